From an optimization exercise on the open Yosys and OpenROAD flow, aimed at small area, a short achievable clock period and few clock cycles per item; shortcuts taken in it are not production practice. RTL that was checked went through simulation tests only; none was proved equivalent to the original. Runs are listed by start time; runs that overlapped did not see each other's results, and the first one shown may already differ from the original design. Not every run is shown, and edits may drop behaviour that the tests do not exercise. Only the layout flow was run in runs 3 and 4; the RTL was not checked for function there. Power and IR drop assume default switching activity.

$ cat flow/config.mk
export PLATFORM = sky130hd
export DESIGN_NAME = sequential_list_engine
export DESIGN_NICKNAME = sequential_list_engine
export VERILOG_FILES = /design/flow/design.v
export SDC_FILE = /design/flow/constraint.sdc
export NUM_CORES = 4
export LEC_CHECK = 0
export CAP_MARGIN = 20
export CORE_MARGIN = 2
export CORE_UTILIZATION = 40
export SLEW_MARGIN = 20
$ cat flow/constraint.sdc
create_clock -name core_clock -period 6.0 [get_ports {clk}]
set_input_delay 1.2000 -clock core_clock [delete_from_list [all_inputs] [get_ports {clk}]]
set_output_delay 1.2000 -clock core_clock [all_outputs]
set_load 0.01 [all_outputs]
$ cat flow/design.v
package sle_pkg;
  localparam int DEPTH_DEF      = 16;
  localparam int DATA_WIDTH_DEF = 32;
  localparam logic [2:0] CMD_APPEND  = 3'd0;
  localparam logic [2:0] CMD_INSERT  = 3'd1;
  localparam logic [2:0] CMD_FIND    = 3'd2;
  localparam logic [2:0] CMD_REMOVE  = 3'd3;
  localparam logic [2:0] CMD_WRITE   = 3'd4;
  localparam logic [2:0] CMD_READ    = 3'd5;
  localparam logic [2:0] CMD_CLEAR   = 3'd6;
  typedef struct packed {
    logic [2:0]         cmd;
    logic signed [31:0] value;
    logic [3:0]         position;
  } req_t;
  typedef struct packed {
    logic               ok;
    logic [3:0]         found_index;
    logic signed [31:0] read_value;
    logic [4:0]         count;
  } rsp_t;
  typedef enum logic [2:0] {
    PTR_HOLD,
    PTR_ZERO,
    PTR_INC,
    PTR_DEC,
    PTR_COUNT
  } ptr_op_t;
  typedef enum logic [1:0] {
    RD_PTR,
    RD_PTR_P1,
    RD_PTR_M1,
    RD_POS
  } rd_sel_t;
  typedef enum logic [1:0] {
    WA_PTR,
    WA_POS,
    WA_COUNT
  } wa_sel_t;
  typedef enum logic {
    WD_VAL,
    WD_RDATA
  } wd_sel_t;
  typedef enum logic [1:0] {
    CNT_HOLD,
    CNT_INC,
    CNT_DEC,
    CNT_ZERO
  } cnt_op_t;
  typedef struct packed {
    logic    load;
    ptr_op_t ptr_op;
    logic    rd_en;
    rd_sel_t rd_sel;
    logic    wr_en;
    wa_sel_t wa_sel;
    wd_sel_t wd_sel;
    cnt_op_t cnt_op;
  } ctrl_t;
  typedef struct packed {
    logic full;
    logic cnt_zero;
    logic pos_le_cnt;
    logic pos_lt_cnt;
    logic match;
    logic ptr_last;
    logic ptr_at_pos;
  } stat_t;
  typedef struct packed {
    logic capture;
    logic ok;
    logic found;
    logic rd;
  } res_t;
endpackage
module sle_ctrl (
  input  logic           clk,
  input  logic           rst,
  input  logic           req_valid,
  input  logic [2:0]     req_cmd,
  input  logic           out_free,
  input  sle_pkg::stat_t stat,
  output logic           req_ready,
  output sle_pkg::ctrl_t ctrl,
  output sle_pkg::res_t  res
);
  typedef enum logic [8:0] {
    S_IDLE    = 9'b000000001,
    S_DECODE  = 9'b000000010,
    S_INS_CHK = 9'b000000100,
    S_INS_WR  = 9'b000001000,
    S_SCAN    = 9'b000010000,
    S_REM_CHK = 9'b000100000,
    S_REM_WR  = 9'b001000000,
    S_RDWAIT  = 9'b010000000,
    S_POST    = 9'b100000000
  } state_t;
  state_t     state;
  state_t     state_next;
  logic [2:0] cmd_q;
  logic       ok_q;
  logic       found_q;
  logic       rd_q;
  logic       fin;
  logic       fin_ok;
  logic       fin_found;
  logic       fin_rd;
  always_comb begin
    state_next  = state;
    req_ready   = 1'b0;
    ctrl.load   = 1'b0;
    ctrl.ptr_op = sle_pkg::PTR_HOLD;
    ctrl.rd_en  = 1'b0;
    ctrl.rd_sel = sle_pkg::RD_PTR;
    ctrl.wr_en  = 1'b0;
    ctrl.wa_sel = sle_pkg::WA_PTR;
    ctrl.wd_sel = sle_pkg::WD_VAL;
    ctrl.cnt_op = sle_pkg::CNT_HOLD;
    fin         = 1'b0;
    fin_ok      = 1'b0;
    fin_found   = 1'b0;
    fin_rd      = 1'b0;
    res.capture = 1'b0;
    res.ok      = ok_q;
    res.found   = found_q;
    res.rd      = rd_q;
    unique case (state)
      S_IDLE: begin
        req_ready = 1'b1;
        if (req_valid) begin
          ctrl.load   = 1'b1;
          ctrl.ptr_op = sle_pkg::PTR_ZERO;
          state_next  = S_DECODE;
        end
      end
      S_DECODE: begin
        unique case (cmd_q)
          sle_pkg::CMD_APPEND: begin
            fin = 1'b1;
            if (!stat.full) begin
              ctrl.wr_en  = 1'b1;
              ctrl.wa_sel = sle_pkg::WA_COUNT;
              ctrl.cnt_op = sle_pkg::CNT_INC;
              fin_ok      = 1'b1;
            end
          end
          sle_pkg::CMD_INSERT: begin
            if (!stat.full && stat.pos_le_cnt) begin
              ctrl.ptr_op = sle_pkg::PTR_COUNT;
              state_next  = S_INS_CHK;
            end else begin
              fin = 1'b1;
            end
          end
          sle_pkg::CMD_FIND, sle_pkg::CMD_REMOVE: begin
            if (stat.cnt_zero) begin
              fin = 1'b1;
            end else begin
              ctrl.rd_en  = 1'b1;
              ctrl.rd_sel = sle_pkg::RD_PTR;
              state_next  = S_SCAN;
            end
          end
          sle_pkg::CMD_WRITE: begin
            fin = 1'b1;
            if (stat.pos_lt_cnt) begin
              ctrl.wr_en  = 1'b1;
              ctrl.wa_sel = sle_pkg::WA_POS;
              fin_ok      = 1'b1;
            end
          end
          sle_pkg::CMD_READ: begin
            if (stat.pos_lt_cnt) begin
              ctrl.rd_en  = 1'b1;
              ctrl.rd_sel = sle_pkg::RD_POS;
              state_next  = S_RDWAIT;
            end else begin
              fin = 1'b1;
            end
          end
          sle_pkg::CMD_CLEAR: begin
            fin         = 1'b1;
            fin_ok      = 1'b1;
            ctrl.cnt_op = sle_pkg::CNT_ZERO;
          end
          default: begin
            fin = 1'b1;
          end
        endcase
      end
      S_INS_CHK: begin
        if (stat.ptr_at_pos) begin
          ctrl.wr_en  = 1'b1;
          ctrl.wa_sel = sle_pkg::WA_POS;
          ctrl.cnt_op = sle_pkg::CNT_INC;
          fin         = 1'b1;
          fin_ok      = 1'b1;
        end else begin
          ctrl.rd_en  = 1'b1;
          ctrl.rd_sel = sle_pkg::RD_PTR_M1;
          state_next  = S_INS_WR;
        end
      end
      S_INS_WR: begin
        ctrl.wr_en  = 1'b1;
        ctrl.wa_sel = sle_pkg::WA_PTR;
        ctrl.wd_sel = sle_pkg::WD_RDATA;
        ctrl.ptr_op = sle_pkg::PTR_DEC;
        state_next  = S_INS_CHK;
      end
      S_SCAN: begin
        if (stat.match) begin
          if (cmd_q == sle_pkg::CMD_FIND) begin
            fin       = 1'b1;
            fin_ok    = 1'b1;
            fin_found = 1'b1;
          end else begin
            state_next = S_REM_CHK;
          end
        end else if (stat.ptr_last) begin
          fin = 1'b1;
        end else begin
          ctrl.rd_en  = 1'b1;
          ctrl.rd_sel = sle_pkg::RD_PTR_P1;
          ctrl.ptr_op = sle_pkg::PTR_INC;
        end
      end
      S_REM_CHK: begin
        if (stat.ptr_last) begin
          ctrl.cnt_op = sle_pkg::CNT_DEC;
          fin         = 1'b1;
          fin_ok      = 1'b1;
        end else begin
          ctrl.rd_en  = 1'b1;
          ctrl.rd_sel = sle_pkg::RD_PTR_P1;
          state_next  = S_REM_WR;
        end
      end
      S_REM_WR: begin
        ctrl.wr_en  = 1'b1;
        ctrl.wa_sel = sle_pkg::WA_PTR;
        ctrl.wd_sel = sle_pkg::WD_RDATA;
        ctrl.ptr_op = sle_pkg::PTR_INC;
        state_next  = S_REM_CHK;
      end
      S_RDWAIT: begin
        fin    = 1'b1;
        fin_ok = 1'b1;
        fin_rd = 1'b1;
      end
      S_POST: begin
        if (out_free) begin
          res.capture = 1'b1;
          state_next  = S_IDLE;
        end
      end
      default: begin
        state_next = S_IDLE;
      end
    endcase
    if (fin) begin
      state_next = S_POST;
    end
  end
  always_ff @(posedge clk) begin
    if (rst) begin
      state   <= S_IDLE;
      cmd_q   <= sle_pkg::CMD_APPEND;
      ok_q    <= 1'b0;
      found_q <= 1'b0;
      rd_q    <= 1'b0;
    end else begin
      state <= state_next;
      if (state == S_IDLE && req_valid) begin
        cmd_q <= req_cmd;
      end
      if (fin) begin
        ok_q    <= fin_ok;
        found_q <= fin_found;
        rd_q    <= fin_rd;
      end
    end
  end
endmodule
module sle_dpath #(
  parameter int DEPTH      = sle_pkg::DEPTH_DEF,
  parameter int DATA_WIDTH = sle_pkg::DATA_WIDTH_DEF,
  localparam int AW = (DEPTH > 1) ? $clog2(DEPTH) : 1,
  localparam int CW = $clog2(DEPTH + 1)
) (
  input  logic                  clk,
  input  logic                  rst,
  input  sle_pkg::ctrl_t        ctrl,
  input  logic signed [31:0]    value,
  input  logic [3:0]            position,
  output sle_pkg::stat_t        stat,
  output logic [DATA_WIDTH-1:0] rdata,
  output logic [AW-1:0]         ptr,
  output logic [CW-1:0]         count
);
  localparam int PW = (CW > 4) ? CW : 4;
  logic [DATA_WIDTH-1:0] mem [DEPTH];
  logic [DATA_WIDTH-1:0] val_q;
  logic [3:0]            pos_q;
  logic [63:0]           val_ext;
  logic [PW-1:0]         pos_ext;
  logic [PW-1:0]         count_ext;
  logic [AW-1:0]         pos_addr;
  logic [AW-1:0]         ra;
  logic [AW-1:0]         wa;
  logic [DATA_WIDTH-1:0] wd;
  assign val_ext = 64'(value);
  always_ff @(posedge clk) begin
    if (ctrl.load) begin
      val_q <= val_ext[DATA_WIDTH-1:0];
      pos_q <= position;
    end
  end
  assign pos_ext   = PW'(pos_q);
  assign count_ext = PW'(count);
  assign pos_addr  = pos_ext[AW-1:0];
  always_ff @(posedge clk) begin
    if (rst) begin
      ptr <= '0;
    end else begin
      case (ctrl.ptr_op)
        sle_pkg::PTR_ZERO:  ptr <= '0;
        sle_pkg::PTR_INC:   ptr <= ptr + AW'(1);
        sle_pkg::PTR_DEC:   ptr <= ptr - AW'(1);
        sle_pkg::PTR_COUNT: ptr <= count[AW-1:0];
        default:            ptr <= ptr;
      endcase
    end
  end
  always_ff @(posedge clk) begin
    if (rst) begin
      count <= '0;
    end else begin
      case (ctrl.cnt_op)
        sle_pkg::CNT_INC:  count <= count + CW'(1);
        sle_pkg::CNT_DEC:  count <= count - CW'(1);
        sle_pkg::CNT_ZERO: count <= '0;
        default:           count <= count;
      endcase
    end
  end
  always_comb begin
    case (ctrl.rd_sel)
      sle_pkg::RD_PTR_P1: ra = ptr + AW'(1);
      sle_pkg::RD_PTR_M1: ra = ptr - AW'(1);
      sle_pkg::RD_POS:    ra = pos_addr;
      default:            ra = ptr;
    endcase
    case (ctrl.wa_sel)
      sle_pkg::WA_POS:   wa = pos_addr;
      sle_pkg::WA_COUNT: wa = count[AW-1:0];
      default:           wa = ptr;
    endcase
    case (ctrl.wd_sel)
      sle_pkg::WD_RDATA: wd = rdata;
      default:           wd = val_q;
    endcase
  end
  always_ff @(posedge clk) begin
    if (ctrl.wr_en) begin
      mem[wa] <= wd;
    end
    if (ctrl.rd_en) begin
      rdata <= mem[ra];
    end
  end
  assign stat.full       = (count == CW'(DEPTH));
  assign stat.cnt_zero   = (count == '0);
  assign stat.pos_le_cnt = (pos_ext <= count_ext);
  assign stat.pos_lt_cnt = (pos_ext < count_ext);
  assign stat.match      = (rdata == val_q);
  assign stat.ptr_last   = ((CW'(ptr) + CW'(1)) >= count);
  assign stat.ptr_at_pos = (PW'(ptr) == pos_ext);
endmodule
module sequential_list_engine #(
  parameter int DEPTH      = sle_pkg::DEPTH_DEF,
  parameter int DATA_WIDTH = sle_pkg::DATA_WIDTH_DEF
) (
  input  logic          clk,
  input  logic          rst,
  input  logic          req_valid,
  output logic          req_ready,
  input  logic [2:0]    req_cmd,
  input  logic [31:0]   req_value,
  input  logic [3:0]    req_position,
  output logic          rsp_valid,
  input  logic          rsp_ready,
  output logic          rsp_ok,
  output logic [3:0]    rsp_found_index,
  output logic [31:0]   rsp_read_value,
  output logic [4:0]    rsp_count
);
  sle_pkg::req_t req;
  sle_pkg::rsp_t rsp;
  assign req.cmd         = req_cmd;
  assign req.value       = req_value;
  assign req.position    = req_position;
  assign rsp_ok          = rsp.ok;
  assign rsp_found_index = rsp.found_index;
  assign rsp_read_value  = rsp.read_value;
  assign rsp_count       = rsp.count;
  localparam int AW = (DEPTH > 1) ? $clog2(DEPTH) : 1;
  localparam int CW = $clog2(DEPTH + 1);
  sle_pkg::ctrl_t        ctrl;
  sle_pkg::stat_t        stat;
  sle_pkg::res_t         res;
  logic [DATA_WIDTH-1:0] rdata;
  logic [AW-1:0]         ptr;
  logic [CW-1:0]         count;
  logic [63:0]           rdata_ext;
  logic                  out_free;
  sle_ctrl u_ctrl (
    .clk       (clk),
    .rst       (rst),
    .req_valid (req_valid),
    .req_cmd   (req.cmd),
    .out_free  (out_free),
    .stat      (stat),
    .req_ready (req_ready),
    .ctrl      (ctrl),
    .res       (res)
  );
  sle_dpath #(
    .DEPTH      (DEPTH),
    .DATA_WIDTH (DATA_WIDTH)
  ) u_dpath (
    .clk      (clk),
    .rst      (rst),
    .ctrl     (ctrl),
    .value    (req.value),
    .position (req.position),
    .stat     (stat),
    .rdata    (rdata),
    .ptr      (ptr),
    .count    (count)
  );
  assign rdata_ext = 64'($signed(rdata));
  assign out_free  = !rsp_valid || rsp_ready;
  always_ff @(posedge clk) begin
    if (rst) begin
      rsp_valid <= 1'b0;
    end else if (res.capture) begin
      rsp_valid <= 1'b1;
    end else if (rsp_ready) begin
      rsp_valid <= 1'b0;
    end
  end
  always_ff @(posedge clk) begin
    if (res.capture) begin
      rsp.ok          <= res.ok;
      rsp.found_index <= res.found ? 4'(ptr) : 4'd0;
      rsp.read_value  <= res.rd ? rdata_ext[31:0] : 32'd0;
      rsp.count       <= 5'(count);
    end
  end
endmodule
$ cat flow/run.sh
#!/bin/bash
# synth_recipe.tcl (not shown) runs the flow's synth.tcl, then flattens the netlist and writes it again
# the make line also repeats each setting of config.mk as NAME=value (left out here)
make -C /OpenROAD-flow-scripts/flow DESIGN_CONFIG=/design/flow/config.mk WORK_HOME=/design/flow/orfs CLKGATE_MAP_FILE= SYNTH_SCRIPT=/design/flow/synth_recipe.tcl finish
==> impl_metrics.toml, run 1 <==
[logic_synthesis]
yosysSeqAreaShare = 0.703
synth_cell_type_count = 73
syn_inst = 1960
syn_area_um2 = 27300
yosys_warnings = 3
synth-edff-count = 622
ys_ff_latch = 647
ys.flop_type = "edfxtp_1"
async_reset_ff_frac = 0
netlist.top_cell.by_area = "edfxtp_1"
yosys-top-cells-area = "edfxtp_1 68%, nand3_1 6.1%, and4_1 1.9%"
synth_top_cell_area_share = 0.685
syn_area_per_cell_um2 = 13.9

[layout]
drive_above_1_share = 0.104
nNetsFinal = 2072
diodes = 0
final_area_um2 = 31400
syn2layout_area_growth_pct = 15.3

[detailed_routing]
drtIter0Drc = 1840
detail_route.wl_per_cell_um = 25.5
route.detailed.drc = 0
vias_per_cell = 6.04
dr_total_vias = 17738
drt-pass1-iter-count = 5
routed_wl_mm = 74.8
ant_nets = 0

[clocking]
hold_buffers = 0
postCtsSetupBuffers = 0
clock-sinks = 647
cts.htree.levels = 3
clk_pin_slew_ns = 0.06
clk_latency_ns = 0.61
tritoncts = "built"
cts.path.max_buffers = 3
cts_root_buf = "clkbuf_16"
cts_resized = 0
cts_buffers = 68

[worst_setup_path]
slowest_delay_ns = 0.68
crit_type = "reg2reg"
crit_buf_inv = 2
path_max_fanout = 59
cpMaxStageDelayCell = "o311a_4"
crit_required_ns = 6.31
cp-end-kind = "flip-flop"
cp_cell_sequence = "inv_1 > ha_1 > ha_1 > nand2_1 > o21ai_0 > a21oi_1 > o21ai_0 > o311a_4 > nand2_4 > buf_12 > a211oi_1 > a2bb2oi_1 > o221ai_1"
start_kind = "flip-flop"
crit_family = "compound AO/OA/AOI/OAI gates"
cp.arrival_ns = 5.47

[floorplan]
rows = 95
die_h_um = 265
dieArea_um2 = 70300
die_w_um = 265
initial_utilization = 0.405
coreArea_um2 = 67400
num_io_pins = 87

[global_route]
grt-ovfl-total = 0
grt_start_max_net_pins = 131
grt_pass1_vias = 17080
grtUsageTotal = 0.211
antenna_found_initial = 2
grt_pass1_wl_mm = 111

[flow_run]
max-cap-violations = 0

[sta]
layout_min_cycle_time_ns = 5.16
max_slew_margin = 0.275
tightest_slew_ns = 1.09
rsz0062_at_grt = "false"
hold_viol = 0
finalClockSkew_ns = 0.0149
fmax_mhz = 194
drv_slew = 0
setup_violations = 0
worst_slack_ns = 0.842
fin_crit_sh = 0.860
final.setup.tns_ns = 0

[outcome]
status = "finished clean"

[power_and_ir_drop]
p_leak_nw = 10.0
switching_power_w = 0.00246
pwr-share-clk = 0.393
irDropWorstVdd_mv = 0.174
seq_power_share = 0.524
p_per_area_nw_per_um2 = 329
p_int_w = 0.00788
p_sw_frac = 0.238
p_comb_frac = 0.083

[min_path]
hold_path.class = "reg2reg"

[placed_design]
hpwlAfterDp_mm = 42.4
post-place-ws_ns = 0.965
place.gp.congestion = 0.904
place_area_um2 = 29300
port_buffers = 86
## stage by stage
| stage | util | total power (W) | hold WS [ns] | instances |
|---|---|---|---|---|
| final | 0.467 | 0.0103 | 0.428 | 2939 |
| after global routing | 0.467 | 0.0107 | 0.448 | 2939 |
| after CTS | 0.467 | 0.0104 | 0.432 | 2939 |
| after detailed placement | 0.435 | 0.00636 | 0.419 | 2815 |
| after global placement | 0.435 | 0.00634 | 0.418 | 2815 |
| after floorplan | - | 0.00597 | 0.408 | 1960 |
## state kept, by name (all words and copies together), names as in the netlist
| name | cells |
|---|---|
| rsp | 42 |
| rsp_valid | 1 |
| u_ctrl.cmd_q | 3 |
| u_ctrl.found_q | 1 |
| u_ctrl.ok_q | 1 |
| u_ctrl.rd_q | 1 |
| u_ctrl.state | 9 |
| u_dpath.count | 5 |
| u_dpath.mem | 512 |
| u_dpath.pos_q | 4 |
| u_dpath.ptr | 4 |
| u_dpath.rdata | 32 |
| u_dpath.val_q | 32 |
## cells in the mapped netlist (all sizes together), types with 4 or more instances
| master | n |
|---|---|
| a211o | 6 |
| a211oi | 37 |
| a21boi | 29 |
| a21o | 5 |
| a21oi | 40 |
| a221o | 4 |
| a22oi | 6 |
| a2bb2oi | 32 |
| a311oi | 29 |
| and2 | 40 |
| and3 | 66 |
| and4 | 59 |
| buf | 50 |
| clkbuf | 105 |
| dfxtp | 25 |
| edfxtp | 622 |
| ha | 16 |
| inv | 22 |
| mux2 | 33 |
| mux2i | 7 |
| nand2 | 61 |
| nand2b | 6 |
| nand3 | 331 |
| nand4 | 9 |
| nor2 | 48 |
| nor2b | 6 |
| nor3 | 14 |
| nor4 | 17 |
| o21a | 5 |
| o21ai | 72 |
| o221ai | 30 |
| o311ai | 31 |
| or2 | 6 |
| or3 | 4 |
| xnor2 | 8 |
| xor2 | 37 |
## area by class of cell
| type | count | area [um2] |
|---|---|---|
| Tap cell | 873 | 1090 |
| Inverter | 23 | 86.3 |
| Timing Repair Buffer | 137 | 1380 |
| Clock buffer | 91 | 1830 |
| Sequential cell | 647 | 19200 |
| Multi-Input combinational cell | 1135 | 7580 |
| Clock inverter | 33 | 287 |
| Fill cell | 5817 | 36000 |
## cells in the final DEF (no fill, tap or decap), types with 30 or more instances in the layout
master and n:
nand2_1 58, and4_1 59, nor2_1 30, clkbuf_16 70, o21ai_0 63, edfxtp_1 622, nand3_1 331, buf_4 40
clkdlybuf4s50_1 86, and2_1 39, and3_1 66, mux2_2 32, xor2_1 37, a2bb2oi_1 32, a211oi_1 36, a21oi_1 40
## power by group through the flow
stage / Sequential (W) / Clock (W) / Combinational, W
after global placement: 0.00551 / 0 / 0.000828
after floorplan: 0.00544 / 0 / 0.000537
after CTS: 0.00541 / 0.00413 / 0.000855
after detailed placement: 0.00550 / 0 / 0.000853
final: 0.00542 / 0.00406 / 0.000859
after global routing: 0.00543 / 0.00430 / 0.000933
## worst paths after layout
path                                startpoint          endpoint  slack [ns]  cells past startpoint
worst max register to register  u_dpath.ptr[1]  u_dpath.rdata[7]        0.84                     13
worst min-delay path               u_ctrl.ok_q           rsp[41]        0.43                      0
worst min register to register     u_ctrl.ok_q           rsp[41]        0.43                      0
worst max-delay path            u_dpath.ptr[1]  u_dpath.rdata[7]        0.84                     13
## routing by layer
layer,vias up,share of wire,global-route usage
li1,7867,-,-
met1,9008,0.41,0.275
met2,738,0.49,0.351
met3,125,0.076,0.0413
met4,0,0.027,0.0754
met5,-,0,0
## kinds of logic after synthesis
family                     Yosys count  synth area share
AOI/OAI and AO/OA                  354            0.0952
xor gates and xnor gates            45            0.0144
adders and majority gates           17           0.00807
buffers and inverters              178            0.0262
DFF                                647             0.703
muxes                               40            0.0163
and+or+nand+nor                    679             0.137
Testbench counts, summed over its fixed seeds: cycles 97,660, items 16,000.
==> run 2, diff against run 1 <==
==> flow/design.v (replaced) <==
package sle_pkg;
  localparam int DEPTH_DEF      = 16;
  localparam int DATA_WIDTH_DEF = 32;
  localparam logic [2:0] CMD_APPEND  = 3'd0;
  localparam logic [2:0] CMD_INSERT  = 3'd1;
  localparam logic [2:0] CMD_FIND    = 3'd2;
  localparam logic [2:0] CMD_REMOVE  = 3'd3;
  localparam logic [2:0] CMD_WRITE   = 3'd4;
  localparam logic [2:0] CMD_READ    = 3'd5;
  localparam logic [2:0] CMD_CLEAR   = 3'd6;
endpackage
module sequential_list_engine (
  input  logic          clk,
  input  logic          rst,
  input  logic          req_valid,
  output logic          req_ready,
  input  logic [2:0]    req_cmd,
  input  logic [31:0]   req_value,
  input  logic [3:0]    req_position,
  output logic          rsp_valid,
  input  logic          rsp_ready,
  output logic          rsp_ok,
  output logic [3:0]    rsp_found_index,
  output logic [31:0]   rsp_read_value,
  output logic [4:0]    rsp_count
);
  localparam int N = 16;
  logic [31:0] ent [N];
  logic [4:0]  cnt;
  logic        r_valid;
  logic [2:0]  r_cmd;
  logic [31:0] r_val;
  logic [3:0]  r_pos;
  logic stall, exec, take;
  assign stall     = rsp_valid && !rsp_ready;
  assign exec      = r_valid && !stall;
  assign req_ready = !(r_valid && stall);
  assign take      = req_valid && req_ready;
  always_ff @(posedge clk) begin
    if (rst) begin
      r_valid <= 1'b0;
    end else if (take) begin
      r_valid <= 1'b1;
    end else if (exec) begin
      r_valid <= 1'b0;
    end
  end
  always_ff @(posedge clk) begin
    if (take) begin
      r_cmd <= req_cmd;
      r_val <= req_value;
      r_pos <= req_position;
    end
  end
  logic is_app, is_ins, is_find, is_rem, is_wr, is_rd, is_clr;
  assign is_app  = (r_cmd == sle_pkg::CMD_APPEND);
  assign is_ins  = (r_cmd == sle_pkg::CMD_INSERT);
  assign is_find = (r_cmd == sle_pkg::CMD_FIND);
  assign is_rem  = (r_cmd == sle_pkg::CMD_REMOVE);
  assign is_wr   = (r_cmd == sle_pkg::CMD_WRITE);
  assign is_rd   = (r_cmd == sle_pkg::CMD_READ);
  assign is_clr  = (r_cmd == sle_pkg::CMD_CLEAR);
  logic full, pos_le, pos_lt;
  assign full   = cnt[4];
  assign pos_le = ({1'b0, r_pos} <= cnt);
  assign pos_lt = ({1'b0, r_pos} < cnt);
  logic [N-1:0] match;
  logic [N-1:0] geh;       
  logic         hit;
  logic [3:0]   hidx;
  always_comb begin
    for (int j = 0; j < N; j++) begin
      match[j] = (ent[j] == r_val) && (5'(j) < cnt);
    end
    geh[0] = match[0];
    for (int j = 1; j < N; j++) begin
      geh[j] = geh[j-1] | match[j];
    end
    hit  = geh[N-1];
    hidx = 4'd0;
    for (int j = N - 1; j >= 0; j--) begin
      if (match[j]) hidx = 4'(j);
    end
  end
  logic       ins_ok, rem_ok, wr_ok, ok;
  logic [3:0] ipos;
  logic [4:0] cnt_nx;
  assign ins_ok = (is_app || (is_ins && pos_le)) && !full;
  assign rem_ok = is_rem && hit;
  assign wr_ok  = is_wr && pos_lt;
  assign ipos   = is_app ? cnt[3:0] : r_pos;
  always_comb begin
    ok = 1'b0;
    if (ins_ok || rem_ok || wr_ok || is_clr) ok = 1'b1;
    if (is_find && hit) ok = 1'b1;
    if (is_rd && pos_lt) ok = 1'b1;
    cnt_nx = cnt;
    if (ins_ok) cnt_nx = cnt + 5'd1;
    if (rem_ok) cnt_nx = cnt - 5'd1;
    if (is_clr) cnt_nx = 5'd0;
  end
  always_ff @(posedge clk) begin
    if (rst) begin
      cnt <= 5'd0;
    end else if (exec) begin
      cnt <= cnt_nx;
    end
  end
  always_ff @(posedge clk) begin
    if (exec) begin
      for (int j = 0; j < N; j++) begin
        if (ins_ok && 4'(j) == ipos) begin
          ent[j] <= r_val;
        end else if (ins_ok && 4'(j) > ipos) begin
          ent[j] <= ent[(j == 0) ? 0 : j - 1];
        end else if (rem_ok && geh[j]) begin
          ent[j] <= ent[(j == N - 1) ? N - 1 : j + 1];
        end else if (wr_ok && 4'(j) == r_pos) begin
          ent[j] <= r_val;
        end
      end
    end
  end
  always_ff @(posedge clk) begin
    if (rst) begin
      rsp_valid <= 1'b0;
    end else if (exec) begin
      rsp_valid <= 1'b1;
    end else if (rsp_ready) begin
      rsp_valid <= 1'b0;
    end
  end
  always_ff @(posedge clk) begin
    if (exec) begin
      rsp_ok          <= ok;
      rsp_found_index <= (is_find && hit) ? hidx : 4'd0;
      rsp_read_value  <= (is_rd && pos_lt) ? ent[r_pos] : 32'd0;
      rsp_count       <= cnt_nx;
    end
  end
endmodule
==> run 2 against run 1 <==
Synthesized cell count increased by 90%. Sequential share of layout area decreased by 19 points. Worst hold slack improved by 0.12 ns. First-iteration DRC count increased to 4.1 times the previous value. Power increased by 4.6%. Maximum frequency increased by 1.4%. Count of clock-buffer cells in the layout increased by 4. Still clean on timing, DRC and antenna. Routed wire length increased to 2.7 times the previous value. Highest routed layer is now met5. Core utilization decreased by 0.95 points. Largest cell class is now multi-input gates. Sequential power decreased by 9.2%. Critical endpoint is now ent[0][27]. Critical path type unchanged. Non-clock buffer count increased by 115. Register-to-register slack improved by 0.07 ns.
==> impl_metrics.toml, run 2 <==
[outcome]
status = "finished clean"

[power_and_ir_drop]
p_per_area_nw_per_um2 = 253
p_leak_nw = 14.1
irDropWorstVdd_mv = 0.222

[global_route]
antenna_found_initial = 6
grt-ovfl-total = 0
grtUsageTotal = 0.399
grt_pass1_vias = 30895
grt_start_max_net_pins = 65
grt_pass1_wl_mm = 269

[logic_synthesis]
async_reset_ff_frac = 0
yosys_warnings = 2
synth_top_cell_area_share = 0.469
syn_inst = 3722
synth_cell_type_count = 83
syn_area_um2 = 37900
netlist.top_cell.by_area = "edfxtp_1"
synth_top_cells_by_count = "593 x edfxtp_1, 355 x nor2_1, 307 x nand2_1"
ys.flop_type = "edfxtp_1"
yosys-top-cells-area = "edfxtp_1 47%, xor2_1 6.0%, xnor2_1 5.9%"
synth-edff-count = 593
ys_ff_latch = 600
synth.most_common_cell = "edfxtp_1"
yosysSeqAreaShare = 0.473
syn_area_per_cell_um2 = 10.2

[placed_design]
place_area_um2 = 40500
hpwlAfterDp_mm = 150
port_buffers = 86
place.gp.congestion = 1.06
dpl.cell_count = 4881

[min_path]
min_to = "rsp_valid"
hold-path-cell-count = 2
hold_path.class = "reg2reg"
min_from = "r_valid"

[sta]
drv_slew = 0
rsz0062_at_grt = "false"
fmax_mhz = 197
finalClockSkew_ns = 0.0311
tightest_slew_ns = 1.22
final.setup.tns_ns = 0
setup_violations = 0
layout_min_cycle_time_ns = 5.09
fin_crit_sh = 0.848
max_slew_margin = 0.189
hold_viol = 0

[worst_setup_path]
cp-end-kind = "flip-flop"
slowest_delay_ns = 0.97
rr_startpoint = "r_val[21]"
cp.arrival_ns = 5.43
crit_family = "simple AND/OR/NAND/NOR gates"
cpMaxStageDelayCell = "edfxtp_1"
path_max_fanout = 32
crit_type = "reg2reg"
reg2regPathDepth = 12
start_kind = "flip-flop"
crit_buf_inv = 3
r2r_slack_ns = 0.91
r2r_end = "ent[0][27]"
crit_required_ns = 6.34
cp_cell_sequence = "buf_12 > xor2_1 > nor4_1 > nand3_1 > a2111oi_2 > buf_4 > or4_4 > or4_4 > and3_2 > a211oi_1 > nor2_4 > buf_4"

[detailed_routing]
routed.top_layer = "met5"
wl_met1_mm = 75.3
drtIter0Drc = 7505
drt-pass1-iter-count = 6
wl_met3_mm = 30.4
route.detailed.drc = 0
vias_per_cell = 6.84
wl_met2_mm = 80.6
dr_total_vias = 34319
routed_wl_mm = 200
ant_nets = 0
detail_route.wl_per_cell_um = 39.9

[clocking]
cts.htree.levels = 3
cts_root_buf = "clkbuf_16"
cts_resized = 0
clk_pin_slew_ns = 0.06
postCtsSetupBuffers = 0
tritoncts = "built"
cts.path.max_buffers = 3
clock-sinks = 600
hold_buffers = 0
cts_buffers = 74
clk_latency_ns = 0.66

[floorplan]
coreArea_um2 = 93600
initial_utilization = 0.405
die_w_um = 312
dieArea_um2 = 97300
num_io_pins = 87
die_h_um = 312
rows = 112

[layout]
syn2layout_area_growth_pct = 12.8
final_util = 0.457
nNetsFinal = 3754
largest_register_ffs = 512
seq_area_um2 = 17900
mostFrequentLayoutCell = "edfxtp_1"
top_register = "ent"
nFillCells = 8851
mostFrequentLayoutCells = "593 x edfxtp_1, 333 x nor2_1, 305 x nand2_1"
instances_no_fill = 5018
largestRegisters = "ent (512), r_val (32), rsp_read_value (32)"
final_area_um2 = 42800
multi_input_area_um2 = 18500
drive_above_1_share = 0.109

[flow_run]
max-cap-violations = 0
==> run 2: cell types whose count changed after synthesis, sizes merged, moves of 58 or more <==
cell,previous run,this run
and4,59,1
nand2,61,307
a21oi,40,247
nand3,331,73
mux2i,7,148
a22oi,6,226
xnor2,8,254
buf,50,163
o22ai,2,122
and3,66,2
clkbuf,105,183
nand4,9,111
xor2,37,260
nor2,48,356
==> run 2: cells by family (layout without fill, tap and decap cells) <==
group / count (synthesis) / after routing / synth area share
XOR/XNOR: 514 / 514 / 0.119
adder cells (fa/ha/maj): 7 / 7 / 0.00231
multiplexers: 201 / 201 / 0.0564
flip-flops: 600 / 600 / 0.473
AND/OR/NAND/NOR: 1055 / 1055 / 0.131
AO/OA/AOI/OAI: 937 / 937 / 0.167
buffers and inverters: 408 / 448 / 0.0523
other: 0 / 2 / 0
==> run 2: worst max path at each step <==
stage,from,to,slack (ns),cells past startpoint
after detailed placement,r_val[30],ent[5][27],1.16,10
final,r_val[21],ent[0][27],0.91,12
after floorplan,cnt[1],ent[12][0],1.06,12
after global placement,r_val[17],ent[5][2],0.89,11
after CTS,r_val[30],ent[5][27],1.15,10
after global routing,r_val[5],ent[6][3],0.94,11
==> run 2: area by class of cell <==
class                      count  area share
sequential                   600       0.420
clock buffer                  95      0.0456
tap                         1254      0.0367
inverter                      62     0.00544
antenna                        2    0.000117
timing repair buffer         252      0.0524
multi-input combinational   2714       0.432
clock inverter                39     0.00813
==> run 2: routing by layer <==
layer / global-route usage / up-vias
met5: 0.00677 / -
met4: 0.226 / 2
met3: 0.127 / 440
met2: 0.554 / 3258
met1: 0.545 / 16767
li1: - / 13852
==> run 2: worst min-delay path: stages (launching register included) <==
cell     delay [ns]
dfxtp_1        0.34
nor2_1         0.11
nor2_1         0.04
==> run 2: where the power goes <==
part	switching [W]	internal [W]
Combinational	0.000931	0.000465
Sequential	0.000185	0.00473
Clock	0.00198	0.00252
==> run 2: through the flow <==
stage          power (W)  setup WS (ns)  hold slack (ns)
5_1_grt           0.0110          0.944            0.552
2_1_floorplan    0.00569           1.06            0.487
3_3_place_gp     0.00631          0.893            0.509
4_1_cts           0.0107           1.15            0.529
3_5_place_dp     0.00632           1.16            0.522
6_report          0.0108          0.912            0.547
Testbench counts for the RTL of run 2, summed over its fixed seeds: cycles 17,071, items 16,000.
==> run 3, diff against run 2 <==
--- a/flow/design.v
+++ b/flow/design.v
@@ -31,11 +31,16 @@
   logic [2:0]  r_cmd;
   logic [31:0] r_val;
   logic [3:0]  r_pos;
-  logic stall, exec, take;
-  assign stall     = rsp_valid && !rsp_ready;
-  assign exec      = r_valid && !stall;
-  assign req_ready = !(r_valid && stall);
+  logic        s_valid;
+  logic        s_ok;
+  logic [3:0]  s_idx;
+  logic [31:0] s_rd;
+  logic [4:0]  s_cnt;
+  logic exec, take, o_take;
+  assign exec      = r_valid && !s_valid;
+  assign req_ready = !r_valid || !s_valid;
   assign take      = req_valid && req_ready;
+  assign o_take    = rsp_valid && rsp_ready;
   always_ff @(posedge clk) begin
     if (rst) begin
       r_valid <= 1'b0;
@@ -106,35 +111,62 @@
       cnt <= cnt_nx;
     end
   end
+  logic [N-1:0] s_h, s_l, s_r, s_v;
+  always_comb begin
+    for (int j = 0; j < N; j++) begin
+      s_l[j] = exec && ins_ok && (4'(j) > ipos);
+      s_v[j] = exec && ((ins_ok && 4'(j) == ipos) || (wr_ok && 4'(j) == r_pos));
+      s_r[j] = exec && rem_ok && geh[j];
+      s_h[j] = !(s_l[j] || s_v[j] || s_r[j]);
+    end
+  end
   always_ff @(posedge clk) begin
-    if (exec) begin
-      for (int j = 0; j < N; j++) begin
-        if (ins_ok && 4'(j) == ipos) begin
-          ent[j] <= r_val;
-        end else if (ins_ok && 4'(j) > ipos) begin
-          ent[j] <= ent[(j == 0) ? 0 : j - 1];
-        end else if (rem_ok && geh[j]) begin
-          ent[j] <= ent[(j == N - 1) ? N - 1 : j + 1];
-        end else if (wr_ok && 4'(j) == r_pos) begin
-          ent[j] <= r_val;
-        end
+    for (int j = 0; j < N; j++) begin
+      ent[j] <= ({32{s_h[j]}} & ent[j])
+              | ({32{s_l[j]}} & ent[(j == 0) ? 0 : j - 1])
+              | ({32{s_r[j]}} & ent[(j == N - 1) ? N - 1 : j + 1])
+              | ({32{s_v[j]}} & r_val);
+    end
+  end
+  logic        x_ok;
+  logic [3:0]  x_idx;
+  logic [31:0] x_rd;
+  assign x_ok  = ok;
+  assign x_idx = (is_find && hit) ? hidx : 4'd0;
+  assign x_rd  = (is_rd && pos_lt) ? ent[r_pos] : 32'd0;
+  always_ff @(posedge clk) begin
+    if (rst) begin
+      rsp_valid <= 1'b0;
+      s_valid   <= 1'b0;
+    end else begin
+      if (exec) begin
+        rsp_valid <= 1'b1;
+        if (rsp_valid && !rsp_ready) s_valid <= 1'b1;
+      end else if (s_valid) begin
+        if (rsp_ready) s_valid <= 1'b0;
+      end else if (rsp_ready) begin
+        rsp_valid <= 1'b0;
       end
     end
   end
   always_ff @(posedge clk) begin
-    if (rst) begin
-      rsp_valid <= 1'b0;
-    end else if (exec) begin
-      rsp_valid <= 1'b1;
-    end else if (rsp_ready) begin
-      rsp_valid <= 1'b0;
+    if (exec && rsp_valid && !rsp_ready) begin
+      s_ok  <= x_ok;
+      s_idx <= x_idx;
+      s_rd  <= x_rd;
+      s_cnt <= cnt_nx;
     end
-  end
-  always_ff @(posedge clk) begin
-    if (exec) begin
-      rsp_ok          <= ok;
-      rsp_found_index <= (is_find && hit) ? hidx : 4'd0;
-      rsp_read_value  <= (is_rd && pos_lt) ? ent[r_pos] : 32'd0;
+    if (s_valid) begin
+      if (o_take) begin
+        rsp_ok          <= s_ok;
+        rsp_found_index <= s_idx;
+        rsp_read_value  <= s_rd;
+        rsp_count       <= s_cnt;
+      end
+    end else if (exec && (!rsp_valid || rsp_ready)) begin
+      rsp_ok          <= x_ok;
+      rsp_found_index <= x_idx;
+      rsp_read_value  <= x_rd;
       rsp_count       <= cnt_nx;
     end
   end
==> run 3 against run 2 <==
Still clean. Synthesized cell count is 3.4% higher. Global-route usage is 2.5 points lower. Critical path depth shrank 1. Combinational power grew 42%. Core utilization is 0.086 points lower. Sequential share of layout area decreased by 8.2 points. Power up 21%.
==> impl_metrics.toml, run 3 <==
[outcome]
status = "finished clean"

[placed_design]
place_area_um2 = 39200
place.gp.congestion = 1.15
port_buffers = 86
dpl.cell_count = 4896
hpwlAfterDp_mm = 138

[clocking]
clk_pin_slew_ns = 0.06
cts_resized = 0
clock-sinks = 643
cts_buffers = 79
cts.path.max_buffers = 3
cts_root_buf = "clkbuf_16"
postCtsSetupBuffers = 0
clk_latency_ns = 0.67
tritoncts = "built"
cts.htree.levels = 3
hold_buffers = 0

[logic_synthesis]
ys_ff_latch = 643
netlist.top_cell.by_area = "dfxtp_1"
async_reset_ff_frac = 0
syn_inst = 3848
syn_area_per_cell_um2 = 9.60
synth_cell_type_count = 81
syn_area_um2 = 36900
synth-edff-count = 123
yosys_warnings = 2
synth_top_cells_by_count = "520 x dfxtp_1, 369 x xor2_1, 345 x a22o_1"
yosysSeqAreaShare = 0.382
synth.most_common_cell = "dfxtp_1"
synth_top_cell_area_share = 0.282
ys.flop_type = "dfxtp_1"
yosys-top-cells-area = "dfxtp_1 28%, edfxtp_1 10%, xor2_1 8.7%"

[layout]
mostFrequentLayoutCell = "dfxtp_1"
nNetsFinal = 3841
mostFrequentLayoutCells = "519 x dfxtp_1, 369 x xor2_1, 345 x a22o_1"
largest_register_ffs = 512
final_area_um2 = 41800
final_util = 0.456
instances_no_fill = 5039
syn2layout_area_growth_pct = 13.2
top_register = "ent"
drive_above_1_share = 0.131
nFillCells = 8798

[detailed_routing]
route.detailed.drc = 0
detail_route.wl_per_cell_um = 36.2
ant_nets = 0
drtIter0Drc = 6376
vias_per_cell = 7.06
dr_total_vias = 35574
drt-pass1-iter-count = 7
routed_wl_mm = 182

[sta]
tightest_slew_ns = 1.24
layout_min_cycle_time_ns = 5.34
drv_slew = 0
max_slew_margin = 0.169
setup_violations = 0
fin_crit_sh = 0.890
fin_hold_ws_ns = 0.512
finalClockSkew_ns = 0.0268
rsz0062_at_grt = "false"
hold_viol = 0
final.setup.tns_ns = 0
fmax_mhz = 187

[worst_setup_path]
path_max_fanout = 32
reg2regPathDepth = 11
cp.arrival_ns = 5.95
start_kind = "flip-flop"
crit_required_ns = 6.60
crit_type = "reg2reg"
cp-end-kind = "flip-flop"

[floorplan]
rows = 111
initial_utilization = 0.403
die_h_um = 308
num_io_pins = 87
coreArea_um2 = 91700
die_w_um = 308
dieArea_um2 = 94800

[global_route]
antenna_found_initial = 1
grtUsageTotal = 0.374
grt_pass1_wl_mm = 255
grt_start_max_net_pins = 65
grt_pass1_vias = 32028
grt-ovfl-total = 0

[power_and_ir_drop]
p_leak_nw = 15.7
p_per_area_nw_per_um2 = 312
irDropWorstVdd_mv = 0.256

[flow_run]
max-cap-violations = 0

[min_path]
hold-path-cell-count = 2
hold_path.class = "reg2reg"
## run 3: metal layers
metal	vias to the layer above	routed length, um	global-route usage	share of wire
met4	0	12800	0.222	0.070
met1	17605	72400	0.504	0.40
met2	2684	74100	0.527	0.41
li1	14881	-	-	-
met3	404	23200	0.109	0.13
met5	-	0	0	0
## run 3: path summary, 6_finish.rpt
path / endpoint / from / slack (ns)
max: ent[10][27] / r_val[16] / 0.66
min: ent[7][11] / ent[7][11] / 0.51
max reg2reg: ent[10][27] / r_val[16] / 0.66
min reg2reg: ent[7][11] / ent[7][11] / 0.51
## run 3: cells by family (layout without fill, tap and decap cells)
family / count (synthesis) / in the layout / synth area share
AOI/OAI and AO/OA: 1308 / 1308 / 0.303
and+or+nand+nor: 890 / 890 / 0.120
DFF: 643 / 643 / 0.382
xor gates and xnor gates: 515 / 515 / 0.122
buffers and inverters: 447 / 451 / 0.0595
muxes: 38 / 38 / 0.0114
adders and majority gates: 7 / 7 / 0.00237
other: 0 / 1 / 0
## run 3: area by class of cell
class                           instances  area [um2]  area share
Antenna cell                            1        2.50   0.0000599
Timing Repair Buffer                  268        2330      0.0557
Tap cell                             1186        1480      0.0355
Clock buffer                          115        2310      0.0552
Multi-Input combinational cell       2758       21100       0.505
Sequential cell                       643       14100       0.337
Inverter                               41         154     0.00368
Clock inverter                         27         328     0.00784
## run 3: power by group
| part | internal, W | switching [W] | leakage [nW] | total (W) |
|---|---|---|---|---|
| combinational | 0.000810 | 0.00118 | 9.00 | 0.00199 |
| sequential | 0.00492 | 0.00117 | 5.41 | 0.00609 |
| clock | 0.00296 | 0.00202 | 1.30 | 0.00499 |
## run 3: through the flow
stage | total power (W) | setup WS, ns
3_3_place_gp | 0.00797 | 0.794
6_report | 0.0131 | 0.657
5_1_grt | 0.0133 | 0.840
3_5_place_dp | 0.00799 | 1.12
2_1_floorplan | 0.00678 | 2.24
4_1_cts | 0.0129 | 1.09
## run 3: critical path, stage by stage, from the launching register on
cell and delay, ns:
edfxtp_1 1.14, buf_4 0.42, xor2_1 0.28, nor4_1 0.08, nand4_1 0.17, nor3_1 0.12, nor4_1 1.05, and2_1 0.61
a31oi_4 0.48, nor3_4 0.23, buf_4 0.41, a221o_1 0.23
==> run 4, diff against run 3 <==
==> flow/design.v (replaced) <==
package sle_pkg;
  localparam int DEPTH_DEF      = 16;
  localparam int DATA_WIDTH_DEF = 32;
  localparam logic [2:0] CMD_APPEND  = 3'd0;
  localparam logic [2:0] CMD_INSERT  = 3'd1;
  localparam logic [2:0] CMD_FIND    = 3'd2;
  localparam logic [2:0] CMD_REMOVE  = 3'd3;
  localparam logic [2:0] CMD_WRITE   = 3'd4;
  localparam logic [2:0] CMD_READ    = 3'd5;
  localparam logic [2:0] CMD_CLEAR   = 3'd6;
endpackage
module sle_slot (
  input  logic        clk,
  input  logic        sel_hold,
  input  logic        sel_prev,
  input  logic        sel_val,
  input  logic [31:0] prev,
  input  logic [31:0] val_in,
  output logic [31:0] st
);
  always_ff @(posedge clk) begin
    st <= ~(({32{sel_hold}} & ~st) | ({32{sel_prev}} & prev) | ({32{sel_val}} & val_in));
  end
endmodule
module sequential_list_engine (
  input  logic          clk,
  input  logic          rst,
  input  logic          req_valid,
  output logic          req_ready,
  input  logic [2:0]    req_cmd,
  input  logic [31:0]   req_value,
  input  logic [3:0]    req_position,
  output logic          rsp_valid,
  input  logic          rsp_ready,
  output logic          rsp_ok,
  output logic [3:0]    rsp_found_index,
  output logic [31:0]   rsp_read_value,
  output logic [4:0]    rsp_count
);
  localparam int N = 16;
  logic [31:0] st [N];     
  logic [3:0]  head;       
  logic [4:0]  cnt;
  logic        r_valid;
  logic [2:0]  r_cmd;
  logic [31:0] r_val;
  logic [3:0]  r_pos;
  logic        s_valid;
  logic        s_ok;
  logic [3:0]  s_idx;
  logic        s_rdv;
  logic [3:0]  s_slot;
  logic exec, take, o_take;
  assign exec      = r_valid && !s_valid;
  assign take      = req_valid && req_ready;
  assign o_take    = rsp_valid && rsp_ready;
  logic r_valid_nx, s_valid_nx;
  always_comb begin
    r_valid_nx = r_valid;
    if (take) begin
      r_valid_nx = 1'b1;
    end else if (exec) begin
      r_valid_nx = 1'b0;
    end
  end
  always_ff @(posedge clk) begin
    if (rst) begin
      r_valid   <= 1'b0;
      req_ready <= 1'b1;
    end else begin
      r_valid   <= r_valid_nx;
      req_ready <= !r_valid_nx || !s_valid_nx;
    end
  end
  always_ff @(posedge clk) begin
    if (take) begin
      r_cmd <= req_cmd;
      r_val <= req_value;
      r_pos <= req_position;
    end
  end
  logic is_app, is_ins, is_find, is_rem, is_wr, is_rd, is_clr;
  assign is_app  = (r_cmd == sle_pkg::CMD_APPEND);
  assign is_ins  = (r_cmd == sle_pkg::CMD_INSERT);
  assign is_find = (r_cmd == sle_pkg::CMD_FIND);
  assign is_rem  = (r_cmd == sle_pkg::CMD_REMOVE);
  assign is_wr   = (r_cmd == sle_pkg::CMD_WRITE);
  assign is_rd   = (r_cmd == sle_pkg::CMD_READ);
  assign is_clr  = (r_cmd == sle_pkg::CMD_CLEAR);
  logic full, pos_le, pos_lt;
  assign full   = cnt[4];
  assign pos_le = ({1'b0, r_pos} <= cnt);
  assign pos_lt = ({1'b0, r_pos} < cnt);
  logic [3:0] ipos;        
  logic [3:0] q_ins;       
  logic [3:0] q_pos;       
  logic [3:0] t_end;       
  assign ipos  = is_app ? cnt[3:0] : r_pos;
  assign q_ins = head + ipos;
  assign q_pos = head + r_pos;
  assign t_end = head + cnt[3:0];
  logic [N-1:0] ge_h;      
  logic [N-1:0] occ;
  always_comb begin
    for (int s = 0; s < N; s++) begin
      ge_h[s] = (4'(s) >= head);
      if (full) begin
        occ[s] = 1'b1;
      end else if (t_end >= head) begin
        occ[s] = ge_h[s] && (4'(s) < t_end);
      end else begin
        occ[s] = ge_h[s] || (4'(s) < t_end);
      end
    end
  end
  logic [N-1:0] match, m_hi, none_before, first;
  logic         hit, hit_hi;
  logic [3:0]   hslot;
  always_comb begin
    logic p0, p1;
    for (int s = 0; s < N; s++) begin
      match[s] = (st[s] == (r_val ^ {32{s[0]}})) && occ[s];
      m_hi[s]  = match[s] && ge_h[s];
    end
    hit    = |match;
    hit_hi = |m_hi;
    p0 = 1'b0;
    p1 = 1'b0;
    for (int s = 0; s < N; s++) begin
      none_before[s] = ge_h[s] ? !p1 : !(hit_hi || p0);
      first[s]       = match[s] && none_before[s];
      p0 = p0 | match[s];
      p1 = p1 | m_hi[s];
    end
    hslot = 4'd0;
    for (int s = 0; s < N; s++) begin
      if (first[s]) hslot = hslot | 4'(s);
    end
  end
  logic       ins_ok, rem_ok, wr_ok, ok;
  logic [4:0] cnt_nx;
  assign ins_ok = (is_app || (is_ins && pos_le)) && !full;
  assign rem_ok = is_rem && hit;
  assign wr_ok  = is_wr && pos_lt;
  always_comb begin
    ok = 1'b0;
    if (ins_ok || rem_ok || wr_ok || is_clr) ok = 1'b1;
    if (is_find && hit) ok = 1'b1;
    if (is_rd && pos_lt) ok = 1'b1;
    cnt_nx = cnt;
    if (ins_ok) cnt_nx = cnt + 5'd1;
    if (rem_ok) cnt_nx = cnt - 5'd1;
    if (is_clr) cnt_nx = 5'd0;
  end
  always_ff @(posedge clk) begin
    if (rst) begin
      cnt  <= 5'd0;
      head <= 4'd0;
    end else if (exec) begin
      cnt <= cnt_nx;
      if (rem_ok) head <= head + 4'd1;
    end
  end
  logic [N-1:0] s_h, s_p, s_v;
  always_comb begin
    for (int s = 0; s < N; s++) begin
      logic in_ins;
      if (q_ins <= t_end) begin
        in_ins = (4'(s) > q_ins) && (4'(s) <= t_end);
      end else begin
        in_ins = (4'(s) > q_ins) || (4'(s) <= t_end);
      end
      s_p[s] = exec && ((ins_ok && in_ins) || (rem_ok && none_before[s] && (4'(s) != head)));
      s_v[s] = exec && ((ins_ok && 4'(s) == q_ins) || (wr_ok && 4'(s) == q_pos));
      s_h[s] = !(s_p[s] || s_v[s]);
    end
  end
  for (genvar s = 0; s < N; s++) begin : g_slot
    sle_slot u_slot (
      .clk      (clk),
      .sel_hold (s_h[s]),
      .sel_prev (s_p[s]),
      .sel_val  (s_v[s]),
      .prev     (st[(s + N - 1) % N]),
      .val_in   (r_val ^ {32{!s[0]}}),
      .st       (st[s])
    );
  end
  logic [3:0]  ra;
  logic        rdv;
  logic [31:0] rd;
  logic        x_ok;
  logic [3:0]  x_idx;
  logic        x_rdv;
  assign x_ok  = ok;
  assign x_idx = (is_find && hit) ? (hslot - head) : 4'd0;
  assign x_rdv = is_rd && pos_lt;
  assign ra    = s_valid ? s_slot : q_pos;
  assign rdv   = s_valid ? s_rdv : x_rdv;
  assign rd    = rdv ? (st[ra] ^ {32{ra[0]}}) : 32'd0;
  always_comb begin
    s_valid_nx = s_valid;
    if (exec) begin
      if (rsp_valid && !rsp_ready) s_valid_nx = 1'b1;
    end else if (s_valid) begin
      if (rsp_ready) s_valid_nx = 1'b0;
    end
  end
  always_ff @(posedge clk) begin
    if (rst) begin
      rsp_valid <= 1'b0;
      s_valid   <= 1'b0;
    end else begin
      s_valid <= s_valid_nx;
      if (exec) begin
        rsp_valid <= 1'b1;
      end else if (!s_valid && rsp_ready) begin
        rsp_valid <= 1'b0;
      end
    end
  end
  always_ff @(posedge clk) begin
    if (exec && rsp_valid && !rsp_ready) begin
      s_ok   <= x_ok;
      s_idx  <= x_idx;
      s_rdv  <= x_rdv;
      s_slot <= q_pos;
    end
    if (s_valid) begin
      if (o_take) begin
        rsp_ok          <= s_ok;
        rsp_found_index <= s_idx;
        rsp_read_value  <= rd;
        rsp_count       <= cnt;
      end
    end else if (exec && (!rsp_valid || rsp_ready)) begin
      rsp_ok          <= x_ok;
      rsp_found_index <= x_idx;
      rsp_read_value  <= rd;
      rsp_count       <= cnt_nx;
    end
  end
endmodule
--- a/flow/config.mk
+++ b/flow/config.mk
@@ -7,5 +7,8 @@
 export LEC_CHECK = 0
 export CAP_MARGIN = 20
 export CORE_MARGIN = 2
-export CORE_UTILIZATION = 40
+export CORE_UTILIZATION = 55
+export SETUP_SLACK_MARGIN = 3.5
 export SLEW_MARGIN = 20
+export SYNTH_HIERARCHICAL = 1
+export SYNTH_MINIMUM_KEEP_SIZE = 0
==> run 4 against run 3 <==
The run now fails in 5_1_grt. Area after synthesis down 5.0%. Synthesized cell count down 1.3%.
==> impl_metrics.toml, run 4 <==
[outcome]
error = "[ERROR GRT-0232] Routing congestion too high. Check the congestion heatmap in the GUI."
haltStage = "5_1_grt"
status = "did not finish"

[logic_synthesis]
synth_top_cell_area_share = 0.299
ys.flop_type = "dfxtp_1"
async_reset_ff_frac = 0
yosys-top-cells-area = "dfxtp_1 30%, a222oi_1 15%, xor2_1 7.9%"
synth-edff-count = 91
synth_top_cells_by_count = "576 x inv_1, 525 x dfxtp_1, 513 x a222oi_1"
syn_area_um2 = 35100
yosys_warnings = 9
synth.most_common_cell = "inv_1"
syn_area_per_cell_um2 = 9.24
syn_inst = 3797
netlist.top_cell.by_area = "dfxtp_1"
synth_cell_type_count = 88
ys_ff_latch = 616
yosysSeqAreaShare = 0.377

[floorplan]
die_w_um = 257
rows = 92
num_io_pins = 87
initial_utilization = 0.556
die_h_um = 257

[global_route]
grt_start_max_net_pins = 56
grtUsageTotal = 0.718
grt-ovfl-total = 4

[clocking]
hold_buffers = 0
cts_buffers = 69
cts_root_buf = "clkbuf_16"
cts.path.max_buffers = 3
clock-sinks = 616
cts.htree.levels = 3

[placed_design]
dpl.cell_count = 4758
port_buffers = 86
hpwlAfterDp_mm = 144
place.gp.congestion = 1.29
post-place-ws_ns = 0.204
-- run 4: how the worst min path moves through the flow --
| stage | to | start | slack (ns) |
|---|---|---|---|
| after floorplan | g_slot[14].u_slot.st[30] | g_slot[13].u_slot.st[30] | 0.48 |
| after global placement | rsp_valid | rsp_valid | 0.50 |
| after CTS | g_slot[12].u_slot.st[30] | g_slot[11].u_slot.st[30] | 0.52 |
| after detailed placement | g_slot[12].u_slot.st[30] | g_slot[11].u_slot.st[30] | 0.51 |
-- run 4: power by group through the flow --
stage	logic (W)	registers [W]	clock network, W
2_1_floorplan	0.00362	0.00728	0
3_3_place_gp	0.00588	0.00800	0
3_5_place_dp	0.00597	0.00809	0
4_1_cts	0.00620	0.00805	0.00432
-- run 4: layer usage --
metal	GRT overflow	track usage
met1	0	0.757
met2	0	0.844
met3	3	0.596
met4	0	0.627
met5	1	0.363
-- run 4: cell families after synthesis --
kind of cell               count (synthesis)  share of synthesized area
xor gates and xnor gates                 533                      0.133
and+or+nand+nor                          672                     0.0999
DFF                                      616                      0.377
AOI/OAI and AO/OA                       1044                      0.252
muxes                                     10                    0.00303
buffers and inverters                    880                      0.119
adders and majority gates                 42                     0.0152
-- run 4: per-module statistics from Yosys (local to each module, per instance) --
module,copies in the design,cells
sequential_list_engine,1,2117
sle_slot,16,105
-- run 4: through the flow --
| step | area, um2 | utilization |
|---|---|---|
| 2_1_floorplan | 35900 | - |
| 3_3_place_gp | 39000 | 0.618 |
| 3_5_place_dp | 39000 | 0.618 |
| 4_1_cts | 44800 | 0.710 |
-- run 4: what timing repair did --
| action | CTS |
|---|---|
| pin swaps | 172 |
| setup buffers | 155 |
| endpoints found under the hold margin | 0 |
| gates cloned | 30 |
| setup endpoints to repair | 612 |
| gates resized for setup | 404 |
==> run 5, diff against run 4 <==
==> flow/design.v (replaced) <==
package sle_pkg;
  localparam int DEPTH_DEF      = 16;
  localparam int DATA_WIDTH_DEF = 32;
  localparam logic [2:0] CMD_APPEND  = 3'd0;
  localparam logic [2:0] CMD_INSERT  = 3'd1;
  localparam logic [2:0] CMD_FIND    = 3'd2;
  localparam logic [2:0] CMD_REMOVE  = 3'd3;
  localparam logic [2:0] CMD_WRITE   = 3'd4;
  localparam logic [2:0] CMD_READ    = 3'd5;
  localparam logic [2:0] CMD_CLEAR   = 3'd6;
endpackage
module sle_entry (
  input  logic        clk,
  input  logic        sel_hold,
  input  logic        sel_lo,
  input  logic        sel_hi,
  input  logic        sel_val,
  input  logic [31:0] lo,
  input  logic [31:0] hi,
  input  logic [31:0] val,
  output logic [31:0] q
);
  always_ff @(posedge clk) begin
    q <= ({32{sel_hold}} & q) | ({32{sel_lo}} & lo) | ({32{sel_hi}} & hi) | ({32{sel_val}} & val);
  end
endmodule
module sequential_list_engine (
  input  logic          clk,
  input  logic          rst,
  input  logic          req_valid,
  output logic          req_ready,
  input  logic [2:0]    req_cmd,
  input  logic [31:0]   req_value,
  input  logic [3:0]    req_position,
  output logic          rsp_valid,
  input  logic          rsp_ready,
  output logic          rsp_ok,
  output logic [3:0]    rsp_found_index,
  output logic [31:0]   rsp_read_value,
  output logic [4:0]    rsp_count
);
  localparam int N = 16;
  logic [31:0]  ent [N];
  logic [4:0]   cnt;
  logic [N-1:0] occ;       
  logic         e_valid;
  logic         e_ins_ok;  
  logic         e_wr_ok;   
  logic         e_rd_ok;   
  logic         e_wv_ok;   
  logic         e_up_ok;   
  logic         e_app;
  logic         e_find;
  logic         e_rem;
  logic         e_clr;
  logic [31:0]  e_val;
  logic [3:0]   e_pos;
  logic [N-1:0] e_lp;      
  logic        s_valid;
  logic        s_ok;
  logic [3:0]  s_idx;
  logic [3:0]  ra;
  logic        rdv;
  logic exec, take;
  assign exec = e_valid && !s_valid;
  assign take = req_valid && req_ready;
  logic e_valid_nx, s_valid_nx;
  always_comb begin
    e_valid_nx = take || (e_valid && !exec);
    s_valid_nx = s_valid;
    if (exec) begin
      if (rsp_valid && !rsp_ready) s_valid_nx = 1'b1;
    end else if (s_valid) begin
      if (rsp_ready) s_valid_nx = 1'b0;
    end
  end
  always_ff @(posedge clk) begin
    if (rst) begin
      e_valid   <= 1'b0;
      s_valid   <= 1'b0;
      req_ready <= 1'b1;
    end else begin
      e_valid   <= e_valid_nx;
      s_valid   <= s_valid_nx;
      req_ready <= !e_valid_nx || !s_valid_nx;
    end
  end
  logic [N-1:0] geh;
  logic         hit;
  logic [3:0]   hidx;
  always_comb begin
    for (int j = 0; j < N; j++) begin
      geh[j] = e_lp[j];
      for (int k = 0; k < j / 4; k++) begin
        geh[j] = geh[j] || e_lp[4*k+3];
      end
    end
    hit  = geh[N-1];
    hidx = 4'd0;
    for (int j = 1; j < N; j++) begin
      if (geh[j] && !geh[j-1]) hidx = 4'(j);
    end
  end
  logic ex_ins, ex_rem, ex_clr, ok;
  assign ex_ins = exec && e_ins_ok;
  assign ex_rem = exec && e_rem && hit;
  assign ex_clr = exec && e_clr;
  assign ok     = e_ins_ok || e_wr_ok || e_rd_ok || e_clr || ((e_find || e_rem) && hit);
  logic [4:0]   cnt_nx;
  logic [N-1:0] occ_nx;
  always_comb begin
    cnt_nx = cnt;
    occ_nx = occ;
    if (ex_ins) begin
      cnt_nx = cnt + 5'd1;
      occ_nx = {occ[N-2:0], 1'b1};
    end
    if (ex_rem) begin
      cnt_nx = cnt - 5'd1;
      occ_nx = {1'b0, occ[N-1:1]};
    end
    if (ex_clr) begin
      cnt_nx = 5'd0;
      occ_nx = '0;
    end
  end
  always_ff @(posedge clk) begin
    if (rst) begin
      cnt <= 5'd0;
      occ <= '0;
    end else begin
      cnt <= cnt_nx;
      occ <= occ_nx;
    end
  end
  logic [N-1:0] s_h, s_l, s_r, s_v;
  always_comb begin
    for (int j = 0; j < N; j++) begin
      logic at_end;
      at_end = (j == 0) ? !occ[0] : (occ[j-1] && !occ[j]);
      s_l[j] = exec && e_up_ok && (4'(j) > e_pos);
      s_r[j] = exec && e_rem && geh[j];
      s_v[j] = exec && e_wv_ok && (e_app ? at_end : (4'(j) == e_pos));
      s_h[j] = !(s_l[j] || s_r[j] || s_v[j]);
    end
  end
  for (genvar j = 0; j < N; j++) begin : g_ent
    sle_entry u_ent (
      .clk      (clk),
      .sel_hold (s_h[j]),
      .sel_lo   (s_l[j]),
      .sel_hi   (s_r[j]),
      .sel_val  (s_v[j]),
      .lo       (ent[(j == 0) ? 0 : j - 1]),
      .hi       (ent[(j == N - 1) ? N - 1 : j + 1]),
      .val      (e_val),
      .q        (ent[j])
    );
  end
  logic c_app, c_ins, c_find, c_rem, c_wr, c_rd, c_clr;
  assign c_app  = (req_cmd == sle_pkg::CMD_APPEND);
  assign c_ins  = (req_cmd == sle_pkg::CMD_INSERT);
  assign c_find = (req_cmd == sle_pkg::CMD_FIND);
  assign c_rem  = (req_cmd == sle_pkg::CMD_REMOVE);
  assign c_wr   = (req_cmd == sle_pkg::CMD_WRITE);
  assign c_rd   = (req_cmd == sle_pkg::CMD_READ);
  assign c_clr  = (req_cmd == sle_pkg::CMD_CLEAR);
  logic [3:0] p;
  logic       o_m2, o_m1, o_0, o_p1;
  logic       pos_lt, pos_le, full;
  assign p    = req_position;
  logic [N-1:0] occ_m2, occ_m1, occ_p1;
  assign occ_m2 = {occ[N-3:0], 2'b11};
  assign occ_m1 = {occ[N-2:0], 1'b1};
  assign occ_p1 = {1'b0, occ[N-1:1]};
  assign o_m2 = occ_m2[p];
  assign o_m1 = occ_m1[p];
  assign o_0  = occ[p];
  assign o_p1 = occ_p1[p];
  always_comb begin
    if (ex_clr) begin
      pos_lt = 1'b0;
      pos_le = (p == 4'd0);
      full   = 1'b0;
    end else if (ex_ins) begin
      pos_lt = o_m1;
      pos_le = o_m2;
      full   = occ[N-2];
    end else if (ex_rem) begin
      pos_lt = o_p1;
      pos_le = (p == 4'd0) || o_0;
      full   = 1'b0;
    end else begin
      pos_lt = o_0;
      pos_le = o_m1;
      full   = occ[N-1];
    end
  end
  logic n_ins_ok;
  assign n_ins_ok = (c_app || (c_ins && pos_le)) && !full;
  logic [N-1:0] q_eq, q_eq_nx, q_lp;
  logic         q_eq_e;
  always_comb begin
    q_eq_e = (req_value == e_val);
    for (int j = 0; j < N; j++) begin
      q_eq[j] = (ent[j] == req_value);
    end
    for (int j = 0; j < N; j++) begin
      if (s_l[j]) begin
        q_eq_nx[j] = q_eq[(j == 0) ? 0 : j - 1];
      end else if (s_r[j]) begin
        q_eq_nx[j] = q_eq[(j == N - 1) ? N - 1 : j + 1];
      end else if (s_v[j]) begin
        q_eq_nx[j] = q_eq_e;
      end else begin
        q_eq_nx[j] = q_eq[j];
      end
    end
    for (int j = 0; j < N; j++) begin
      q_lp[j] = q_eq_nx[j] && occ_nx[j];
      if (j % 4 != 0) q_lp[j] = q_lp[j] || q_lp[j-1];
    end
  end
  always_ff @(posedge clk) begin
    if (req_ready) begin
      e_ins_ok <= n_ins_ok;
      e_wr_ok  <= c_wr && pos_lt;
      e_rd_ok  <= c_rd && pos_lt;
      e_wv_ok  <= n_ins_ok || (c_wr && pos_lt);
      e_up_ok  <= n_ins_ok && c_ins;
      e_app    <= c_app;
      e_find   <= c_find;
      e_rem    <= c_rem;
      e_clr    <= c_clr;
      e_val    <= req_value;
      e_pos    <= req_position;
      e_lp     <= q_lp;
    end
  end
  logic [31:0] rd;
  logic [3:0]  x_idx;
  assign x_idx = (e_find && hit) ? hidx : 4'd0;
  assign rd    = rdv ? ent[ra] : 32'd0;
  always_ff @(posedge clk) begin
    if (s_valid_nx) begin
      if (!s_valid) begin
        ra  <= e_pos;
        rdv <= e_rd_ok;
      end
    end else if (req_ready) begin
      ra  <= req_position;
      rdv <= c_rd && pos_lt;
    end else begin
      ra  <= e_pos;
      rdv <= e_rd_ok;
    end
  end
  always_ff @(posedge clk) begin
    if (rst) begin
      rsp_valid <= 1'b0;
    end else if (exec) begin
      rsp_valid <= 1'b1;
    end else if (!s_valid && rsp_ready) begin
      rsp_valid <= 1'b0;
    end
  end
  always_ff @(posedge clk) begin
    if (exec && rsp_valid && !rsp_ready) begin
      s_ok  <= ok;
      s_idx <= x_idx;
    end
  end
  logic o_ld_s, o_ld_x, o_hold;
  assign o_ld_s = s_valid && rsp_ready;
  assign o_ld_x = !s_valid && exec && (!rsp_valid || rsp_ready);
  assign o_hold = !(o_ld_s || o_ld_x);
  always_ff @(posedge clk) begin
    rsp_ok          <= (o_ld_s & s_ok) | (o_ld_x & ok) | (o_hold & rsp_ok);
    rsp_found_index <= ({4{o_ld_s}} & s_idx) | ({4{o_ld_x}} & x_idx) | ({4{o_hold}} & rsp_found_index);
    rsp_read_value  <= ({32{!o_hold}} & rd) | ({32{o_hold}} & rsp_read_value);
    rsp_count       <= ({5{o_ld_s}} & cnt) | ({5{o_ld_x}} & cnt_nx) | ({5{o_hold}} & rsp_count);
  end
endmodule
--- a/flow/config.mk
+++ b/flow/config.mk
@@ -7,8 +7,11 @@
 export LEC_CHECK = 0
 export CAP_MARGIN = 20
 export CORE_MARGIN = 2
-export CORE_UTILIZATION = 55
-export SETUP_SLACK_MARGIN = 3.5
+export CORE_UTILIZATION = 62
+export CTS_CLUSTER_DIAMETER = 250
+export CTS_CLUSTER_SIZE = 30
+export SETUP_SLACK_MARGIN = 3.6
 export SLEW_MARGIN = 20
 export SYNTH_HIERARCHICAL = 1
 export SYNTH_MINIMUM_KEEP_SIZE = 0
+export TNS_END_PERCENT = 10
==> run 5 against run 4 <==
The flow again stops in 5_1_grt. Area after synthesis is 7.5% higher. Synthesized cell count increased by 9.0%.
==> impl_metrics.toml, run 5 <==
[outcome]
error = "[ERROR GRT-0232] Routing congestion too high. Check the congestion heatmap in the GUI."
status = "did not finish"
haltStage = "5_1_grt"

[global_route]
grt_start_max_net_pins = 42
grt-ovfl-total = 4
grtUsageTotal = 0.807

[logic_synthesis]
ys_ff_latch = 650
syn_area_per_cell_um2 = 9.11
async_reset_ff_frac = 0
yosysSeqAreaShare = 0.371
syn_inst = 4139
netlist.top_cell.by_area = "dfxtp_1"
synth_cell_type_count = 89
yosys-top-cells-area = "dfxtp_1 29%, a22oi_1 24%, xnor2_1 10%"
synth_top_cells_by_count = "1199 x a22oi_1, 583 x nand2_1, 552 x dfxtp_1"
synth.most_common_cell = "a22oi_1"
synth_top_cell_area_share = 0.293
syn_area_um2 = 37700
synth-edff-count = 98
ys.flop_type = "dfxtp_1"
yosys_warnings = 9

[floorplan]
initial_utilization = 0.626
die_h_um = 251
die_w_um = 251
rows = 90
num_io_pins = 87

[clocking]
cts_buffers = 25
cts.path.max_buffers = 3
cts.htree.levels = 1
cts_root_buf = "clkbuf_16"
clock-sinks = 650

[placed_design]
place.gp.congestion = 1.39
post-place-ws_ns = 1.34
port_buffers = 86
hpwlAfterDp_mm = 148
-- run 5: timing repair --
item	in CTS
hold buffers	0
gates resized for setup	638
setup endpoints to repair	667
pin swaps	98
setup buffers	153
gates cloned	13
-- run 5: metal layers --
| layer | track usage | GRT overflow |
|---|---|---|
| met1 | 0.820 | 0 |
| met2 | 0.900 | 4 |
| met3 | 0.732 | 0 |
| met4 | 0.752 | 0 |
| met5 | 0.551 | 0 |
-- run 5: worst max-delay path by stage --
stage | from | end | slack, ns | cells past startpoint
after CTS | req_value[27] | e_lp[14] | 3.34 | 10
after detailed placement | req_value[26] | e_lp[15] | 1.34 | 9
after global placement | req_value[12] | e_lp[15] | 1.02 | 8
after floorplan | req_position[0] | e_wv_ok | 2.94 | 6
-- run 5: power by group through the flow --
stage	Sequential, W	Combinational, W	Clock [W]
CTS	0.00521	0.00168	0.00223
global placement	0.00528	0.00140	0
detailed placement	0.00529	0.00141	0
floorplan	0.00508	0.000861	0
-- run 5: Yosys stat by module (local to each module, per instance) --
module | cells | flip-flops and latches | times used | cell area, um2
sle_entry | 140 | 32 | 16 | 1340
sequential_list_engine | 1899 | 138 | 1 | 16300
-- run 5: cells by family after synthesis --
logic type,count (synthesis),share of synthesized area
adders and majority gates,2,0.000663
buffers and inverters,374,0.0631
xor gates and xnor gates,548,0.127
other,1,0.0000994
and+or+nand+nor,1050,0.131
DFF,650,0.371
AOI/OAI and AO/OA,1471,0.293
muxes,43,0.0141
-- run 5: through the flow --
stage	hold WS, ns	cells	power [W]	area (um2)
floorplan	0.449	4143	0.00594	38400
global placement	0.456	4800	0.00668	39000
detailed placement	0.464	4800	0.00671	39000
CTS	0.489	5009	0.00911	43800
Testbench counts for the RTL of run 5, summed over its fixed seeds: cycles 17,046, items 16,000.
==> run 6, diff against run 5 <==
--- a/flow/config.mk
+++ b/flow/config.mk
@@ -7,9 +7,9 @@
 export LEC_CHECK = 0
 export CAP_MARGIN = 20
 export CORE_MARGIN = 2
-export CORE_UTILIZATION = 62
-export CTS_CLUSTER_DIAMETER = 250
-export CTS_CLUSTER_SIZE = 30
+export CORE_UTILIZATION = 55
+export CTS_CLUSTER_DIAMETER = 110
+export CTS_CLUSTER_SIZE = 18
 export SETUP_SLACK_MARGIN = 3.6
 export SLEW_MARGIN = 20
 export SYNTH_HIERARCHICAL = 1
==> run 6 against run 5 <==
Synthesized cell count unchanged. Area after synthesis unchanged. The run again fails in 5_1_grt.
==> impl_metrics.toml, run 6 <==
[floorplan]
num_io_pins = 87
rows = 96
die_h_um = 266
initial_utilization = 0.553
die_w_um = 266

[placed_design]
post-place-ws_ns = 1.02
place.gp.congestion = 1.35
port_buffers = 86
place_area_um2 = 39200
hpwlAfterDp_mm = 162

[logic_synthesis]
ys.flop_type = "dfxtp_1"
syn_inst = 4139
synth_top_cells_by_count = "1199 x a22oi_1, 583 x nand2_1, 552 x dfxtp_1"
yosys_warnings = 9
yosysSeqAreaShare = 0.371
syn_area_per_cell_um2 = 9.11
netlist.top_cell.by_area = "dfxtp_1"
ys_ff_latch = 650
yosys-top-cells-area = "dfxtp_1 29%, a22oi_1 24%, xnor2_1 10%"
synth_top_cell_area_share = 0.293
async_reset_ff_frac = 0
synth.most_common_cell = "a22oi_1"
syn_area_um2 = 37700
synth_cell_type_count = 89
synth-edff-count = 98

[global_route]
grtUsageTotal = 0.813
grt_start_max_net_pins = 46
grt-ovfl-total = 12

[clocking]
cts_root_buf = "clkbuf_16"
clock-sinks = 650
hold_buffers = 0
cts_buffers = 43
cts.htree.levels = 2
cts.path.max_buffers = 3

[outcome]
haltStage = "5_1_grt"
error = "[ERROR GRT-0232] Routing congestion too high. Check the congestion heatmap in the GUI."
status = "did not finish"
[run 6: cell counts after synthesis]
Identical to the previous run, type by type.
[run 6: kinds of logic after synthesis]
kind of cell / after synthesis / synth area share
fa+ha+maj: 2 / 0.000663
compound gates: 1471 / 0.293
other cells: 1 / 0.0000994
flops: 650 / 0.371
mux: 43 / 0.0141
simple gates: 1050 / 0.131
buf+inv: 374 / 0.0631
xor+xnor: 548 / 0.127
[run 6: per-layer routing]
| metal | GRT overflow | GRT usage |
|---|---|---|
| met5 | 0 | 0.511 |
| met1 | 0 | 0.841 |
| met4 | 7 | 0.754 |
| met3 | 0 | 0.716 |
| met2 | 5 | 0.910 |
[run 6: worst max-delay path by stage]
stage,startpoint,end,slack (ns),cells after the start
4_1_cts,req_value[5],e_lp[15],3.29,10
3_5_place_dp,req_value[0],e_lp[15],1.02,8
3_3_place_gp,req_value[16],e_lp[5],0.86,9
2_1_floorplan,req_position[0],e_wv_ok,2.94,6
[run 6: repair_timing]
item / 4_1_cts
setup endpoints to repair: 665
resized for setup: 666
setup buffers: 140
cloned: 21
pin swaps: 131
[run 6: through the flow]
stage | utilization | std cells
4_1_cts | 0.661 | 5149
3_5_place_dp | 0.575 | 4913
3_3_place_gp | 0.574 | 4910
2_1_floorplan | - | 4143
[run 6: power by group through the flow]
stage / sequential, W / clock (W) / combinational, W
after floorplan: 0.00508 / 0 / 0.000861
after global placement: 0.00528 / 0 / 0.00147
after detailed placement: 0.00529 / 0 / 0.00148
after CTS: 0.00522 / 0.00307 / 0.00178
[run 6: modules after synthesis (local to each module, per instance)]
module	cells	flops+latches	area (um2)	copies in the design
sequential_list_engine	1899	138	16300	1
sle_entry	140	32	1340	16
==> run 7, diff against run 6 <==
--- a/flow/config.mk
+++ b/flow/config.mk
@@ -8,8 +8,6 @@
 export CAP_MARGIN = 20
 export CORE_MARGIN = 2
 export CORE_UTILIZATION = 55
-export CTS_CLUSTER_DIAMETER = 110
-export CTS_CLUSTER_SIZE = 18
 export SETUP_SLACK_MARGIN = 3.6
 export SLEW_MARGIN = 20
 export SYNTH_HIERARCHICAL = 1
==> run 7 against run 6 <==
The flow again stops in 5_1_grt. Area after synthesis unchanged. Synthesized cell count is the same.
==> impl_metrics.toml, run 7 <==
[logic_synthesis]
netlist.top_cell.by_area = "dfxtp_1"
ys_ff_latch = 650
syn_inst = 4139
ys.flop_type = "dfxtp_1"
synth_top_cells_by_count = "1199 x a22oi_1, 583 x nand2_1, 552 x dfxtp_1"
synthXorXnorAreaFrac = 0.127
synth_comb_area_leader = "compound AO/OA/AOI/OAI gates"
synth.most_common_cell = "a22oi_1"
synth_compound_area_frac = 0.293
synth-edff-count = 98
yosys_warnings = 9
synthMuxAreaShare = 0.0141
yosysSeqAreaShare = 0.371
synthSimpleGateAreaFrac = 0.131
synth_top_cell_area_share = 0.293
syn_area_per_cell_um2 = 9.11
async_reset_ff_frac = 0
synth_fa_ha_area_frac = 0.000663
syn_area_um2 = 37700
synth_cell_type_count = 89
yosys-top-cells-area = "dfxtp_1 29%, a22oi_1 24%, xnor2_1 10%"

[floorplan]
die_w_um = 266
rows = 96
die_h_um = 266
initial_utilization = 0.553
num_io_pins = 87

[sta]
crit_endpoint = "e_lp[9]$_DFFE_PP_/D"
endpoint_type = "sequential cell input"

[placed_design]
place_area_um2 = 39200
port_buffers = 86
hpwlAfterDp_mm = 162
place.gp.congestion = 1.35
dpl.cell_count = 4913

[clocking]
clock-sinks = 650
cts_root_buf = "clkbuf_16"
cts_buffers = 73
hold_buffers = 0
cts.path.max_buffers = 3
cts.htree.levels = 3

[outcome]
haltStage = "5_1_grt"
error = "[ERROR GRT-0232] Routing congestion too high. Check the congestion heatmap in the GUI."
status = "did not finish"

[global_route]
grt-ovfl-total = 232
grt_start_max_net_pins = 46
grtUsageTotal = 0.817
==> run 7: cell counts after synthesis <==
Identical to the previous run, type by type.
==> run 7: how the worst min path moves through the flow <==
stage | start | end | cells past startpoint
after CTS | rsp_count[4] | rsp_count[4] | 1
after detailed placement | rsp_count[4] | rsp_count[4] | 1
after global placement | s_idx[1] | rsp_found_index[1] | 1
after floorplan | s_idx[2] | rsp_found_index[2] | 1
==> run 7: stage by stage <==
stage,worst slack (ns),total power (W),hold slack [ns]
after floorplan,2.94,0.00594,0.449
after global placement,0.859,0.00675,0.457
after detailed placement,1.02,0.00678,0.467
after CTS,3.33,0.0117,0.488
==> run 7: per-module statistics from Yosys, one instance, submodules excluded <==
module                  times used  cells inside  flip-flops and latches
sequential_list_engine           1          1899                     138
sle_entry                       16           140                      32
==> run 7: metal layers <==
| metal | GRT usage | GRT overflow |
|---|---|---|
| met5 | 0.430 | 0 |
| met3 | 0.718 | 4 |
| met1 | 0.844 | 3 |
| met2 | 0.924 | 122 |
| met4 | 0.768 | 103 |
==> run 7: repair_timing <==
action | CTS
gates cloned | 22
setup buffers | 145
gates resized for setup | 701
endpoints found under the hold margin | 0
setup endpoints to repair | 667
pin swaps | 133
==> run 7: cell families after synthesis <==
group	count (synthesis)
fa+ha+maj	2
flops	650
other cells	1
simple gates	1050
xor+xnor	548
buf+inv	374
mux	43
compound gates	1471
==> run 7: power groups by stage <==
stage          sequential, W  clock (W)  combinational, W
4_1_cts              0.00523    0.00467           0.00179
3_5_place_dp         0.00529          0           0.00148
2_1_floorplan        0.00508          0          0.000861
3_3_place_gp         0.00528          0           0.00147
==> run 8, diff against run 7 <==
--- a/flow/config.mk
+++ b/flow/config.mk
@@ -7,7 +7,7 @@
 export LEC_CHECK = 0
 export CAP_MARGIN = 20
 export CORE_MARGIN = 2
-export CORE_UTILIZATION = 55
+export CORE_UTILIZATION = 45
 export SETUP_SLACK_MARGIN = 3.6
 export SLEW_MARGIN = 20
 export SYNTH_HIERARCHICAL = 1
==> run 8 against run 7 <==
The run now finishes clean. Synthesized cell count unchanged. Area after synthesis did not move.
==> impl_metrics.toml, run 8 <==
[outcome]
status = "finished clean"

[logic_synthesis]
synth_top_cells_by_count = "1199 x a22oi_1, 583 x nand2_1, 552 x dfxtp_1"
ys.flop_type = "dfxtp_1"
syn_area_per_cell_um2 = 9.11
syn_inst = 4139
yosys-top-cells-area = "dfxtp_1 29%, a22oi_1 24%, xnor2_1 10%"
async_reset_ff_frac = 0
ys_ff_latch = 650
synth_top_cell_area_share = 0.293
yosysSeqAreaShare = 0.371
yosys_warnings = 9
synth-edff-count = 98
synth_cell_type_count = 89
netlist.top_cell.by_area = "dfxtp_1"
synth.most_common_cell = "a22oi_1"
syn_area_um2 = 37700

[global_route]
antenna_found_initial = 39
grt-ovfl-total = 0
grtUsageTotal = 0.590
grt_pass1_vias = 38742
grt_pass1_wl_mm = 347
grt_start_max_net_pins = 45

[layout]
largest_register_ffs = 512
nFillCells = 7112
drive_above_1_share = 0.230
multi_input_area_um2 = 25100
syn2layout_area_growth_pct = 28.8
top_register = "g_ent.u_ent.q"
final_area_um2 = 48600
mostFrequentLayoutCell = "a22oi_1"
instances_no_fill = 5533
mostFrequentLayoutCells = "1177 x a22oi_1, 572 x nand2_1, 545 x dfxtp_1"
nNetsFinal = 4414
largestRegisters = "g_ent.u_ent.q (512), e_val (32)"
seq_area_um2 = 14000

[detailed_routing]
dr_total_vias = 44532
detail_route.wl_per_cell_um = 48.6
ant_nets = 0
vias_per_cell = 8.05
drtIter0Drc = 9315
routed_wl_mm = 269
route.detailed.drc = 0
drt-pass1-iter-count = 21

[placed_design]
hpwlAfterDp_mm = 177
port_buffers = 86
place_area_um2 = 39800
place.gp.congestion = 1.25
post-place-ws_ns = 1.20
dpl.cell_count = 5147

[sta]
layout_min_cycle_time_ns = 2.99
drv_slew = 0
max_slew_margin = 0.197
fmax_mhz = 335
tightest_slew_ns = 1.20
final.setup.tns_ns = 0
hold_viol = 0
finalClockSkew_ns = 0.0432
rsz0062_at_grt = "true"
setup_violations = 0
fin_crit_sh = 0.498
worst_slack_ns = 3.01

[floorplan]
die_h_um = 294
initial_utilization = 0.453
die_w_um = 294
dieArea_um2 = 86200
rows = 106
num_io_pins = 87
coreArea_um2 = 83300

[clocking]
clk_pin_slew_ns = 0.06
tritoncts = "built"
cts.path.max_buffers = 3
clk_latency_ns = 0.71
clock-sinks = 650
cts.htree.levels = 3
hold_buffers = 0
cts_root_buf = "clkbuf_16"
cts_buffers = 77

[worst_setup_path]
path_max_fanout = 6
start_kind = "primary input"
cp-end-kind = "flip-flop"
rr_startpoint = "e_lp[3]"
cp.arrival_ns = 3.49
crit_required_ns = 6.50
crit_type = "in2reg"
critPathLaunch = "req_value[14]"

[power_and_ir_drop]
irDropWorstVdd_mv = 0.257
p_leak_nw = 18.5
p_per_area_nw_per_um2 = 254
total_power_w = 0.0124

[min_path]
hold_path.class = "reg2reg"
min_from = "s_idx[1]"

[flow_run]
max-cap-violations = 0
## run 8: per-module statistics from Yosys (local to each module, per instance)
module / area (um2) / flip-flops and latches / times used
sle_entry: 1340 / 32 / 16
sequential_list_engine: 16300 / 138 / 1
## run 8: report_power, final
part	total (W)	leakage, nW	internal (W)	switching (W)
Combinational	0.00209	11.7	0.000804	0.00129
Clock	0.00494	1.27	0.00282	0.00212
Sequential	0.00532	5.53	0.00467	0.000644
## run 8: layout make-up
| type | count | area share |
|---|---|---|
| Tap cell | 1080 | 0.0278 |
| Multi-Input combinational cell | 3120 | 0.516 |
| Antenna cell | 22 | 0.00113 |
| Clock inverter | 27 | 0.00654 |
| Timing Repair inverter | 1 | 0.000232 |
| Inverter | 25 | 0.00268 |
| Timing Repair Buffer | 494 | 0.111 |
| Sequential cell | 650 | 0.289 |
| Clock buffer | 114 | 0.0462 |
## run 8: critical path, cell delays in order
cell	delay (ns)
buf_16	0.12
buf_12	0.14
xnor2_4	0.31
nand4_1	0.49
nor4_4	0.46
nand2_1	0.13
buf_4	0.16
nand2_1	0.06
a41oi_1	0.15
o2111ai_1	0.25
## run 8: cells by family (layout without fill, tap and decap cells)
kind of cell | after synthesis | after routing | synth area share
adders and majority gates | 2 | 2 | 0.000663
muxes | 43 | 43 | 0.0141
AOI/OAI and AO/OA | 1471 | 1471 | 0.293
and+or+nand+nor | 1050 | 1051 | 0.131
buffers and inverters | 374 | 661 | 0.0631
DFF | 650 | 650 | 0.371
other | 1 | 27 | 0.0000994
xor gates and xnor gates | 548 | 548 | 0.127
## run 8: worst paths after layout
kind | endpoint | slack, ns | cells past startpoint
max | e_lp[7] | 3.01 | 10
min | rsp_found_index[1] | 0.47 | 1
max reg2reg | e_lp[7] | 3.10 | 8
min reg2reg | rsp_found_index[1] | 0.47 | 1
## run 8: per-stage QoR
stage                     hold WS, ns   util
after floorplan                 0.449      -
after global placement          0.454  0.477
after detailed placement        0.460  0.477
after CTS                       0.475  0.559
after global routing            0.506  0.583
final                           0.471  0.583
## run 8: repair_timing
item	in CTS	in global routing
resized for setup	643	205
cloned	9	12
setup endpoints to repair	658	620
setup buffers	114	88
endpoints found under the hold margin	0	0
pin swaps	93	70
## run 8: layer usage
layer  global-route usage  share of wire  vias to the layer above
li1                     -              -                    16385
met1                0.690           0.34                    21254
met2                0.779           0.37                     5037
met3                0.323           0.17                     1824
met4                0.482           0.12                       32
met5               0.0182         0.0017                        -
==> run 9, diff against run 8 <==
--- a/flow/config.mk
+++ b/flow/config.mk
@@ -7,7 +7,9 @@
 export LEC_CHECK = 0
 export CAP_MARGIN = 20
 export CORE_MARGIN = 2
-export CORE_UTILIZATION = 45
+export CORE_UTILIZATION = 40
+export CTS_CLUSTER_DIAMETER = 120
+export CTS_CLUSTER_SIZE = 20
 export SETUP_SLACK_MARGIN = 3.6
 export SLEW_MARGIN = 20
 export SYNTH_HIERARCHICAL = 1
==> run 9 against run 8 <==
Routed wire length increased by 1.7%. Maximum frequency increased by 2.6%. Critical path depth decreased by 1. Clock skew decreased by 0.0039 ns. Worst hold slack improved by 0.0066 ns. Largest power group unchanged. Highest routed layer unchanged.
==> impl_metrics.toml, run 9 <==
[worst_setup_path]
crit_family = "simple AND/OR/NAND/NOR gates"
crit_buf_inv = 2
cp.arrival_ns = 3.42
slowest_delay_ns = 0.49
cp-end-kind = "flip-flop"
path_max_fanout = 8
cpMaxStageDelayCell = "xnor2_4"
crit_required_ns = 6.51
cp_cell_sequence = "buf_16 > xnor2_4 > nand4_1 > nor4_2 > buf_4 > a21oi_2 > a311oi_2 > a22oi_1 > o21ai_1"
crit_type = "in2reg"
start_kind = "primary input"

[power_and_ir_drop]
irDropWorstVdd_mv = 0.197
seq_power_share = 0.506
p_leak_nw = 18.0
p_per_area_nw_per_um2 = 221
p_int_w = 0.00684
pwr-share-clk = 0.292
p_sw_frac = 0.350
p_comb_frac = 0.202
switching_power_w = 0.00368

[floorplan]
num_io_pins = 87
die_w_um = 311
rows = 112
coreArea_um2 = 93300
dieArea_um2 = 96800
initial_utilization = 0.404
die_h_um = 311

[clocking]
cts_buffers = 39
clk_latency_ns = 0.67
clk_pin_slew_ns = 0.09
cts.path.max_buffers = 3
clock-sinks = 650
cts.htree.levels = 2
cts_root_buf = "clkbuf_16"
hold_buffers = 0
tritoncts = "built"

[detailed_routing]
drtIter0Drc = 8764
vias_per_cell = 7.69
ant_nets = 0
routed_wl_mm = 273
dr_total_vias = 43491
detail_route.wl_per_cell_um = 48.3
route.detailed.drc = 0
drt-pass1-iter-count = 14

[flow_run]
max-cap-violations = 0

[logic_synthesis]
synth_top_cells_by_count = "1199 x a22oi_1, 583 x nand2_1, 552 x dfxtp_1"
syn_inst = 4139
ys.flop_type = "dfxtp_1"
yosys_warnings = 9
synth.most_common_cell = "a22oi_1"
yosys-top-cells-area = "dfxtp_1 29%, a22oi_1 24%, xnor2_1 10%"
syn_area_um2 = 37700
synth_top_cell_area_share = 0.293
ys_ff_latch = 650
synth_cell_type_count = 89
syn_area_per_cell_um2 = 9.11
synth-edff-count = 98
netlist.top_cell.by_area = "dfxtp_1"
yosysSeqAreaShare = 0.371
async_reset_ff_frac = 0

[sta]
hold_viol = 0
fmax_mhz = 344
layout_min_cycle_time_ns = 2.91
fin_crit_sh = 0.485
drv_slew = 0
fin_hold_ws_ns = 0.478
setup_violations = 0
rsz0062_at_grt = "true"
max_slew_margin = 0.132
tightest_slew_ns = 1.30
finalClockSkew_ns = 0.0392
final.setup.tns_ns = 0

[layout]
drive_above_1_share = 0.220
instances_no_fill = 5656
nFillCells = 8670
seq_area_um2 = 14000
syn2layout_area_growth_pct = 26.0
nNetsFinal = 4401
multi_input_area_um2 = 25000
top_register = "g_ent.u_ent.q"
mostFrequentLayoutCells = "1195 x a22oi_1, 569 x nand2_1, 543 x dfxtp_1"
final_util = 0.509
mostFrequentLayoutCell = "a22oi_1"
largest_register_ffs = 512
largestRegisters = "g_ent.u_ent.q (512), e_val (32)"

[placed_design]
hpwlAfterDp_mm = 189
place.gp.congestion = 1.16
port_buffers = 86
dpl.cell_count = 5333

[global_route]
grt_pass1_vias = 38075
grt-ovfl-total = 0
grt_busiest_layer = "met2"
met3_usage = 0.241
grt_util_met2 = 0.733
grt_pass1_wl_mm = 354
grtUsageTotal = 0.532
antenna_found_initial = 31
grt_start_max_net_pins = 37
use_met1 = 0.654

[min_path]
hold_path.class = "reg2reg"

[outcome]
status = "finished clean"
==> run 9: final cells by class <==
cell class              count  area share
multi-input cells        3122       0.527
diodes                     20     0.00105
well taps                1254      0.0330
clock inverters             3    0.000632
clock buffers              64      0.0241
repair buffers            518       0.117
flip-flops and latches    650       0.295
inverters                  25     0.00316
==> run 9: power groups by stage <==
stage	Clock (W)	Combinational (W)	Sequential, W
floorplan	0	0.000861	0.00508
global placement	0	0.00157	0.00536
detailed placement	0	0.00157	0.00535
CTS	0.00303	0.00187	0.00527
global route	0.00318	0.00210	0.00532
finish	0.00308	0.00212	0.00532
==> run 9: worst paths after layout <==
| kind | start | end | slack [ns] | cells after the start |
|---|---|---|---|---|
| setup / recovery | req_value[25] | e_lp[9] | 3.09 | 9 |
| hold / removal | s_idx[1] | rsp_found_index[1] | 0.48 | 1 |
| setup reg to reg | e_pos[0] | g_ent[7].u_ent.q[5] | 3.12 | 7 |
| hold reg to reg | s_idx[1] | rsp_found_index[1] | 0.48 | 1 |
==> run 9: per-module statistics from Yosys, one instance, submodules excluded <==
module | cells inside | flip-flops and latches
sequential_list_engine | 1899 | 138
sle_entry | 140 | 32
==> run 9: metrics by stage <==
stage	setup WS (ns)	total power [W]	instance area [um2]
final	3.09	0.0105	47500
after global routing	3.17	0.0106	47500
after CTS	3.22	0.0102	45600
after detailed placement	1.33	0.00692	40100
after global placement	1.05	0.00693	40100
after floorplan	2.94	0.00594	38400
==> run 9: repair_timing <==
action,CTS,global route
setup buffers,130,85
gates cloned,14,7
resized for setup,658,213
setup endpoints to repair,663,650
pin swaps,116,95
==> run 9: routing by layer <==
| layer | routed length [um] | vias up | share of wire |
|---|---|---|---|
| met3 | 43600 | 1502 | 0.16 |
| met2 | 105000 | 4491 | 0.38 |
| li1 | - | 16332 | - |
| met1 | 97300 | 21136 | 0.36 |
| met4 | 27600 | 30 | 0.10 |
| met5 | 309 | - | 0.0011 |
==> run 9: cells by family after synthesis <==
group	after synthesis	share of synthesized area
AO/OA/AOI/OAI	1471	0.293
XOR/XNOR	548	0.127
adder cells (fa/ha/maj)	2	0.000663
buffers and inverters	374	0.0631
flip-flops	650	0.371
multiplexers	43	0.0141
other	1	0.0000994
AND/OR/NAND/NOR	1050	0.131

## separate check: timing with driven ports
The results above use ideal ports. As a check the final layouts listed here were re-extracted and re-timed, cells and wires unchanged. Step 1 (the two cells are an assumption about what drives the block):
set clk [get_ports {clk}]
set_driving_cell -lib_cell sky130_fd_sc_hd__clkbuf_16 $clk
set_driving_cell -lib_cell sky130_fd_sc_hd__buf_2 [delete_from_list [all_inputs] $clk]
Step 2 moves the port delays by t, midway between the first and last clock arrival at a register: inputs arrive t later, outputs are due t later. That takes back most of the time a late clock gives input paths. Slacks: ideal ports / drivers / drivers and shift; pairs: ideal ports / drivers.
| run | t (ns) | slack for setup (ns) | worst register clock-pin slew, ns | cell pins on the clock port's net |
|---|---|---|---|---|
| run 1 | 0.665 | 0.842 / 0.842 / 0.842 | 0.06 / 0.06 | 1 |
| run 2 | 0.722 | 0.912 / 0.912 / 0.912 | 0.07 / 0.07 | 1 |
| run 3 | 0.728 | 0.657 / 0.657 / 0.657 | 0.07 / 0.07 | 1 |
| run 8 | 0.764 | 3.015 / 2.967 / 2.204 | 0.07 / 0.07 | 1 |
| run 9 | 0.728 | 3.091 / 3.091 / 2.363 | 0.10 / 0.10 | 1 |
After both steps setup and hold are still met in every run listed. For run 8, which loses most, drivers alone change the setup slack by -0.048 ns; drivers and shift together by -0.811 ns.
